Background: an optimization exercise with open tools, aiming at small area. Do not read the settings as production practice. At most, simulation tests tie the RTL to the original design; equivalence was not proved. Order is by start time. A run may have started before the one above it ended, and the first run may already hold edits. Some runs may be left out. An edit can pass the tests and still lose a function that they never use. Function not checked in run 9: the RTL went through the layout flow alone. Power figures rest on the tool's default switching activity, not on a simulated workload.

===== design/flow/design.v =====
`default_nettype none
package exec_pkg;
    typedef enum logic [3:0] {
        ALU_ADD,
        ALU_SUB,
        ALU_SLL,
        ALU_SLT,
        ALU_SLTU,
        ALU_XOR,
        ALU_SRL,
        ALU_SRA,
        ALU_OR,
        ALU_AND,
        ALU_PASS
    } alu_op_e;
    typedef enum logic [2:0] {
        KIND_NONE,
        KIND_ALU,
        KIND_LUI,
        KIND_JAL,
        KIND_JALR,
        KIND_BRANCH
    } exec_kind_e;
    typedef struct packed {
        logic [32-1:0]       op1;
        logic [32-1:0]       op2;
        logic [32-1:0]       offset;
        logic [32-1:0]       inst;
        logic [32-1:0]       inst_addr;
        logic                        reg_wen;
        logic [5-1:0] reg_waddr;
        logic                        int_flag;
        logic [32-1:0]       int_addr;
    } issue_t;
    typedef struct packed {
        exec_kind_e                  kind;
        alu_op_e                     alu_op;
        logic [32-1:0]       alu_a;
        logic [32-1:0]       alu_b;
        logic [2:0]                  br_funct3;
        logic [32-1:0]       link_base;
        logic [32-1:0]       br_target;
        logic                        reg_wen;
        logic [5-1:0] reg_waddr;
        logic                        int_flag;
        logic [32-1:0]       int_addr;
    } decoded_t;
    typedef struct packed {
        exec_kind_e                  kind;
        logic [32-1:0]       alu_res;
        logic [2:0]                  br_funct3;
        logic [32-1:0]       link_base;
        logic [32-1:0]       br_target;
        logic                        reg_wen;
        logic [5-1:0] reg_waddr;
        logic                        int_flag;
        logic [32-1:0]       int_addr;
    } executed_t;
    typedef struct packed {
        logic                        wen;
        logic [5-1:0] waddr;
        logic [32-1:0]       wdata;
    } wb_t;
endpackage
`default_nettype wire
`default_nettype none
module exec_decode (
    input  wire      clk_i,
    input  wire      rst_n_i,
    input exec_pkg::issue_t issue_i,
    output exec_pkg::decoded_t dec_o
);
    logic [6:0] opcode;
    logic [2:0] funct3;
    logic [6:0] funct7;
    exec_pkg::decoded_t   dec_d;
    function automatic exec_pkg::alu_op_e arith_op(input logic [2:0] f3, input logic alt);
        exec_pkg::alu_op_e op;
        case (f3)
            3'b000:  op = alt ? exec_pkg::ALU_SUB : exec_pkg::ALU_ADD;
            3'b001:  op = exec_pkg::ALU_SLL;
            3'b010:  op = exec_pkg::ALU_SLT;
            3'b011: op = exec_pkg::ALU_SLTU;
            3'b100:  op = exec_pkg::ALU_XOR;
            3'b101:   op = alt ? exec_pkg::ALU_SRA : exec_pkg::ALU_SRL;
            3'b110:   op = exec_pkg::ALU_OR;
            default:       op = exec_pkg::ALU_AND;
        endcase
        arith_op = op;
    endfunction
    assign opcode = issue_i.inst[6:0];
    assign funct3 = issue_i.inst[14:12];
    assign funct7 = issue_i.inst[31:25];
    always_comb begin
        dec_d.kind      = exec_pkg::KIND_NONE;
        dec_d.alu_op    = exec_pkg::ALU_ADD;
        dec_d.alu_a     = issue_i.op1;
        dec_d.alu_b     = issue_i.op2;
        dec_d.br_funct3 = funct3;
        dec_d.link_base = issue_i.op1;
        dec_d.br_target = issue_i.inst_addr + issue_i.offset;
        dec_d.reg_wen   = issue_i.reg_wen;
        dec_d.reg_waddr = issue_i.reg_waddr;
        dec_d.int_flag  = issue_i.int_flag;
        dec_d.int_addr  = issue_i.int_addr;
        case (opcode)
            7'b0110011: begin
                dec_d.kind   = exec_pkg::KIND_ALU;
                dec_d.alu_op = arith_op(funct3, funct7[5]);
            end
            7'b0010011: begin
                dec_d.kind   = exec_pkg::KIND_ALU;
                dec_d.alu_op = (funct3 == 3'b000) ? exec_pkg::ALU_ADD : arith_op(funct3, funct7[5]);
            end
            7'b0110111: begin
                dec_d.kind   = exec_pkg::KIND_LUI;
                dec_d.alu_op = exec_pkg::ALU_PASS;
            end
            7'b0010111: begin
                dec_d.kind  = exec_pkg::KIND_ALU;
                dec_d.alu_b = issue_i.offset;
            end
            7'b1101111: begin
                dec_d.kind  = exec_pkg::KIND_JAL;
                dec_d.alu_b = issue_i.offset;
            end
            7'b1100111: begin
                dec_d.kind      = exec_pkg::KIND_JALR;
                dec_d.alu_b     = issue_i.offset;
                dec_d.link_base = issue_i.op2;
            end
            7'b1100011: begin
                dec_d.kind    = exec_pkg::KIND_BRANCH;
                dec_d.reg_wen = 1'b0;
                case (funct3)
                    3'b000, 3'b001:   dec_d.alu_op = exec_pkg::ALU_SUB;
                    3'b100, 3'b101:   dec_d.alu_op = exec_pkg::ALU_SLT;
                    3'b110, 3'b111: dec_d.alu_op = exec_pkg::ALU_SLTU;
                    default:                      dec_d.kind   = exec_pkg::KIND_NONE;
                endcase
            end
            default: begin
                dec_d.reg_wen = 1'b0;
            end
        endcase
    end
    always_ff @(posedge clk_i) begin
        dec_o <= dec_d;
        if (!rst_n_i) begin
            dec_o.kind     <= exec_pkg::KIND_NONE;
            dec_o.reg_wen  <= 1'b0;
            dec_o.int_flag <= 1'b0;
        end
    end
endmodule
`default_nettype wire
`default_nettype none
module exec_alu (
    input  wire       clk_i,
    input  wire       rst_n_i,
    input exec_pkg::decoded_t dec_i,
    output exec_pkg::executed_t exe_o
);
    logic [4:0]            shamt;
    logic                  lt_s;
    logic                  lt_u;
    logic [32-1:0] res;
    assign shamt = dec_i.alu_b[4:0];
    assign lt_s  = $signed(dec_i.alu_a) < $signed(dec_i.alu_b);
    assign lt_u  = dec_i.alu_a < dec_i.alu_b;
    always_comb begin
        case (dec_i.alu_op)
            exec_pkg::ALU_ADD:  res = dec_i.alu_a + dec_i.alu_b;
            exec_pkg::ALU_SUB:  res = dec_i.alu_a - dec_i.alu_b;
            exec_pkg::ALU_SLL:  res = dec_i.alu_a << shamt;
            exec_pkg::ALU_SLT:  res = {{(32-1){1'b0}}, lt_s};
            exec_pkg::ALU_SLTU: res = {{(32-1){1'b0}}, lt_u};
            exec_pkg::ALU_XOR:  res = dec_i.alu_a ^ dec_i.alu_b;
            exec_pkg::ALU_SRL:  res = dec_i.alu_a >> shamt;
            exec_pkg::ALU_SRA:  res = $signed(dec_i.alu_a) >>> shamt;
            exec_pkg::ALU_OR:   res = dec_i.alu_a | dec_i.alu_b;
            exec_pkg::ALU_AND:  res = dec_i.alu_a & dec_i.alu_b;
            exec_pkg::ALU_PASS: res = dec_i.alu_a;
            default:  res = '0;
        endcase
    end
    always_ff @(posedge clk_i) begin
        exe_o.kind      <= dec_i.kind;
        exe_o.alu_res   <= res;
        exe_o.br_funct3 <= dec_i.br_funct3;
        exe_o.link_base <= dec_i.link_base;
        exe_o.br_target <= dec_i.br_target;
        exe_o.reg_wen   <= dec_i.reg_wen;
        exe_o.reg_waddr <= dec_i.reg_waddr;
        exe_o.int_flag  <= dec_i.int_flag;
        exe_o.int_addr  <= dec_i.int_addr;
        if (!rst_n_i) begin
            exe_o.kind     <= exec_pkg::KIND_NONE;
            exe_o.reg_wen  <= 1'b0;
            exe_o.int_flag <= 1'b0;
        end
    end
endmodule
`default_nettype wire
`default_nettype none
module exec_resolve (
    input  wire                         clk_i,
    input  wire                         rst_n_i,
    input exec_pkg::executed_t             exe_i,
    output exec_pkg::wb_t                         wb_o,
    output logic                        jump_flag_o,
    output logic [32-1:0]       jump_addr_o
);
    logic                  taken;
    exec_pkg::wb_t                   wb_d;
    logic                  jump_flag_d;
    logic [32-1:0] jump_addr_d;
    always_comb begin
        case (exe_i.br_funct3)
            3'b000:  taken = ~|exe_i.alu_res;
            3'b001:  taken = |exe_i.alu_res;
            3'b100:  taken = exe_i.alu_res[0];
            3'b101:  taken = ~exe_i.alu_res[0];
            3'b110: taken = exe_i.alu_res[0];
            3'b111: taken = ~exe_i.alu_res[0];
            default:       taken = 1'b0;
        endcase
    end
    always_comb begin
        wb_d.wen    = exe_i.reg_wen;
        wb_d.waddr  = exe_i.reg_waddr;
        wb_d.wdata  = exe_i.alu_res;
        jump_flag_d = 1'b0;
        jump_addr_d = '0;
        case (exe_i.kind)
            exec_pkg::KIND_JAL: begin
                wb_d.wdata  = exe_i.link_base + 32'd4;
                jump_flag_d = 1'b1;
                jump_addr_d = exe_i.alu_res;
            end
            exec_pkg::KIND_JALR: begin
                wb_d.wdata  = exe_i.link_base + 32'd4;
                jump_flag_d = 1'b1;
                jump_addr_d = {exe_i.alu_res[32-1:1], 1'b0};
            end
            exec_pkg::KIND_BRANCH: begin
                jump_flag_d = taken;
                jump_addr_d = taken ? exe_i.br_target : '0;
            end
            default: begin
            end
        endcase
        if (exe_i.int_flag) begin
            wb_d.wen    = 1'b0;
            jump_flag_d = 1'b1;
            jump_addr_d = exe_i.int_addr;
        end
    end
    always_ff @(posedge clk_i) begin
        wb_o        <= wb_d;
        jump_flag_o <= jump_flag_d;
        jump_addr_o <= jump_addr_d;
        if (!rst_n_i) begin
            wb_o.wen    <= 1'b0;
            jump_flag_o <= 1'b0;
            jump_addr_o <= '0;
        end
    end
endmodule
`default_nettype wire
`default_nettype none
module exec_unit (
    input  wire                         clk_i,
    input  wire                         rst_n_i,
    input  wire [32-1:0]        op1_i,
    input  wire [32-1:0]        op2_i,
    input  wire [32-1:0]        offset_i,
    input  wire [32-1:0]        inst_i,
    input  wire [32-1:0]        inst_addr_i,
    input  wire                         reg_wen_i,
    input  wire [5-1:0]  reg_waddr_i,
    input  wire                         int_flag_i,
    input  wire [32-1:0]        int_addr_i,
    output logic                        reg_wen_o,
    output logic [5-1:0] reg_waddr_o,
    output logic [32-1:0]       reg_wdata_o,
    output logic                        jump_flag_o,
    output logic [32-1:0]       jump_addr_o
);
    exec_pkg::issue_t    issue;
    exec_pkg::decoded_t  dec;
    exec_pkg::executed_t exe;
    exec_pkg::wb_t       wb;
    assign issue.op1       = op1_i;
    assign issue.op2       = op2_i;
    assign issue.offset    = offset_i;
    assign issue.inst      = inst_i;
    assign issue.inst_addr = inst_addr_i;
    assign issue.reg_wen   = reg_wen_i;
    assign issue.reg_waddr = reg_waddr_i;
    assign issue.int_flag  = int_flag_i;
    assign issue.int_addr  = int_addr_i;
    exec_decode u_decode (
        .clk_i   (clk_i),
        .rst_n_i (rst_n_i),
        .issue_i (issue),
        .dec_o   (dec)
    );
    exec_alu u_alu (
        .clk_i   (clk_i),
        .rst_n_i (rst_n_i),
        .dec_i   (dec),
        .exe_o   (exe)
    );
    exec_resolve u_resolve (
        .clk_i       (clk_i),
        .rst_n_i     (rst_n_i),
        .exe_i       (exe),
        .wb_o        (wb),
        .jump_flag_o (jump_flag_o),
        .jump_addr_o (jump_addr_o)
    );
    assign reg_wen_o   = wb.wen;
    assign reg_waddr_o = wb.waddr;
    assign reg_wdata_o = wb.wdata;
endmodule
`default_nettype wire

===== design/flow/run.sh =====
#!/bin/bash
# synth_recipe.tcl (not shown) runs the flow's synth.tcl, then flattens the netlist and writes it again
# the make line also repeats each setting of config.mk as NAME=value (left out here)
make -C /OpenROAD-flow-scripts/flow DESIGN_CONFIG=/design/flow/config.mk WORK_HOME=/design/flow/orfs CLKGATE_MAP_FILE= SYNTH_SCRIPT=/design/flow/synth_recipe.tcl finish

===== design/flow/config.mk =====
export PLATFORM = sky130hd
export DESIGN_NAME = exec_unit
export DESIGN_NICKNAME = exec_unit
export VERILOG_FILES = /design/flow/design.v
export SDC_FILE = /design/flow/constraint.sdc
export NUM_CORES = 4
export LEC_CHECK = 0
export CAP_MARGIN = 20
export CORE_MARGIN = 2
export CORE_UTILIZATION = 40
export SLEW_MARGIN = 20

===== design/flow/constraint.sdc =====
create_clock -name core_clock -period 5.0 [get_ports {clk_i}]
set_input_delay 1.0000 -clock core_clock [delete_from_list [all_inputs] [get_ports {clk_i}]]
set_output_delay 1.0000 -clock core_clock [all_outputs]
set_load 0.01 [all_outputs]

==> results of run 1 <==
## sequential cells by signal, indices dropped and copies added (netlist names)
register / cells
u_resolve.jump_flag_o: 1
u_alu.exe_o: 141
u_decode.dec_o: 177
u_resolve.wb_o: 38
u_resolve.jump_addr_o: 32
## Yosys cell counts, types with 47 or more instances
| master | number | share of area |
|---|---|---|
| sky130_fd_sc_hd__dfxtp_1 | 389 | 0.37 |
| sky130_fd_sc_hd__nor2_1 | 232 | 0.041 |
| sky130_fd_sc_hd__nand2_1 | 186 | 0.033 |
| sky130_fd_sc_hd__a21oi_1 | 183 | 0.043 |
| sky130_fd_sc_hd__o21ai_0 | 148 | 0.035 |
| sky130_fd_sc_hd__ha_1 | 129 | 0.076 |
| sky130_fd_sc_hd__inv_1 | 116 | 0.020 |
| sky130_fd_sc_hd__clkbuf_1 | 82 | 0.014 |
| sky130_fd_sc_hd__mux2_2 | 79 | 0.042 |
| sky130_fd_sc_hd__nand3_1 | 54 | 0.013 |
| sky130_fd_sc_hd__a22oi_1 | 50 | 0.018 |
| sky130_fd_sc_hd__a21o_1 | 47 | 0.017 |
## how the worst max path moves through the flow
stage,endpoint,cells after the start
after floorplan,u_alu.exe_o[126],13
after global placement,u_decode.dec_o[67],11
after detailed placement,u_decode.dec_o[67],13
after CTS,u_alu.exe_o[137],11
after global routing,u_alu.exe_o[137],11
final,u_alu.exe_o[106],12
## power by group through the flow
stage	combinational, µW	clock [µW]	sequential (µW)
4_1_cts	1770	3110	3610
2_1_floorplan	1040	0	3620
5_1_grt	1930	3230	3640
6_report	1810	3050	3610
3_5_place_dp	1760	0	3680
3_3_place_gp	1750	0	3670
## cell type report
cell class / count / area (µm²) / share of cell area
multi-input cells: 1761 / 12500 / 0.484
repair buffers: 302 / 2890 / 0.112
well taps: 688 / 861 / 0.0332
diodes: 3 / 7.51 / 0.000290
inverters: 118 / 443 / 0.0171
flip-flops and latches: 389 / 7790 / 0.301
clock inverters: 15 / 195 / 0.00754
clock buffers: 56 / 1160 / 0.0448
## through the flow
stage               worst slack, ps  power, µW
CTS                            1110       8500
floorplan                      1500       4660
global placement                673       5430
finish                          997       8470
detailed placement              674       5440
global route                    888       8800
## routing by layer
metal  vias up  global-route usage  wire [µm]
met5         -                   0         32
met4         4               0.112       3470
met3       177              0.0406       5720
met2       985               0.467      37700
met1      9493               0.390      35700
li1       9160                   -          -
## cells by family after synthesis
family / share of synthesized area
AOI/OAI and AO/OA: 0.232
muxes: 0.101
DFF: 0.365
and+or+nand+nor: 0.149
xor gates and xnor gates: 0.0226
adders and majority gates: 0.0785
buffers and inverters: 0.0512
## cell usage in the layout (no fill, tap or decap), types with 54 or more instances in the layout
| master | instances |
|---|---|
| sky130_fd_sc_hd__dfxtp_1 | 385 |
| sky130_fd_sc_hd__clkdlybuf4s50_1 | 250 |
| sky130_fd_sc_hd__nor2_1 | 231 |
| sky130_fd_sc_hd__nand2_1 | 186 |
| sky130_fd_sc_hd__a21oi_1 | 182 |
| sky130_fd_sc_hd__o21ai_0 | 147 |
| sky130_fd_sc_hd__ha_1 | 129 |
| sky130_fd_sc_hd__inv_1 | 116 |
| sky130_fd_sc_hd__mux2_2 | 79 |
| sky130_fd_sc_hd__nand3_1 | 54 |
## worst reg2reg max path: stages, from the launching register on
cell                       delay, ps
sky130_fd_sc_hd__dfxtp_1         430
sky130_fd_sc_hd__inv_1           120
sky130_fd_sc_hd__ha_1            230
sky130_fd_sc_hd__fa_1            420
sky130_fd_sc_hd__o21ba_1         240
sky130_fd_sc_hd__or4_4           440
sky130_fd_sc_hd__o211ai_2        140
sky130_fd_sc_hd__a21oi_1         180
sky130_fd_sc_hd__o21ai_1         380
sky130_fd_sc_hd__a211oi_2        250
sky130_fd_sc_hd__o41ai_2         430
sky130_fd_sc_hd__nand2_1         230
sky130_fd_sc_hd__a211o_1         370
==> impl_results.md, run 1 <==
- Run status: complete, no violations
- Total placed instance area: between 0.02 and 0.025 mm²
- Cell family with most CP delay: compound AO/OA/AOI/OAI gates
- Number of nets in the layout: ~2900
- Number of warnings reported in the yosys synthesis log: 3
- Hold path cells: 0
- Setup crit start kind: flop
- Critical hold path startpoint: u_decode.dec_o[81]
- Post-route clock skew: 21.2 ps
- Clock latency at the later pin of the worst-skew pair: around 560 ps
- Pin count of the biggest net entering global routing: slightly below 60
- Final setup viols: 0
- Layout filler cell count: 5009
- Maximum capacitance violations: 0
- Arr. time, crit path: around 4400 ps
- Number of flip-flops and latches in the synthesized netlist: between 300 and 400
- Slew HR: 0.306
- Width of the die: between 200 and 250 µm
- Class of the most critical setup path: reg2reg
- Post-Place Cells: about 3300
- Count of input and output buffers: between 200 and 300
- Required time of the worst setup path: approximately 5400 ps
- Vias: 19819
- Vias in the first global route: ~19000
- Origin of the worst setup path: u_decode.dec_o[138]
- Slowest stage cell on the critical path: sky130_fd_sc_hd__or4_4
- Global-route wire length before repair: about 120000 µm
- Peak per-stage delay on the critical path: ~440 ps
- Transition time at the pin with the least slew margin: roughly 1000 ps
- Achievable Freq: roughly 0.25 GHz
- Number of cells traversed by the worst register-to-register path: 12
- Antenna violations before repair: 2
- Internal portion of total power: ~6000 µW
- Number of DRC markers after the initial detailed-route iteration: 2201
- Part of the power in combinational logic: 0.214
- Mean routed wirelength per cell: around 25 µm
- Post-Synthesis Cell Area: 0.0213 mm²
- Worst path buffer plus inverter count: 1
- # rows: between 80 and 90
- Non-filler instance count after layout: around 3300
- Count of instances resized after the clock tree is built: 0
- Setup fix buffers added after clock tree synthesis: 0
- Residual antenna-violating net count after detailed routing: 0
- Initial Util: 0.405
- Depth of the CTS H-tree: 2
- Mean Syn Cell Area: between 8 and 9 µm²
- Leftover overflow at the end of global routing: 0
- Total Neg Setup Slack: 0 ps
- Post-DP HPWL: between 60000 and 70000 µm
- Root buf cell: sky130_fd_sc_hd__clkbuf_16
- Hold path endpoint: u_alu.exe_o[81]
- Clock share of power: 0.360
- I/O pin count: 272
- Worst hold slack: approximately 320 ps
- Top flip-flop cell by instance count after synthesis: sky130_fd_sc_hd__dfxtp_1
- Startpoint of the worst-slack reg-to-reg timing path: u_decode.dec_o[138]
- Post-Syn Instances: approximately 2400
- R2R setup slack: between 900 and 1000 ps
- Net switching power: ~2500 µW
- Clock-pin slew on the worst setup and hold paths: approximately 60 ps
- Detailed-routing iteration count for the pre-antenna-repair pass: 7
- Maximum vdd drop: 0.000234 V
- Critical path peak fanout: 6
- Core region area: 0.0527 mm²
- Remaining design rule violation count: 0
- Share of post-route cells with drive strength above 1: 0.107
- Path category of the worst min-delay check: reg2reg
- Fraction of power spent switching nets: 0.290
- Die area: approximately 0.055 mm²
- Num CTS Buffers: 39
- Count of different cell masters after synthesis: 101
- Final worst path period need: ~4000 ps
- Die outline height: 235 µm
- Share of synthesized registers carrying an async set or reset: 0
- Number of buffers on the longest clock path: 3
- Tcrit/Tclk final: 0.801
- Detail-routed via count per cell: 5.95
- Num Clock Sinks: 389
- Final hold violation count: 0
- Endpoint of the worst register-to-register path: u_alu.exe_o[106]
- Setup repair after global routing missed its margin: false
- Post-synth EDFFs: 0
- Final core area utilization: 0.492
- Endpoint kind of the worst setup timing path: flop
- Routability Congestion: about 0.97
- Leakage power total: approximately 0.010 µW
- Clock tree from TritonCTS: built
- Number of buffers added to fix hold violations after cts: 0
- Post-route cell area: 0.0259 mm²
- Count of pins over their slew limit: 0
- Total power density per cell area: 327 mW/mm²
- Layout overhead on the synthesized area: 21.5%
- All-Layer GR Usage: 0.289
- Routed wire length: between 80000 and 90000 µm
- Sequential power share: 0.427
- Sequential area share after synthesis: 0.365
- Cells traversed along the worst timing path: inv_1 > ha_1 > fa_1 > o21ba_1 > or4_4 > o211ai_2 > a21oi_1 > o21ai_1 > a211oi_2 > o41ai_2 > nand2_1 > a211o_1
==> run 2, diff against run 1 <==
==> design/flow/design.v (replaced) <==
`default_nettype none
module exec_unit (
    input  wire         clk_i,
    input  wire         rst_n_i,
    input  wire [31:0]  op1_i,
    input  wire [31:0]  op2_i,
    input  wire [31:0]  offset_i,
    input  wire [31:0]  inst_i,
    input  wire [31:0]  inst_addr_i,
    input  wire         reg_wen_i,
    input  wire [4:0]   reg_waddr_i,
    input  wire         int_flag_i,
    input  wire [31:0]  int_addr_i,
    output logic        reg_wen_o,
    output logic [4:0]  reg_waddr_o,
    output logic [31:0] reg_wdata_o,
    output logic        jump_flag_o,
    output logic [31:0] jump_addr_o
);
    logic [6:0] opc;
    logic [2:0] f3;
    logic       alt;
    assign opc = inst_i[6:0];
    assign f3  = inst_i[14:12];
    assign alt = inst_i[30];
    logic is_op, is_opi, is_lui, is_auipc, is_jal, is_jalr, is_br;
    assign is_op    = (opc == 7'b0110011);
    assign is_opi   = (opc == 7'b0010011);
    assign is_lui   = (opc == 7'b0110111);
    assign is_auipc = (opc == 7'b0010111);
    assign is_jal   = (opc == 7'b1101111);
    assign is_jalr  = (opc == 7'b1100111);
    assign is_br    = (opc == 7'b1100011);
    logic d_link, d_jal, d_jalr, d_upper, d_lui, d_alu, d_br;
    assign d_link  = opc[6] & opc[2];         
    assign d_jal   = d_link & opc[3];
    assign d_jalr  = d_link & ~opc[3];
    assign d_upper = ~opc[6] & opc[2];        
    assign d_lui   = d_upper & opc[5];
    assign d_alu   = ~opc[6] & ~opc[2];       
    assign d_br    = opc[6] & ~opc[2];
    logic        sub;
    logic [31:0] a, b;
    assign sub = d_br | (d_alu & ((f3 == 3'b000) ? (opc[5] & alt) : (f3[2:1] == 2'b01)));
    always_comb begin
        a = op1_i & {32{~d_jalr}};
        a[2] = op1_i[2] | d_jalr;
        b = (op2_i & {32{~(d_jal | d_upper)}}) ^ {32{sub}};
        b[2] = ((op2_i[2] & ~(d_jal | d_upper)) ^ sub) | d_jal;
    end
    logic [31:0] pa, ga, sa;
    logic        ca;
    assign pa = a ^ b;
    assign ga = a & b;
    exec_prefix_add u_adda (.p_i(pa), .g_i(ga), .c_i(sub), .s_o(sa), .c_o(ca));
    logic eq, lt_u, lt_s;
    assign eq   = &pa;                        
    assign lt_u = ~ca;
    assign lt_s = (op1_i[31] ^ op2_i[31]) ? op1_i[31] : lt_u;
    logic [31:0] x, pb, gb, sb;
    logic        cb;
    assign x  = opc[2] ? op1_i : inst_addr_i;
    assign pb = x ^ offset_i;
    assign gb = x & offset_i;
    exec_prefix_add u_addb (.p_i(pb), .g_i(gb), .c_i(1'b0), .s_o(sb), .c_o(cb));
    logic        sl;
    logic [31:0] sx, sr;
    logic        fill;
    assign sl   = ~f3[2];
    assign fill = f3[2] & alt & op1_i[31];
    always_comb begin
        for (int i = 0; i < 32; i++) sx[i] = sl ? op1_i[31-i] : op1_i[i];
    end
    assign sr = 32'($signed({fill, sx}) >>> op2_i[4:0]);
    logic [31:0] wdata;
    always_comb begin
        if (d_link | d_lui) begin
            wdata = sa;
        end else if (d_upper) begin
            wdata = sb;
        end else begin
            case (f3)
                3'b000: wdata = sa;
                3'b001: for (int i = 0; i < 32; i++) wdata[i] = sr[31-i];
                3'b010: wdata = {31'd0, lt_s};
                3'b011: wdata = {31'd0, lt_u};
                3'b100: wdata = pa;
                3'b101: wdata = sr;
                3'b110: wdata = pa | ga;
                default: wdata = ga;
            endcase
        end
    end
    logic cond, taken, jf, wen;
    logic [31:0] jaddr;
    assign cond  = f3[2] ? (f3[1] ? lt_u : lt_s) : eq;
    assign taken = (cond ^ f3[0]) & (f3[2] | ~f3[1]);
    assign jf    = int_flag_i | is_jal | is_jalr | (is_br & taken);
    assign wen   = reg_wen_i & ~int_flag_i &
                   (is_op | is_opi | is_lui | is_auipc | is_jal | is_jalr);
    assign jaddr = int_flag_i ? int_addr_i : {sb[31:1], sb[0] & ~d_jalr};
    logic        wen1, wen2, jf1, jf2;
    logic [4:0]  waddr1, waddr2;
    logic [31:0] wdata1, wdata2, jaddr1, jaddr2;
    always_ff @(posedge clk_i) begin
        wen1        <= wen & rst_n_i;
        jf1         <= jf & rst_n_i;
        waddr1      <= reg_waddr_i;
        wdata1      <= wdata;
        jaddr1      <= jaddr;
        wen2        <= wen1 & rst_n_i;
        jf2         <= jf1 & rst_n_i;
        waddr2      <= waddr1;
        wdata2      <= wdata1;
        jaddr2      <= jaddr1;
        reg_wen_o   <= wen2 & rst_n_i;
        jump_flag_o <= jf2 & rst_n_i;
        reg_waddr_o <= waddr2;
        reg_wdata_o <= wdata2;
        jump_addr_o <= jaddr2;
    end
endmodule
module exec_prefix_add (
    input  wire  [31:0] p_i,
    input  wire  [31:0] g_i,
    input  wire         c_i,
    output logic [31:0] s_o,
    output logic        c_o
);
    logic [31:0] gg, pp;
    always_comb begin
        gg = g_i;
        pp = p_i;
        gg[0] = g_i[0] | (p_i[0] & c_i);
        for (int l = 0; l < 5; l++) begin
            for (int j = (2 << l) - 1; j < 32; j += (2 << l)) begin
                gg[j] = gg[j] | (pp[j] & gg[j - (1 << l)]);
                pp[j] = pp[j] & pp[j - (1 << l)];
            end
        end
        for (int l = 3; l >= 0; l--) begin
            for (int j = 3 * (1 << l) - 1; j < 32; j += (2 << l)) begin
                gg[j] = gg[j] | (pp[j] & gg[j - (1 << l)]);
                pp[j] = pp[j] & pp[j - (1 << l)];
            end
        end
    end
    assign s_o = p_i ^ {gg[30:0], c_i};
    assign c_o = gg[31];
endmodule
`default_nettype wire
==> run 2 against run 1 <==
Still clean on timing, DRC and antenna; global-route usage shrank 0.15 points; critical path depth grew 10; core utilization grew 6.5 points; clock skew shrank 6.1 ps; sequential share of layout area shrank 7.1 points; synthesized area shrank 37%; synthesized cell count shrank 39%; final cell count shrank 30%; die area shrank 37%; critical path type is now in2reg; highest routed layer is now met4.
==> impl_results.md, run 2 <==
- Worst Setup Slack, final: 116 ps (was 997 ps)
- Post-Place Cells: 2284 (was 3257)
- Final setup viols: 0 (unchanged)
- Largest cells by area after synthesis: sky130_fd_sc_hd__dfxtp_1 (32%), sky130_fd_sc_hd__ha_1 (8.7%), sky130_fd_sc_hd__a21oi_1 (6.8%) (was sky130_fd_sc_hd__dfxtp_1 (37%), sky130_fd_sc_hd__ha_1 (7.6%), sky130_fd_sc_hd__a21oi_1 (4.3%))
- Achievable Freq: 0.205 GHz (was 0.250 GHz)
- Antenna violations before repair: 1 (was 2)
- Maximum vdd drop: 0.000243 V (was 0.000234 V)
- Post-Syn Instances: 1469 (was 2411)
- Num Clock Sinks: 213 (was 389)
- Top cells by instance count after synthesis: sky130_fd_sc_hd__dfxtp_1 (213), sky130_fd_sc_hd__a21oi_1 (181), sky130_fd_sc_hd__nor2_1 (107), sky130_fd_sc_hd__ha_1 (93) (was sky130_fd_sc_hd__dfxtp_1 (389), sky130_fd_sc_hd__nor2_1 (232), sky130_fd_sc_hd__nand2_1 (186), sky130_fd_sc_hd__a21oi_1 (183), sky130_fd_sc_hd__o21ai_0 (148))
- Worst-case setup slack after placement: -637 ps (was 674 ps)
- Clock tree from TritonCTS: built (unchanged)
- Vias in the first global route: 12242 (was 19027)
- Setup repair after global routing missed its margin: true (was false)
- Endpoint kind of the worst setup timing path: flop (unchanged)
- Leftover overflow at the end of global routing: 0 (unchanged)
- Leakage power total: 0.00798 µW (was 0.0104 µW)
- Most repeated cell in the gate-level netlist after synthesis: sky130_fd_sc_hd__dfxtp_1 (unchanged)
- Slew HR: 0.299 (was 0.306)
- Cells traversed along the worst timing path: clkdlybuf4s50_1 > inv_1 > nand3_2 > o21ai_2 > nand2_1 > o21ai_2 > inv_1 > fa_2 > nand3b_1 > a21oi_2 > nor3_4 > o211ai_1 > a21o_1 > buf_4 > a21o_1 > a21oi_2 > fa_2 > o21ai_0 > a221oi_1 > buf_4 > o211a_1 > a21oi_1 (was inv_1 > ha_1 > fa_1 > o21ba_1 > or4_4 > o211ai_2 > a21oi_1 > o21ai_1 > a211oi_2 > o41ai_2 > nand2_1 > a211o_1)
- Routed wire length: 51400 µm (was 82600 µm)
- Startpoint of the worst-slack reg-to-reg timing path: jf2 (was u_decode.dec_o[138])
- Number of warnings reported in the yosys synthesis log: 2 (was 3)
- Arr. time, crit path: 5270 ps (was 4420 ps)
- Count of input and output buffers: 250 (unchanged)
- Maximum capacitance violations: 0 (unchanged)
- Routability Congestion: 1.02 (was 0.969)
- Transition time at the pin with the least slew margin: 1050 ps (was 1040 ps)
- Commonest cells after routing, fill and taps aside: sky130_fd_sc_hd__clkdlybuf4s50_1 (239), sky130_fd_sc_hd__buf_4 (221), sky130_fd_sc_hd__dfxtp_1 (213) (was sky130_fd_sc_hd__dfxtp_1 (385), sky130_fd_sc_hd__clkdlybuf4s50_1 (250), sky130_fd_sc_hd__nor2_1 (231))
- Detail-routed via count per cell: 5.42 (was 5.95)
- I/O pin count: 272 (unchanged)
- Die outline height: 187 µm (was 235 µm)
- Non-filler instance count after layout: 2324 (was 3332)
- Depth of the CTS H-tree: 1 (was 2)
- Setup crit start kind: input pin (was flop)
- Width of the die: 187 µm (was 235 µm)
- Most common cell after layout, fill and taps aside: sky130_fd_sc_hd__clkdlybuf4s50_1 (was sky130_fd_sc_hd__dfxtp_1)
- Sequential area share after synthesis: 0.318 (was 0.365)
- Layer carrying the most global-route usage: met2 (unchanged)
- Layout overhead on the synthesized area: 38.2% (was 21.5%)
- Detailed-routing iteration count for the pre-antenna-repair pass: 5 (was 7)
- Residual antenna-violating net count after detailed routing: 0 (unchanged)
- All-Layer GR Usage: 0.287 (was 0.289)
- Number of flip-flops and latches in the synthesized netlist: 213 (was 389)
- Top flip-flop cell by instance count after synthesis: sky130_fd_sc_hd__dfxtp_1 (unchanged)
- Total power density per cell area: 309 mW/mm² (was 327 mW/mm²)
- Post-synth EDFFs: 0 (unchanged)
- Clock latency at the later pin of the worst-skew pair: 500 ps (was 560 ps)
- Total placed instance area: 0.0177 mm² (was 0.0245 mm²)
- Peak per-stage delay on the critical path: 580 ps (was 440 ps)
- Routing usage on met2: 0.465 (was 0.467)
- Clock-pin slew on the worst setup and hold paths: 60 ps (about the same)
- Number of buffers on the longest clock path: 3 (unchanged)
- Slowest stage cell on the critical path: sky130_fd_sc_hd__fa_2 (was sky130_fd_sc_hd__or4_4)
- Count of different cell masters after synthesis: 68 (was 101)
- # rows: 67 (was 84)
- Origin of the worst setup path: inst_i[3] (was u_decode.dec_o[138])
- Layout filler cell count: 3038 (was 5009)
- Post-DP HPWL: 41700 µm (was 62800 µm)
- Share of synthesized registers carrying an async set or reset: 0 (unchanged)
- Share of post-route cells with drive strength above 1: 0.219 (was 0.107)
- GR Util met3: 0.0274 (was 0.0406)
- Run status: complete, no violations (unchanged)
- Die area: 0.0350 mm² (was 0.0552 mm²)
- Share of the synthesized area in the top cell type: 0.318 (was 0.365)
- Core region area: 0.0333 mm² (was 0.0527 mm²)
- Critical path peak fanout: 3 (was 6)
- Number of cells traversed by the worst register-to-register path: 1 (was 12)
- Initial Util: 0.403 (was 0.405)
- Post-route cell area: 0.0185 mm² (was 0.0259 mm²)
- Class of the most critical setup path: in2reg (was reg2reg)
- Num CTS Buffers: 21 (was 39)
- Total Power: 5730 µW (was 8470 µW)
- Mean routed wirelength per cell: 22.1 µm (was 24.8 µm)
- Final worst path period need: 4880 ps (was 4000 ps)
- Number of DRC markers after the initial detailed-route iteration: 1033 (was 2201)
- Vias: 12598 (was 19819)
- Number of buffers added to fix hold violations after cts: 0 (unchanged)
- Critical hold path startpoint: wdata2[4] (was u_decode.dec_o[81])
- Global-route wire length before repair: 76300 µm (was 122000 µm)
- Global routing met1 resource utilization: 0.394 (was 0.390)
- Post-Synthesis Cell Area: 0.0134 mm² (was 0.0213 mm²)
- Pin count of the biggest net entering global routing: 88 (was 58)
- Path category of the worst min-delay check: reg2reg (unchanged)
- Remaining design rule violation count: 0 (unchanged)
- Mean Syn Cell Area: 9.13 µm² (was 8.84 µm²)
- Required time of the worst setup path: 5380 ps (was 5410 ps)
- Cell taking the most area after synthesis: sky130_fd_sc_hd__dfxtp_1 (unchanged)
- Tcrit/Tclk final: 0.977 (was 0.801)
- Number of nets in the layout: 2189 (was 2944)
- Final hold violation count: 0 (unchanged)
- Hold path cells: 0 (unchanged)
- Post-route clock skew: 15.2 ps (was 21.2 ps)
- Count of pins over their slew limit: 0 (unchanged)
- Root buf cell: sky130_fd_sc_hd__clkbuf_16 (unchanged)
==> run 2: cell count changes after synthesis, moves of 24 or more <==
cell / before / now
sky130_fd_sc_hd__a22oi_1: 50 / 0
sky130_fd_sc_hd__nand2_1: 186 / 92
sky130_fd_sc_hd__nand3_1: 54 / 6
sky130_fd_sc_hd__inv_1: 116 / 92
sky130_fd_sc_hd__ha_1: 129 / 93
sky130_fd_sc_hd__fa_1: 3 / 32
sky130_fd_sc_hd__o21ai_1: 7 / 55
sky130_fd_sc_hd__nor2_1: 232 / 107
sky130_fd_sc_hd__o21ai_0: 148 / 40
sky130_fd_sc_hd__dfxtp_1: 389 / 213
sky130_fd_sc_hd__a211oi_1: 40 / 9
sky130_fd_sc_hd__a21o_1: 47 / 17
sky130_fd_sc_hd__xnor2_1: 37 / 1
==> run 2: worst paths after layout <==
| path | end | slack [ps] |
|---|---|---|
| hold / removal | reg_wdata_o[4] | 320 |
| setup / recovery | wdata1[26] | 120 |
| setup reg to reg | jump_flag_o | 4460 |
| hold reg to reg | reg_wdata_o[4] | 320 |
==> run 2: report_power, final <==
group | switching, µW | total, µW | internal, µW
logic | 1100 | 2150 | 1050
registers | 68.7 | 2070 | 2000
clock network | 621 | 1510 | 886
total | 1790 | 5730 | 3930
==> run 2: area by class of cell <==
cell class	count	area [µm²]	share of cell area
tap	448	561	0.0302
sequential	213	4260	0.230
clock inverter	6	70.1	0.00378
timing repair buffer	474	4210	0.227
antenna	1	2.50	0.000135
multi-input combinational	1058	8480	0.458
inverter	95	357	0.0192
clock buffer	29	596	0.0321
==> run 2: stage by stage <==
| stage | hold slack (ps) | util | TNS, ps |
|---|---|---|---|
| global placement | 310 | 0.533 | -9880 |
| global route | 314 | 0.557 | -411 |
| detailed placement | 312 | 0.533 | -11950 |
| CTS | 300 | 0.554 | 0 |
| floorplan | 310 | - | 0 |
| finish | 317 | 0.557 | 0 |
==> run 2: logic make-up after synthesis <==
logic type,Yosys count,synth area share
AOI/OAI and AO/OA,414,0.187
xor gates and xnor gates,34,0.0222
adders and majority gates,125,0.135
buffers and inverters,198,0.0603
DFF,213,0.318
muxes,170,0.170
and+or+nand+nor,315,0.108
==> run 2: worst max-delay path: cells and delay by family <==
| family | cells | cell delay [ps] |
|---|---|---|
| AO/OA/AOI/OAI | 11 | 1810 |
| adder cells (fa/ha/maj) | 2 | 960 |
| buffers and inverters | 5 | 980 |
| AND/OR/NAND/NOR | 4 | 520 |
==> run 2: timing repair <==
action / in CTS / in global routing
gates cloned: 0 / 0
pin swaps: 5 / 10
resized for setup: 7 / 24
endpoints found under the setup margin: 13 / 21
setup buffers: 2 / 2
==> run 2: per-layer routing <==
| layer | wire length [µm] | share of wire |
|---|---|---|
| met1 | 22400 | 0.44 |
| met2 | 23300 | 0.45 |
| met3 | 3310 | 0.064 |
| met4 | 2460 | 0.048 |
| met5 | 0 | 0 |
==> run 3, diff against run 2 <==
--- a/design/flow/config.mk
+++ b/design/flow/config.mk
@@ -10,2 +10,3 @@
 export CORE_UTILIZATION = 40
+export GPL_TIMING_DRIVEN = 0
 export SLEW_MARGIN = 20
==> run 3 against run 2 <==
Clock skew is 1.0 ps lower; maximum frequency down 0.12%; still clean on timing, DRC and antenna; via count shrank 1.3%; cell area is 5.1% lower.
==> impl_results.md, run 3 <==
- Arr. time, crit path: 5260 ps (was 5270 ps)
- Share of synthesized registers carrying an async set or reset: 0 (unchanged)
- Number of DRC markers after the initial detailed-route iteration: 1206 (was 1033)
- Maximum capacitance violations: 0 (unchanged)
- # rows: 67 (unchanged)
- Post-synth EDFFs: 0 (unchanged)
- All-Layer GR Usage: 0.314 (was 0.287)
- Path category of the worst min-delay check: reg2reg (unchanged)
- Number of nets in the layout: 2069 (was 2189)
- Setup repair after global routing missed its margin: true (unchanged)
- Final setup viols: 0 (unchanged)
- Number of buffers on the longest clock path: 3 (unchanged)
- Remaining design rule violation count: 0 (unchanged)
- Vias in the first global route: 11900 (was 12242)
- Worst Setup Slack, final: 110 ps (was 116 ps)
- Die area: 0.0350 mm² (unchanged)
- Met2 wire length: 24500 µm (was 23300 µm)
- Top cells by instance count after synthesis: sky130_fd_sc_hd__dfxtp_1 (213), sky130_fd_sc_hd__a21oi_1 (181), sky130_fd_sc_hd__nor2_1 (107), sky130_fd_sc_hd__ha_1 (93) (unchanged)
- Post-Synthesis Cell Area: 0.0134 mm² (unchanged)
- Core region area: 0.0333 mm² (unchanged)
- Vias: 12433 (was 12598)
- Total met3 wirelength after detailed routing: 4980 µm (was 3310 µm)
- Post-DP HPWL: 46000 µm (was 41700 µm)
- Endpoint kind of the worst setup timing path: flop (unchanged)
- Leakage power total: 0.00725 µW (was 0.00798 µW)
- Detailed-routing iteration count for the pre-antenna-repair pass: 5 (unchanged)
- Slew HR: 0.365 (was 0.299)
- Run status: complete, no violations (unchanged)
- I/O pin count: 272 (unchanged)
- Most common cell after layout, fill and taps aside: sky130_fd_sc_hd__clkdlybuf4s50_1 (unchanged)
- Global-route wire length before repair: 80800 µm (was 76300 µm)
- Detail-routed via count per cell: 5.64 (was 5.42)
- Class of the most critical setup path: in2reg (unchanged)
- Num Clock Sinks: 213 (unchanged)
- Clock latency at the later pin of the worst-skew pair: 480 ps (was 500 ps)
- Top metal layer carrying routed signals: met5 (was met4)
- Number of warnings reported in the yosys synthesis log: 2 (unchanged)
- Initial Util: 0.403 (unchanged)
- Post-Syn Instances: 1469 (unchanged)
- Mean routed wirelength per cell: 25.7 µm (was 22.1 µm)
- Layout overhead on the synthesized area: 31.2% (was 38.2%)
- Antenna violations before repair: 3 (was 1)
- Post-route met1 wirelength: 24300 µm (was 22400 µm)
- Routability Congestion: 1.06 (was 1.02)
- Residual antenna-violating net count after detailed routing: 0 (unchanged)
- Number of buffers added to fix hold violations after cts: 0 (unchanged)
- Cell taking the most area after synthesis: sky130_fd_sc_hd__dfxtp_1 (unchanged)
- Worst-case setup slack after placement: -2010 ps (was -637 ps)
- Num CTS Buffers: 19 (was 21)
- Post-route clock skew: 14.1 ps (was 15.2 ps)
- Tcrit/Tclk final: 0.978 (was 0.977)
- Clock-pin slew on the worst setup and hold paths: 70 ps (was 60 ps)
- Clock tree from TritonCTS: built (unchanged)
- Pin count of the biggest net entering global routing: 29 (was 88)
- Final worst path period need: 4890 ps (was 4880 ps)
- Die outline height: 187 µm (unchanged)
- Count of different cell masters after synthesis: 68 (unchanged)
- Largest cells by area after synthesis: sky130_fd_sc_hd__dfxtp_1 (32%), sky130_fd_sc_hd__ha_1 (8.7%), sky130_fd_sc_hd__a21oi_1 (6.8%) (unchanged)
- Count of pins over their slew limit: 0 (unchanged)
- Total Neg Setup Slack: 0 ps (unchanged)
- Leftover overflow at the end of global routing: 0 (unchanged)
- Maximum vdd drop: 0.000332 V (was 0.000243 V)
- Critical path peak fanout: 8 (was 3)
- Number of flip-flops and latches in the synthesized netlist: 213 (unchanged)
- Count of input and output buffers: 243 (was 250)
- Root buf cell: sky130_fd_sc_hd__clkbuf_16 (unchanged)
- Post-Place Cells: 2160 (was 2284)
- Sequential area share after synthesis: 0.318 (unchanged)
- Setup crit start kind: input pin (unchanged)
- Achievable Freq: 0.204 GHz (was 0.205 GHz)
- Required time of the worst setup path: 5370 ps (was 5380 ps)
- Width of the die: 187 µm (unchanged)
- Mean Syn Cell Area: 9.13 µm² (unchanged)
- Most repeated cell in the gate-level netlist after synthesis: sky130_fd_sc_hd__dfxtp_1 (unchanged)
- Depth of the CTS H-tree: 1 (unchanged)
- Routed wire length: 56700 µm (was 51400 µm)
- Non-filler instance count after layout: 2205 (was 2324)
- Top flip-flop cell by instance count after synthesis: sky130_fd_sc_hd__dfxtp_1 (unchanged)
- Final hold violation count: 0 (unchanged)
- Share of the synthesized area in the top cell type: 0.318 (unchanged)
- Total power density per cell area: 318 mW/mm² (was 309 mW/mm²)
- Share of post-route cells with drive strength above 1: 0.149 (was 0.219)
- Transition time at the pin with the least slew margin: 948 ps (was 1050 ps)
- Commonest cells after routing, fill and taps aside: sky130_fd_sc_hd__clkdlybuf4s50_1 (234), sky130_fd_sc_hd__dfxtp_1 (213), sky130_fd_sc_hd__a21oi_1 (174) (was sky130_fd_sc_hd__clkdlybuf4s50_1 (239), sky130_fd_sc_hd__buf_4 (221), sky130_fd_sc_hd__dfxtp_1 (213))
-- run 3: routing by layer --
layer	vias up	track usage
met5	-	0
li1	5782	-
met3	113	0.0559
met2	620	0.481
met1	5916	0.434
met4	2	0.135
-- run 3: final timing paths --
check	startpoint	slack, ps	to	cells after the start
setup / recovery	inst_i[12]	110	wdata1[18]	22
setup reg to reg	wen2	4470	reg_wen_o	1
hold / removal	wdata1[6]	320	wdata2[6]	0
hold reg to reg	wdata1[6]	320	wdata2[6]	0
-- run 3: what timing repair did --
item / 4_1_cts / 5_1_grt
setup buffers: 14 / 9
resized for setup: 71 / 68
setup endpoints to repair: 51 / 16
pin swaps: 15 / 19
hold endpoints to repair: 0 / 0
-- run 3: logic make-up (layout without fill, tap and decap cells) --
group	Yosys count	in the layout	share of synthesized area
compound gates	414	414	0.187
xor+xnor	34	34	0.0222
fa+ha+maj	125	125	0.135
buf+inv	198	485	0.0603
flops	213	213	0.318
mux	170	170	0.170
other cells	0	1	0
simple gates	315	315	0.108
-- run 3: final cells by class --
type                       instances  area (µm²)
clock inverter                     9         138
inverter                          95         372
fill                            3183       15700
multi-input combinational       1058        8600
tap                              448         561
clock buffer                      25         538
buffer                            90         502
timing repair buffer             266        2620
antenna                            1        2.50
sequential                       213        4260
-- run 3: metrics by stage --
stage	hold slack (ps)	power [µW]	area, µm²	utilization
5_1_grt	317	5850	17600	0.529
3_3_place_gp	310	3990	16500	0.495
6_report	316	5600	17600	0.529
4_1_cts	312	5560	17400	0.523
3_5_place_dp	312	4000	16500	0.495
2_1_floorplan	310	3100	13500	-
-- run 3: where the power goes --
part           leakage [µW]  switching (µW)  internal (µW)  total [µW]
Clock              0.000335             597            924        1520
Sequential          0.00180            66.9           2000        2070
Combinational       0.00512            1130            879        2010
Total               0.00725            1800           3800        5600
-- run 3: critical path, cell delays in order --
cell and delay, ps:
sky130_fd_sc_hd__buf_12 120, sky130_fd_sc_hd__clkinv_8 50, sky130_fd_sc_hd__a31oi_4 80, sky130_fd_sc_hd__o21ai_4 240, sky130_fd_sc_hd__nand2b_4 100, sky130_fd_sc_hd__clkbuf_16 170, sky130_fd_sc_hd__o21ai_4 200, sky130_fd_sc_hd__inv_2 80
sky130_fd_sc_hd__fa_2 360, sky130_fd_sc_hd__nand3b_1 230, sky130_fd_sc_hd__a21oi_2 230, sky130_fd_sc_hd__nor3_4 80, sky130_fd_sc_hd__o211ai_1 160, sky130_fd_sc_hd__buf_4 180, sky130_fd_sc_hd__a21oi_4 80, sky130_fd_sc_hd__o21bai_1 130
sky130_fd_sc_hd__a21oi_1 120, sky130_fd_sc_hd__fa_1 610, sky130_fd_sc_hd__o21ai_0 130, sky130_fd_sc_hd__a222oi_1 400, sky130_fd_sc_hd__o211ai_1 240, sky130_fd_sc_hd__a21o_1 230
==> run 4, diff against run 3 <==
==> design/flow/flow/run.sh (new file) <==
#!/bin/bash
set -euo pipefail
export BUFFER_PORTS_ARGS="-buffer_cell sky130_fd_sc_hd__buf_1"
bash standard.sh > flow_standard.log 2>&1
==> design/flow/standard.sh (new file) <==
#!/bin/bash
# synth_recipe.tcl (not shown) runs the flow's synth.tcl, then flattens the netlist and writes it again
# the make line also repeats each setting of config.mk as NAME=value (left out here)
make -C /OpenROAD-flow-scripts/flow DESIGN_CONFIG=/design/flow/config.mk WORK_HOME=/design/flow/orfs CLKGATE_MAP_FILE= SYNTH_SCRIPT=/design/flow/synth_recipe.tcl "${@:-finish}"
--- a/design/flow/config.mk
+++ b/design/flow/config.mk
@@ -10,3 +10,2 @@
 export CORE_UTILIZATION = 40
-export GPL_TIMING_DRIVEN = 0
 export SLEW_MARGIN = 20
removed: design/flow/run.sh
==> run 4 against run 3 <==
First-iteration DRC count is 4.9% higher; maximum frequency is 1.5% higher; wire length is 14% lower; via count is 1.5% lower; clock skew is 13 ps higher; still clean on timing, DRC and antenna; final cell count is 4.2% higher; setup slack better by 71 ps; core utilization is 2.6 points lower; worst hold slack worse by 9.3 ps; non-clock buffer count is 87 higher.
==> impl_results.md, run 4 <==
- Run status: complete, no violations (unchanged)
- Post-route cell area: 0.0167 mm² (was 0.0176 mm²)
- Remaining design rule violation count: 0 (unchanged)
- Depth of the CTS H-tree: 1 (unchanged)
- Detail-routed via count per cell: 5.33 (was 5.64)
- Commonest cells after routing, fill and taps aside: sky130_fd_sc_hd__buf_1 (242), sky130_fd_sc_hd__dfxtp_1 (213), sky130_fd_sc_hd__buf_4 (190) (was sky130_fd_sc_hd__clkdlybuf4s50_1 (234), sky130_fd_sc_hd__dfxtp_1 (213), sky130_fd_sc_hd__a21oi_1 (174))
- Total placed instance area: 0.0160 mm² (was 0.0165 mm²)
- Post-Place Cells: 2254 (was 2160)
- Most repeated cell in the gate-level netlist after synthesis: sky130_fd_sc_hd__dfxtp_1 (unchanged)
- Leakage power total: 0.00712 µW (was 0.00725 µW)
- Setup crit start kind: input pin (unchanged)
- Clock share of power: 0.275 (was 0.272)
- Class of the most critical setup path: in2reg (unchanged)
- Most common cell after layout, fill and taps aside: sky130_fd_sc_hd__buf_1 (was sky130_fd_sc_hd__clkdlybuf4s50_1)
- # rows: 67 (unchanged)
- Clock-pin slew on the worst setup and hold paths: 60 ps (was 70 ps)
- Fraction of power spent switching nets: 0.322 (was 0.321)
- Residual antenna-violating net count after detailed routing: 0 (unchanged)
- Transition time at the pin with the least slew margin: 983 ps (was 948 ps)
- Number of flip-flops and latches in the synthesized netlist: 213 (unchanged)
- Clock latency at the later pin of the worst-skew pair: 490 ps (was 480 ps)
- Non-filler instance count after layout: 2297 (was 2205)
- Share of post-route cells with drive strength above 1: 0.199 (was 0.149)
- Worst path buffer plus inverter count: 5 (unchanged)
- I/O pin count: 272 (unchanged)
- Internal portion of total power: 3680 µW (was 3800 µW)
- Post-Syn Instances: 1469 (unchanged)
- Final hold violation count: 0 (unchanged)
- Number of DRC markers after the initial detailed-route iteration: 1265 (was 1206)
- Final worst path period need: 4820 ps (was 4890 ps)
- Part of the power in combinational logic: 0.344 (was 0.359)
- Antenna violations before repair: 4 (was 3)
- Post-route clock skew: 27.4 ps (was 14.1 ps)
- Routability Congestion: 1.03 (was 1.06)
- Share of the synthesized area in the top cell type: 0.318 (unchanged)
- Number of warnings reported in the yosys synthesis log: 2 (unchanged)
- Vias in the first global route: 11761 (was 11900)
- Layout filler cell count: 3206 (was 3183)
- Slew HR: 0.345 (was 0.365)
- Share of synthesized registers carrying an async set or reset: 0 (unchanged)
- Count of pins over their slew limit: 0 (unchanged)
- Post-DP HPWL: 39300 µm (was 46000 µm)
- Critical path peak fanout: 7 (was 8)
- Peak per-stage delay on the critical path: 370 ps (was 610 ps)
- Die outline height: 187 µm (unchanged)
- Clock tree from TritonCTS: built (unchanged)
- Maximum vdd drop: 0.000285 V (was 0.000332 V)
- Top flip-flop cell by instance count after synthesis: sky130_fd_sc_hd__dfxtp_1 (unchanged)
- Cell family with most CP delay: compound AO/OA/AOI/OAI gates (unchanged)
- Routed wire length: 48500 µm (was 56700 µm)
- Mean Syn Cell Area: 9.13 µm² (unchanged)
- Cell taking the most area after synthesis: sky130_fd_sc_hd__dfxtp_1 (unchanged)
- Top cells by instance count after synthesis: sky130_fd_sc_hd__dfxtp_1 (213), sky130_fd_sc_hd__a21oi_1 (181), sky130_fd_sc_hd__nor2_1 (107), sky130_fd_sc_hd__ha_1 (93) (unchanged)
- Count of different cell masters after synthesis: 68 (unchanged)
- Core region area: 0.0333 mm² (unchanged)
- Top cell by count, worst path: sky130_fd_sc_hd__a21oi_1
- Path category of the worst min-delay check: reg2reg (unchanged)
- Arr. time, crit path: 5190 ps (was 5260 ps)
- Number of buffers on the longest clock path: 3 (unchanged)
- Vias: 12246 (was 12433)
- Post-synth EDFFs: 0 (unchanged)
- Tcrit/Tclk final: 0.964 (was 0.978)
- Post-Synthesis Cell Area: 0.0134 mm² (unchanged)
- Pin count of the biggest net entering global routing: 88 (was 29)
- Leftover overflow at the end of global routing: 0 (unchanged)
- Root buf cell: sky130_fd_sc_hd__clkbuf_16 (unchanged)
- Sequential area share after synthesis: 0.318 (unchanged)
- Sequential power share: 0.381 (was 0.369)
- Endpoint kind of the worst setup timing path: flop (unchanged)
- Global-route wire length before repair: 71400 µm (was 80800 µm)
- Net switching power: 1740 µW (was 1800 µW)
- Largest cells by area after synthesis: sky130_fd_sc_hd__dfxtp_1 (32%), sky130_fd_sc_hd__ha_1 (8.7%), sky130_fd_sc_hd__a21oi_1 (6.8%) (unchanged)
- Num Clock Sinks: 213 (unchanged)
- Layout overhead on the synthesized area: 24.6% (was 31.2%)
- Achievable Freq: 0.208 GHz (was 0.204 GHz)
- Num CTS Buffers: 20 (was 19)
- R2R setup slack: 4460 ps (was 4470 ps)
- Final setup viols: 0 (unchanged)
- Die area: 0.0350 mm² (unchanged)
- Detailed-routing iteration count for the pre-antenna-repair pass: 5 (unchanged)
- Count of input and output buffers: 250 (was 243)
- Initial Util: 0.403 (unchanged)
- Number of nets in the layout: 2157 (was 2069)
- Required time of the worst setup path: 5370 ps (about the same)
- Width of the die: 187 µm (unchanged)
- Mean routed wirelength per cell: 21.1 µm (was 25.7 µm)
- Setup repair after global routing missed its margin: false (was true)
- Slowest stage cell on the critical path: sky130_fd_sc_hd__fa_2 (was sky130_fd_sc_hd__fa_1)
- All-Layer GR Usage: 0.268 (was 0.314)
- Total power density per cell area: 324 mW/mm² (was 318 mW/mm²)
- Maximum capacitance violations: 0 (unchanged)
[run 4: through the flow]
step           setup TNS, ps  power, µW  utilization  setup slack, ps  hold slack, ps
2_1_floorplan              0       3100            -             1.28             310
3_3_place_gp           -4190       3900        0.480             -349             310
3_5_place_dp           -6400       3930        0.480             -430             312
4_1_cts                    0       5420        0.500             52.4             314
5_1_grt                    0       5690        0.502            0.656             319
6_report                   0       5420        0.502              181             307
[run 4: power by group through the flow]
| stage | registers (µW) | clock network, µW | logic [µW] |
|---|---|---|---|
| 5_1_grt | 2090 | 1600 | 2010 |
| 4_1_cts | 2070 | 1520 | 1830 |
| 2_1_floorplan | 2140 | 0 | 967 |
| 3_5_place_dp | 2110 | 0 | 1820 |
| 3_3_place_gp | 2100 | 0 | 1810 |
| 6_report | 2070 | 1490 | 1860 |
[run 4: routing by layer]
| layer | GRT usage | routed length (µm) | vias up |
|---|---|---|---|
| met2 | 0.431 | 21800 | 472 |
| met1 | 0.366 | 21000 | 5738 |
| met3 | 0.0381 | 3640 | 82 |
| met4 | 0.100 | 2040 | 0 |
| met5 | 0 | 0 | - |
| li1 | - | - | 5954 |
[run 4: kinds of logic (layout without fill, tap and decap cells)]
kind of cell	after synthesis	count (layout)	synth area share
mux	170	170	0.170
other cells	0	5	0
compound gates	414	414	0.187
simple gates	315	315	0.108
fa+ha+maj	125	125	0.135
flops	213	213	0.318
xor+xnor	34	34	0.0222
buf+inv	198	573	0.0603
[run 4: final timing paths]
kind                            startpoint          end  depth (start not counted)
worst min register to register  wdata1[10]   wdata2[10]                          0
worst max-delay path             inst_i[5]   wdata1[31]                         25
worst max register to register         jf2  jump_flag_o                          1
worst min-delay path            wdata1[10]   wdata2[10]                          0
[run 4: area by class of cell]
type | count | area [µm²] | share of cell area
clock buffer | 25 | 539 | 0.0323
timing repair buffer | 443 | 2440 | 0.146
tap | 448 | 561 | 0.0335
inverter | 95 | 357 | 0.0213
clock inverter | 10 | 129 | 0.00771
multi-input combinational | 1058 | 8410 | 0.503
sequential | 213 | 4260 | 0.255
antenna | 5 | 12.5 | 0.000749
[run 4: timing repair]
item	CTS	global route
setup endpoints to repair	0	15
hold endpoints to repair	0	0
setup buffers	0	3
hold buffers	0	0
gates resized for setup	0	9
==> run 5, diff against run 4 <==
--- a/design/flow/design.v
+++ b/design/flow/design.v
@@ -75,19 +75,18 @@
     logic [31:0] wdata;
+    logic        sel_a, sel_b, sel_r, sel_l, sel_p, sel_g, sel_t;
+    logic [31:0] srrev;
+    assign sel_a = d_link | d_lui | (d_alu & (f3 == 3'b000));
+    assign sel_b = d_upper & ~opc[5];
+    assign sel_r = d_alu & (f3 == 3'b101);
+    assign sel_l = d_alu & (f3 == 3'b001);
+    assign sel_p = d_alu & f3[2] & ~f3[0];
+    assign sel_g = d_alu & f3[2] & f3[1];
+    assign sel_t = d_alu & ~f3[2] & f3[1];
     always_comb begin
-        if (d_link | d_lui) begin
-            wdata = sa;
-        end else if (d_upper) begin
-            wdata = sb;
-        end else begin
-            case (f3)
-                3'b000: wdata = sa;
-                3'b001: for (int i = 0; i < 32; i++) wdata[i] = sr[31-i];
-                3'b010: wdata = {31'd0, lt_s};
-                3'b011: wdata = {31'd0, lt_u};
-                3'b100: wdata = pa;
-                3'b101: wdata = sr;
-                3'b110: wdata = pa | ga;
-                default: wdata = ga;
-            endcase
-        end
+        for (int i = 0; i < 32; i++) srrev[i] = sr[31-i];
+    end
+    always_comb begin
+        wdata = (sa & {32{sel_a}}) | (sb & {32{sel_b}}) | (sr & {32{sel_r}}) | (srrev & {32{sel_l}})
+              | (pa & {32{sel_p}}) | (ga & {32{sel_g}});
+        wdata[0] = wdata[0] | (sel_t & (f3[0] ? lt_u : lt_s));
     end
--- a/design/flow/config.mk
+++ b/design/flow/config.mk
@@ -10,2 +10,4 @@
 export CORE_UTILIZATION = 40
+export CTS_BUF_LIST = sky130_fd_sc_hd__clkbuf_4
+export GPL_TIMING_DRIVEN = 0
 export SLEW_MARGIN = 20
==> run 5 against run 4 <==
The layout now fails its checks (setup timing); combinational power is 16% lower; worst hold slack better by 13 ps; count of clock-buffer cells in the layout is 48 higher; non-clock buffer count is 120 lower; sequential cell count stayed put; clock skew is 13 ps lower; synthesized area is 14% lower; critical path type unchanged; critical endpoint is now wdata1[30].
==> impl_results.md, run 5 <==
- Run status: failed layout checks (was complete, no violations)
- Reasons for failing layout checks: setup timing
- Post-Syn Instances: 1173 (was 1469)
- Global-route wire length before repair: 62200 µm (was 71400 µm)
- Pin count of the biggest net entering global routing: 16 (was 88)
- Vias: 10506 (was 12246)
- Post-route cell area: 0.0140 mm² (was 0.0167 mm²)
- Root buf cell: sky130_fd_sc_hd__clkbuf_4 (was sky130_fd_sc_hd__clkbuf_16)
- Most common cell after layout, fill and taps aside: sky130_fd_sc_hd__buf_1 (unchanged)
- Leakage power total: 0.00578 µW (was 0.00712 µW)
- Total Neg Setup Slack: -56.1 ps (was 0 ps)
- Leftover overflow at the end of global routing: 0 (unchanged)
- Number of warnings reported in the yosys synthesis log: 2 (unchanged)
- Number of buffers added to fix hold violations after cts: 0 (unchanged)
- Num CTS Buffers: 55 (was 20)
- Residual antenna-violating net count after detailed routing: 0 (unchanged)
- I/O pin count: 272 (unchanged)
- Initial Util: 0.405 (was 0.403)
- Post-Synthesis Cell Area: 0.0116 mm² (was 0.0134 mm²)
- Worst Setup Slack, final: -56.1 ps (was 181 ps)
- Setup repair after global routing missed its margin: false (unchanged)
- Most repeated cell in the gate-level netlist after synthesis: sky130_fd_sc_hd__dfxtp_1 (unchanged)
- Share of synthesized registers carrying an async set or reset: 0 (unchanged)
- Slew HR: 0.408 (was 0.345)
- Final setup viols: 1 (was 0)
- Endpoint kind of the worst setup timing path: flop (unchanged)
- Count of different cell masters after synthesis: 64 (was 68)
- Total power density per cell area: 366 mW/mm² (was 324 mW/mm²)
- Final hold violation count: 0 (unchanged)
- R2R setup slack: 4460 ps (about the same)
- Post-route clock skew: 14.9 ps (was 27.4 ps)
- Total placed instance area: 0.0130 mm² (was 0.0160 mm²)
- Count of input and output buffers: 242 (was 250)
- Maximum capacitance violations: 0 (unchanged)
- Top cells by instance count after synthesis: sky130_fd_sc_hd__dfxtp_1 (213), sky130_fd_sc_hd__nor2_1 (113), sky130_fd_sc_hd__nand2_1 (82), sky130_fd_sc_hd__a21oi_1 (80), sky130_fd_sc_hd__mux2_2 (64) (was sky130_fd_sc_hd__dfxtp_1 (213), sky130_fd_sc_hd__a21oi_1 (181), sky130_fd_sc_hd__nor2_1 (107), sky130_fd_sc_hd__ha_1 (93))
- Sequential area share after synthesis: 0.368 (was 0.318)
- # rows: 62 (was 67)
- Number of buffers on the longest clock path: 3 (unchanged)
- Count of pins over their slew limit: 0 (unchanged)
- Largest cells by area after synthesis: sky130_fd_sc_hd__dfxtp_1 (37%), sky130_fd_sc_hd__ha_1 (6.6%), sky130_fd_sc_hd__mux2_2 (6.2%) (was sky130_fd_sc_hd__dfxtp_1 (32%), sky130_fd_sc_hd__ha_1 (8.7%), sky130_fd_sc_hd__a21oi_1 (6.8%))
- Routed wire length: 40900 µm (was 48500 µm)
- Tcrit/Tclk final: 1.01 (was 0.964)
- Share of the synthesized area in the top cell type: 0.368 (was 0.318)
- Antenna violations before repair: 2 (was 4)
- All-Layer GR Usage: 0.269 (was 0.268)
- Width of the die: 174 µm (was 187 µm)
- Achievable Freq: 0.198 GHz (was 0.208 GHz)
- Clock tree from TritonCTS: built (unchanged)
- Layout overhead on the synthesized area: 20.9% (was 24.6%)
- Number of DRC markers after the initial detailed-route iteration: 763 (was 1265)
- Class of the most critical setup path: in2reg (unchanged)
- Share of post-route cells with drive strength above 1: 0.175 (was 0.199)
- Mean routed wirelength per cell: 21.5 µm (was 21.1 µm)
- Mean Syn Cell Area: 9.88 µm² (was 9.13 µm²)
- Setup crit start kind: input pin (unchanged)
- Number of nets in the layout: 1775 (was 2157)
- Detailed-routing iteration count for the pre-antenna-repair pass: 6 (was 5)
- Post-DP HPWL: 32700 µm (was 39300 µm)
- Detail-routed via count per cell: 5.52 (was 5.33)
- Commonest cells after routing, fill and taps aside: sky130_fd_sc_hd__buf_1 (242), sky130_fd_sc_hd__dfxtp_1 (213), sky130_fd_sc_hd__nor2_1 (110) (was sky130_fd_sc_hd__buf_1 (242), sky130_fd_sc_hd__dfxtp_1 (213), sky130_fd_sc_hd__buf_4 (190))
- Core region area: 0.0286 mm² (was 0.0333 mm²)
- Critical path peak fanout: 10 (was 7)
- Worst hold slack: 320 ps (was 307 ps)
- Maximum vdd drop: 0.000175 V (was 0.000285 V)
- Die outline height: 174 µm (was 187 µm)
- Vias in the first global route: 10699 (was 11761)
- Clock-pin slew on the worst setup and hold paths: 60 ps (about the same)
- Die area: 0.0303 mm² (was 0.0350 mm²)
- Clock latency at the later pin of the worst-skew pair: 670 ps (was 490 ps)
- Transition time at the pin with the least slew margin: 888 ps (was 983 ps)
- Required time of the worst setup path: 5480 ps (was 5370 ps)
- Number of flip-flops and latches in the synthesized netlist: 213 (unchanged)
- Num Clock Sinks: 213 (unchanged)
- Arr. time, crit path: 5540 ps (was 5190 ps)
- Final worst path period need: 5060 ps (was 4820 ps)
- Routability Congestion: 0.963 (was 1.03)
- Cell taking the most area after synthesis: sky130_fd_sc_hd__dfxtp_1 (unchanged)
- Path category of the worst min-delay check: reg2reg (unchanged)
- Remaining design rule violation count: 0 (unchanged)
- Depth of the CTS H-tree: 2 (was 1)
- Post-synth EDFFs: 0 (unchanged)
- Top flip-flop cell by instance count after synthesis: sky130_fd_sc_hd__dfxtp_1 (unchanged)
run 5: changes by cell type in the layout (fill, tap and decap cells not counted), sizes merged, moves of 16 or more:
cell    before  now
a21oi      181   86
mux2i       45   29
ha          93   61
mux2        88   65
inv         96   37
o21ai       95   62
clkbuf      31  115
o211ai      27    6
buf        437  281
run 5: cell type report:
class / count / area [µm²]
timing repair buffer: 253 / 1010
clock buffer: 73 / 548
clock inverter: 20 / 119
sequential: 213 / 4260
tap: 384 / 480
fill: 2862 / 14600
inverter: 38 / 143
antenna: 2 / 5.00
buffer: 70 / 407
multi-input combinational: 850 / 7030
run 5: cells by family after synthesis:
family / share of synthesized area
buffers and inverters: 0.0419
adders and majority gates: 0.121
muxes: 0.149
DFF: 0.368
AOI/OAI and AO/OA: 0.167
and+or+nand+nor: 0.115
xor gates and xnor gates: 0.0378
run 5: worst paths after layout:
kind	start	endpoint	cells after the start
worst max-delay path	inst_i[2]	wdata1[30]	17
worst max register to register	wen1	wen2	1
worst min-delay path	wdata2[0]	reg_wdata_o[0]	0
worst min register to register	wdata2[0]	reg_wdata_o[0]	0
run 5: stage by stage:
step | std cells | power (µW) | worst slack [ps] | util
floorplan | 1173 | 3090 | -0.421 | -
global placement | 1799 | 3640 | -1860 | 0.455
detailed placement | 1799 | 3660 | -1850 | 0.455
CTS | 1892 | 5130 | 7.35 | 0.482
global route | 1902 | 5450 | 5.06 | 0.489
finish | 1903 | 5130 | -56.1 | 0.489
run 5: routing by layer:
metal	vias up	GRT usage	wire (µm)
li1	4897	-	-
met1	4968	0.341	16800
met2	543	0.432	18700
met3	98	0.0728	3790
met4	0	0.111	1630
met5	-	0	0
run 5: critical path, stage by stage:
cell and delay [ps]:
sky130_fd_sc_hd__buf_6 130, sky130_fd_sc_hd__buf_12 140, sky130_fd_sc_hd__buf_8 140, sky130_fd_sc_hd__mux2_2 360, sky130_fd_sc_hd__ha_1 300, sky130_fd_sc_hd__a21o_1 180
sky130_fd_sc_hd__a21oi_2 140, sky130_fd_sc_hd__o21ai_2 90, sky130_fd_sc_hd__a211o_1 350, sky130_fd_sc_hd__a31oi_4 280, sky130_fd_sc_hd__o21ai_4 110, sky130_fd_sc_hd__a211o_4 410
sky130_fd_sc_hd__a41oi_4 280, sky130_fd_sc_hd__a21oi_2 90, sky130_fd_sc_hd__fa_1 490, sky130_fd_sc_hd__a222oi_1 760, sky130_fd_sc_hd__o2111ai_1 250
run 5: what timing repair did:
action	in CTS	in global routing
setup endpoints to repair	25	16
setup buffers	0	10
pin swaps	6	14
gates cloned	0	1
hold endpoints to repair	0	0
gates resized for setup	26	37
run 5: where the power goes:
group          switching (µW)  internal (µW)
clock network             680            731
registers                78.4           2070
logic                     956            614
total                    1720           3410
==> run 6, diff against run 5 <==
==> design/flow/flow/run.sh (replaced) <==
#!/bin/bash
set -euo pipefail
export BUFFER_PORTS_ARGS="-buffer_cell sky130_fd_sc_hd__buf_1"
export CTS_ARGS="-sink_clustering_enable -repair_clock_nets -buf_list sky130_fd_sc_hd__clkbuf_4 -sink_clustering_size 12 -sink_clustering_max_diameter 40 -dont_use_dummy_load"
bash standard.sh > flow_standard.log 2>&1
--- a/design/flow/config.mk
+++ b/design/flow/config.mk
@@ -7,7 +7,8 @@
 export LEC_CHECK = 0
-export CAP_MARGIN = 20
+export CAP_MARGIN = 0
 export CORE_MARGIN = 2
-export CORE_UTILIZATION = 40
+export CORE_UTILIZATION = 60
 export CTS_BUF_LIST = sky130_fd_sc_hd__clkbuf_4
 export GPL_TIMING_DRIVEN = 0
-export SLEW_MARGIN = 20
+export SETUP_SLACK_MARGIN = 0.15
+export SLEW_MARGIN = 0
==> run 6 against run 5 <==
Now clean on timing, DRC and antenna; synthesized cell count stayed put; sequential cell count stayed put; register-to-register slack hardly changed; combinational power is 3% higher; clock skew is 40 ps higher; count of clock-buffer cells in the layout is 47 lower; total power is 12% lower; largest cell class unchanged; highest routed layer is now met5.
==> impl_results.md, run 6 <==
- Met2 wire length: 17800 µm (was 18700 µm)
- Vias in the first global route: 10454 (was 10699)
- Leftover overflow at the end of global routing: 0 (unchanged)
- Residual antenna-violating net count after detailed routing: 0 (unchanged)
- Share of post-route cells with drive strength above 1: 0.162 (was 0.175)
- Worst Setup Slack, final: 134 ps (was -56.1 ps)
- Initial Util: 0.615 (was 0.405)
- Die outline height: 143 µm (was 174 µm)
- Routability Congestion: 1.03 (was 0.963)
- Net switching power: 1560 µW (was 1720 µW)
- Slew HR: 0.375 (was 0.408)
- Count of different cell masters after synthesis: 64 (unchanged)
- Core region area: 0.0188 mm² (was 0.0286 mm²)
- Total placed instance area: 0.0129 mm² (was 0.0130 mm²)
- Num Clock Sinks: 213 (unchanged)
- Routed wire length: 38500 µm (was 40900 µm)
- Count of input and output buffers: 242 (unchanged)
- Post-Syn Instances: 1173 (unchanged)
- Tcrit/Tclk final: 0.973 (was 1.01)
- Final setup viols: 0 (was 1)
- Part of the power in combinational logic: 0.358 (was 0.306)
- Layout overhead on the synthesized area: 17.0% (was 20.9%)
- Post-Synthesis Cell Area: 0.0116 mm² (unchanged)
- Post-route met1 wirelength: 14500 µm (was 16800 µm)
- Maximum capacitance violations: 0 (unchanged)
- I/O pin count: 272 (unchanged)
- All-Layer GR Usage: 0.366 (was 0.269)
- Hold path cells: 0 (unchanged)
- Leakage power total: 0.00556 µW (was 0.00578 µW)
- Mean Syn Cell Area: 9.88 µm² (unchanged)
- Class of the most critical setup path: in2reg (unchanged)
- Cell taking the most area after synthesis: sky130_fd_sc_hd__dfxtp_1 (unchanged)
- Top metal layer carrying routed signals: met5 (was met4)
- Number of cells traversed by the worst register-to-register path: 1 (unchanged)
- Path category of the worst min-delay check: reg2reg (unchanged)
- Total power density per cell area: 331 mW/mm² (was 366 mW/mm²)
- Required time of the worst setup path: 5500 ps (was 5480 ps)
- Top flip-flop cell by instance count after synthesis: sky130_fd_sc_hd__dfxtp_1 (unchanged)
- Count of pins over their slew limit: 0 (unchanged)
- Fraction of power spent switching nets: 0.346 (was 0.334)
- Die area: 0.0204 mm² (was 0.0303 mm²)
- Clock tree from TritonCTS: built (unchanged)
- Commonest cells after routing, fill and taps aside: sky130_fd_sc_hd__buf_1 (240), sky130_fd_sc_hd__dfxtp_1 (213), sky130_fd_sc_hd__nor2_1 (109) (was sky130_fd_sc_hd__buf_1 (242), sky130_fd_sc_hd__dfxtp_1 (213), sky130_fd_sc_hd__nor2_1 (110))
- Number of nets in the layout: 1752 (was 1775)
- Transition time at the pin with the least slew margin: 938 ps (was 888 ps)
- Sequential area share after synthesis: 0.368 (unchanged)
- Endpoint kind of the worst setup timing path: flop (unchanged)
- Setup repair after global routing missed its margin: true (was false)
- Total met3 wirelength after detailed routing: 4320 µm (was 3790 µm)
- Top cells by instance count after synthesis: sky130_fd_sc_hd__dfxtp_1 (213), sky130_fd_sc_hd__nor2_1 (113), sky130_fd_sc_hd__nand2_1 (82), sky130_fd_sc_hd__a21oi_1 (80), sky130_fd_sc_hd__mux2_2 (64) (unchanged)
- Sequential power share: 0.479 (was 0.419)
- Achievable Freq: 0.205 GHz (was 0.198 GHz)
- Remaining design rule violation count: 0 (unchanged)
- Number of warnings reported in the yosys synthesis log: 2 (unchanged)
- Final hold violation count: 0 (unchanged)
- Detailed-routing iteration count for the pre-antenna-repair pass: 8 (was 6)
- Depth of the CTS H-tree: 1 (was 2)
- Post-DP HPWL: 30500 µm (was 32700 µm)
- Most common cell after layout, fill and taps aside: sky130_fd_sc_hd__buf_1 (unchanged)
- Most repeated cell in the gate-level netlist after synthesis: sky130_fd_sc_hd__dfxtp_1 (unchanged)
- Arr. time, crit path: 5360 ps (was 5540 ps)
- Share of the synthesized area in the top cell type: 0.368 (unchanged)
- Setup crit start kind: input pin (unchanged)
- Largest cells by area after synthesis: sky130_fd_sc_hd__dfxtp_1 (37%), sky130_fd_sc_hd__ha_1 (6.6%), sky130_fd_sc_hd__mux2_2 (6.2%) (unchanged)
- Num CTS Buffers: 26 (was 55)
- Clock latency at the later pin of the worst-skew pair: 630 ps (was 670 ps)
- Critical path peak fanout: 10 (unchanged)
- Post-synth EDFFs: 0 (unchanged)
- Share of synthesized registers carrying an async set or reset: 0 (unchanged)
- Antenna violations before repair: 5 (was 2)
- Vias: 10749 (was 10506)
- # rows: 50 (was 62)
- Post-route clock skew: 54.5 ps (was 14.9 ps)
- Clock share of power: 0.163 (was 0.275)
- Pin count of the biggest net entering global routing: 14 (was 16)
- Number of flip-flops and latches in the synthesized netlist: 213 (unchanged)
- Final worst path period need: 4870 ps (was 5060 ps)
- Number of buffers on the longest clock path: 3 (unchanged)
- Internal portion of total power: 2940 µW (was 3410 µW)
- Detail-routed via count per cell: 6.25 (was 5.52)
- Post-route cell area: 0.0136 mm² (was 0.0140 mm²)
- Run status: complete, no violations (was failed layout checks)
- Width of the die: 143 µm (was 174 µm)
- Global-route wire length before repair: 56700 µm (was 62200 µm)
- Worst hold slack: 260 ps (was 320 ps)
- Worst-case setup slack after placement: -1200 ps (was -1850 ps)
- Mean routed wirelength per cell: 22.4 µm (was 21.5 µm)
- Root buf cell: sky130_fd_sc_hd__clkbuf_4 (unchanged)
- Maximum vdd drop: 0.000253 V (was 0.000175 V)
- Number of DRC markers after the initial detailed-route iteration: 1072 (was 763)
- Clock-pin slew on the worst setup and hold paths: 110 ps (was 60 ps)
[run 6: critical path: stages]
cell and delay (ps):
sky130_fd_sc_hd__buf_4 150, sky130_fd_sc_hd__buf_12 150, sky130_fd_sc_hd__clkbuf_16 160, sky130_fd_sc_hd__mux2_2 360, sky130_fd_sc_hd__ha_1 300, sky130_fd_sc_hd__a21o_1 180, sky130_fd_sc_hd__a21oi_2 160, sky130_fd_sc_hd__o21ai_2 100
sky130_fd_sc_hd__a211o_1 350, sky130_fd_sc_hd__a31oi_4 240, sky130_fd_sc_hd__o21ai_4 100, sky130_fd_sc_hd__a211o_4 390, sky130_fd_sc_hd__a21o_1 220, sky130_fd_sc_hd__fa_2 530, sky130_fd_sc_hd__a222oi_1 580, sky130_fd_sc_hd__o221a_2 280
sky130_fd_sc_hd__o21ai_0 90
[run 6: path summary, 6_finish.rpt]
| check | startpoint | end | slack, ps |
|---|---|---|---|
| worst max-delay path | inst_i[2] | wdata1[26] | 130 |
| worst min-delay path | jaddr1[24] | jaddr2[24] | 260 |
| worst max register to register | wen1 | wen2 | 4460 |
| worst min register to register | jaddr1[24] | jaddr2[24] | 260 |
[run 6: logic make-up after synthesis]
logic type	count (synthesis)	synth area share
compound gates	287	0.167
xor+xnor	50	0.0378
fa+ha+maj	93	0.121
buf+inv	110	0.0419
flops	213	0.368
mux	124	0.149
simple gates	296	0.115
[run 6: area by class of cell]
class | count | area, µm²
Tap cell | 260 | 325
Timing Repair Buffer | 257 | 1020
Clock buffer | 26 | 195
Fill cell | 1447 | 5270
Antenna cell | 3 | 7.51
Buffer | 72 | 444
Inverter | 38 | 145
Sequential cell | 213 | 4260
Multi-Input combinational cell | 850 | 7160
[run 6: metal layers]
layer,vias to the layer above,track usage
met5,-,0
met4,2,0.164
met3,167,0.108
met2,702,0.598
met1,5082,0.447
li1,4796,-
[run 6: stage by stage]
| stage | util | power [µW] | instances | TNS, ps |
|---|---|---|---|---|
| after global placement | 0.688 | 3610 | 1675 | -20750 |
| after detailed placement | 0.688 | 3660 | 1675 | -22270 |
| after CTS | 0.702 | 4400 | 1701 | 0 |
| after floorplan | - | 3110 | 1173 | 0 |
| final | 0.720 | 4490 | 1719 | 0 |
| after global routing | 0.720 | 4720 | 1718 | 0 |
[run 6: power groups by stage]
stage | sequential, µW | clock [µW] | combinational (µW)
after floorplan | 2230 | 0 | 873
after global placement | 2170 | 0 | 1430
after global routing | 2190 | 812 | 1710
after CTS | 2160 | 756 | 1480
after detailed placement | 2200 | 0 | 1460
final | 2150 | 733 | 1610
[run 6: repair_timing]
| action | 4_1_cts | 5_1_grt |
|---|---|---|
| resized for setup | 21 | 55 |
| setup endpoints to repair | 18 | 14 |
| pin swaps | 3 | 27 |
| hold buffers | 0 | 0 |
| setup buffers | 0 | 15 |
| endpoints found under the hold margin | 0 | 0 |
==> run 7, diff against run 6 <==
--- a/design/flow/design.v
+++ b/design/flow/design.v
@@ -43,3 +43,3 @@
     logic [31:0] a, b;
-    assign sub = d_br | (d_alu & ((f3 == 3'b000) ? (opc[5] & alt) : (f3[2:1] == 2'b01)));
+    assign sub = ~opc[2] & (opc[6] | (~f3[2] & (f3[1] | f3[0] | (opc[5] & alt))));
     always_comb begin
@@ -54,3 +54,3 @@
     assign ga = a & b;
-    exec_prefix_add u_adda (.p_i(pa), .g_i(ga), .c_i(sub), .s_o(sa), .c_o(ca));
+    exec_prefix_add #(.SKL(1)) u_adda (.p_i(pa), .g_i(ga), .c_i(sub), .s_o(sa), .c_o(ca));
     logic eq, lt_u, lt_s;
@@ -88,5 +88,5 @@
     always_comb begin
-        wdata = (sa & {32{sel_a}}) | (sb & {32{sel_b}}) | (sr & {32{sel_r}}) | (srrev & {32{sel_l}})
-              | (pa & {32{sel_p}}) | (ga & {32{sel_g}});
+        wdata = (sr & {32{sel_r}}) | (srrev & {32{sel_l}}) | (pa & {32{sel_p}}) | (ga & {32{sel_g}});
         wdata[0] = wdata[0] | (sel_t & (f3[0] ? lt_u : lt_s));
+        wdata = sel_b ? sb : sel_a ? sa : wdata;
     end
@@ -121,3 +121,3 @@
 endmodule
-module exec_prefix_add (
+module exec_prefix_add #(parameter bit SKL = 0) (
     input  wire  [31:0] p_i,
@@ -133,2 +133,10 @@
         gg[0] = g_i[0] | (p_i[0] & c_i);
+      if (SKL) begin
+        for (int l = 0; l < 5; l++)
+            for (int j = 0; j < 32; j++)
+                if (j[l]) begin
+                    gg[j] = gg[j] | (pp[j] & gg[((j >> l) << l) - 1]);
+                    pp[j] = pp[j] & pp[((j >> l) << l) - 1];
+                end
+      end else begin
         for (int l = 0; l < 5; l++) begin
@@ -145,2 +153,3 @@
         end
+      end
     end
==> design/flow/flow/run.sh (replaced) <==
#!/bin/bash
set -euo pipefail
export BUFFER_PORTS_ARGS="-buffer_cell sky130_fd_sc_hd__buf_1"
export CTS_ARGS="-sink_clustering_enable -repair_clock_nets -buf_list sky130_fd_sc_hd__clkbuf_4 -sink_clustering_size 8 -sink_clustering_max_diameter 40 -dont_use_dummy_load"
bash standard.sh > flow_standard.log 2>&1
==> run 7 against run 6 <==
Wire length rose by 3.0%; still clean on timing, DRC and antenna; worst hold slack improved by 54 ps; cell area fell by 2.0%; setup slack improved by 160 ps; via count rose by 0.42%; sequential power fell by 4%; sequential share of layout area rose by 0.63 points; synthesized cell count fell by 0.94%; maximum frequency rose by 3.4%; core utilization fell by 3.3 points; die area rose by 1.0%; largest cell class unchanged; global-route usage rose by 1.2 points.
==> impl_results.md, run 7 <==
- Vias in the first global route: 10491 (was 10454)
- Number of buffers added to fix hold violations after cts: 0 (unchanged)
- Number of buffers on the longest clock path: 3 (unchanged)
- Critical path peak fanout: 10 (unchanged)
- Most common cell after layout, fill and taps aside: sky130_fd_sc_hd__buf_1 (unchanged)
- Detailed-routing iteration count for the pre-antenna-repair pass: 6 (was 8)
- Detail-routed via count per cell: 6.32 (was 6.25)
- Final core area utilization: 0.688 (was 0.720)
- Post-Syn Instances: 1162 (was 1173)
- Post-route met1 wirelength: 15000 µm (was 14500 µm)
- Remaining design rule violation count: 0 (unchanged)
- Root buf cell: sky130_fd_sc_hd__clkbuf_4 (unchanged)
- Residual antenna-violating net count after detailed routing: 0 (unchanged)
- Number of cells traversed by the worst register-to-register path: 1 (unchanged)
- Top cells by instance count after synthesis: sky130_fd_sc_hd__dfxtp_1 (213), sky130_fd_sc_hd__o21ai_0 (88), sky130_fd_sc_hd__nand2_1 (87), sky130_fd_sc_hd__mux2_2 (82), sky130_fd_sc_hd__nor2_1 (72) (was sky130_fd_sc_hd__dfxtp_1 (213), sky130_fd_sc_hd__nor2_1 (113), sky130_fd_sc_hd__nand2_1 (82), sky130_fd_sc_hd__a21oi_1 (80), sky130_fd_sc_hd__mux2_2 (64))
- Mean routed wirelength per cell: 23.2 µm (was 22.4 µm)
- Core region area: 0.0193 mm² (was 0.0188 mm²)
- Commonest cells after routing, fill and taps aside: sky130_fd_sc_hd__buf_1 (248), sky130_fd_sc_hd__dfxtp_1 (213), sky130_fd_sc_hd__nand2_1 (87) (was sky130_fd_sc_hd__buf_1 (240), sky130_fd_sc_hd__dfxtp_1 (213), sky130_fd_sc_hd__nor2_1 (109))
- Top flip-flop cell by instance count after synthesis: sky130_fd_sc_hd__dfxtp_1 (unchanged)
- Num Clock Sinks: 213 (unchanged)
- Achievable Freq: 0.212 GHz (was 0.205 GHz)
- Endpoint of the worst register-to-register path: wen2 (unchanged)
- Number of flip-flops and latches in the synthesized netlist: 213 (unchanged)
- Antenna violations before repair: 1 (was 5)
- Largest cells by area after synthesis: sky130_fd_sc_hd__dfxtp_1 (36%), sky130_fd_sc_hd__mux2_2 (7.9%), sky130_fd_sc_hd__mux4_2 (7.1%) (was sky130_fd_sc_hd__dfxtp_1 (37%), sky130_fd_sc_hd__ha_1 (6.6%), sky130_fd_sc_hd__mux2_2 (6.2%))
- Depth of the CTS H-tree: 1 (unchanged)
- Number of warnings reported in the yosys synthesis log: 3 (was 2)
- Arr. time, crit path: 5270 ps (was 5360 ps)
- Layout filler cell count: 1560 (was 1447)
- Top metal layer carrying routed signals: met4 (was met5)
- Number of DRC markers after the initial detailed-route iteration: 1032 (was 1072)
- Worst hold slack: 314 ps (was 260 ps)
- I/O pin count: 272 (unchanged)
- Maximum capacitance violations: 0 (unchanged)
- Routed wire length: 39600 µm (was 38500 µm)
- Layout overhead on the synthesized area: 13.6% (was 17.0%)
- Endpoint kind of the worst setup timing path: flop (unchanged)
- Clock-pin slew on the worst setup and hold paths: 80 ps (was 110 ps)
- Final setup viols: 0 (unchanged)
- Num CTS Buffers: 31 (was 26)
- Sequential standard cell area: 0.00426 mm² (unchanged)
- Width of the die: 144 µm (was 143 µm)
- Total met3 wirelength after detailed routing: 4950 µm (was 4320 µm)
- Met2 wire length: 17800 µm (about the same)
- Mean Syn Cell Area: 10.1 µm² (was 9.88 µm²)
- Share of post-route cells with drive strength above 1: 0.142 (was 0.162)
- Multi-input gate area in the final layout: 0.00707 mm² (was 0.00716 mm²)
- Most repeated cell in the gate-level netlist after synthesis: sky130_fd_sc_hd__dfxtp_1 (unchanged)
- Count of different cell masters after synthesis: 71 (was 64)
- Clock tree from TritonCTS: built (unchanged)
- All-Layer GR Usage: 0.377 (was 0.366)
- Die outline height: 144 µm (was 143 µm)
- # rows: 51 (was 50)
- Slew HR: 0.352 (was 0.375)
- Vias: 10794 (was 10749)
- Share of the synthesized area in the top cell type: 0.364 (was 0.368)
- Critical hold path startpoint: wdata1[13] (was jaddr1[24])
- Startpoint of the worst-slack reg-to-reg timing path: wen1 (unchanged)
- Required time of the worst setup path: 5570 ps (was 5500 ps)
- Final hold violation count: 0 (unchanged)
- Tcrit/Tclk final: 0.942 (was 0.973)
- Setup crit start kind: input pin (unchanged)
- Count of pins over their slew limit: 0 (unchanged)
- Hold path endpoint: wdata2[13] (was jaddr2[24])
- Hold path cells: 0 (unchanged)
- Share of synthesized registers carrying an async set or reset: 0 (unchanged)
- Post-route cell area: 0.0133 mm² (was 0.0136 mm²)
- Total placed instance area: 0.0130 mm² (was 0.0129 mm²)
- Post-Synthesis Cell Area: 0.0117 mm² (was 0.0116 mm²)
- Transition time at the pin with the least slew margin: 972 ps (was 938 ps)
- Leftover overflow at the end of global routing: 0 (unchanged)
- Setup repair after global routing missed its margin: false (was true)
- Class of the most critical setup path: in2reg (unchanged)
- Sequential area share after synthesis: 0.364 (was 0.368)
- Post-route clock skew: 47.7 ps (was 54.5 ps)
- Leakage power total: 0.00525 µW (was 0.00556 µW)
- Pin count of the biggest net entering global routing: 17 (was 14)
- Run status: complete, no violations (unchanged)
- Maximum vdd drop: 0.000271 V (was 0.000253 V)
- Cell taking the most area after synthesis: sky130_fd_sc_hd__dfxtp_1 (unchanged)
- Path category of the worst min-delay check: reg2reg (unchanged)
- Global-route wire length before repair: 58700 µm (was 56700 µm)
- R2R setup slack: 4450 ps (was 4460 ps)
- Count of input and output buffers: 241 (was 242)
- Routability Congestion: 1.03 (about the same)
- Clock latency at the later pin of the worst-skew pair: 680 ps (was 630 ps)
- Total power density per cell area: 317 mW/mm² (was 331 mW/mm²)
- Post-synth EDFFs: 0 (unchanged)
- Initial Util: 0.606 (was 0.615)
- Final worst path period need: 4710 ps (was 4870 ps)
- Post-DP HPWL: 31500 µm (was 30500 µm)
- Die area: 0.0206 mm² (was 0.0204 mm²)
- Number of nets in the layout: 1725 (was 1752)
-- run 7: cell count changes after synthesis, moves of 14 or more --
cell,delta
sky130_fd_sc_hd__o21ai_1,-15
sky130_fd_sc_hd__xor2_1,-22
sky130_fd_sc_hd__o21ai_0,+43
sky130_fd_sc_hd__mux2_2,+18
sky130_fd_sc_hd__xnor2_1,+14
sky130_fd_sc_hd__inv_1,-15
sky130_fd_sc_hd__nor2_1,-41
-- run 7: metal layers --
metal  vias to the layer above  global-route usage
li1                       4852                   -
met1                      5079               0.472
met2                       735               0.606
met3                       128               0.115
met4                         0               0.162
met5                         -                   0
-- run 7: timing repair --
action,CTS,global route
setup buffers,1,4
resized for setup,12,13
endpoints found under the setup margin,22,9
pin swaps,1,3
-- run 7: stage by stage --
stage	setup WS, ps	std cells	setup TNS (ps)	power [µW]
floorplan	175	1162	0	2920
global placement	-1430	1668	-27480	3350
detailed placement	-1470	1669	-29580	3390
CTS	169	1701	0	4190
global route	165	1706	0	4430
finish	292	1708	0	4210
-- run 7: final cells by class --
cell class                      instances  share of cell area
Timing Repair Buffer                  247              0.0717
Multi-Input combinational cell        852               0.532
Tap cell                              265              0.0249
Inverter                               23             0.00649
Clock buffer                           31              0.0175
Antenna cell                            3            0.000565
Buffer                                 74              0.0263
Sequential cell                       213               0.321
-- run 7: how the worst max path moves through the flow --
stage,start,endpoint,slack [ps],depth (start not counted)
after global routing,op2_i[2],wdata1[0],170,16
after detailed placement,inst_i[14],wdata1[27],-1470,17
after CTS,inst_i[6],jf1,170,16
final,inst_i[14],wdata1[0],290,18
after global placement,inst_i[14],wdata1[27],-1430,17
after floorplan,inst_i[2],jaddr1[31],170,17
-- run 7: power by group --
part / switching (µW) / internal (µW)
Clock: 519 / 282
Combinational: 815 / 539
Sequential: 68.0 / 1990
Total: 1400 / 2810
-- run 7: worst max-delay path: stages --
cell	delay, ps
sky130_fd_sc_hd__buf_4	150
sky130_fd_sc_hd__buf_4	190
sky130_fd_sc_hd__buf_4	190
sky130_fd_sc_hd__o21bai_4	260
sky130_fd_sc_hd__o21ai_2	160
sky130_fd_sc_hd__clkbuf_2	310
sky130_fd_sc_hd__nand2_1	130
sky130_fd_sc_hd__o21ai_1	110
sky130_fd_sc_hd__fa_1	480
sky130_fd_sc_hd__a211oi_1	320
sky130_fd_sc_hd__o211ai_1	310
sky130_fd_sc_hd__a211oi_4	420
sky130_fd_sc_hd__o211ai_1	270
sky130_fd_sc_hd__buf_4	240
sky130_fd_sc_hd__nand2_1	60
sky130_fd_sc_hd__o21ai_0	80
sky130_fd_sc_hd__a2111o_1	420
sky130_fd_sc_hd__a21oi_1	130
-- run 7: logic make-up after synthesis --
logic type      Yosys count  share of synthesized area
flops                   213                      0.364
xor+xnor                 42                     0.0314
compound gates          315                      0.179
buf+inv                  97                     0.0359
simple gates            261                      0.104
fa+ha+maj                82                      0.101
mux                     152                      0.184
==> run 8, diff against run 7 <==
==> design/flow/flow/run.sh (replaced) <==
#!/bin/bash
set -euo pipefail
export BUFFER_PORTS_ARGS="-buffer_cell sky130_fd_sc_hd__buf_1"
export REMOVE_ABC_BUFFERS=1
export CTS_ARGS="-sink_clustering_enable -repair_clock_nets -buf_list sky130_fd_sc_hd__clkbuf_4 -sink_clustering_size 8 -sink_clustering_max_diameter 40 -dont_use_dummy_load"
bash standard.sh > flow_standard.log 2>&1
==> run 8 against run 7 <==
Total power is 0.26% lower; wire length decreased by 10%; sequential share of layout area increased by 0.16 points; clock skew is 7.5 ps higher; non-clock buffer count shrank 56; critical path depth shrank 4; combinational power down 4%; first-iteration DRC count fell by 21%; largest cell class unchanged.
==> impl_results.md, run 8 <==
- Run status: complete, no violations (unchanged)
- Remaining design rule violation count: 0 (unchanged)
- Maximum capacitance violations: 0 (unchanged)
- Total Power: 4200 µW (was 4210 µW)
- Clock-pin slew on the worst setup and hold paths: 80 ps (about the same)
- Post-Syn Instances: 1162 (unchanged)
- Post-Place Cells: 1611 (was 1669)
- Tcrit/Tclk final: 0.961 (was 0.942)
- Worst Setup Slack, final: 194 ps (was 292 ps)
- Slew HR: 0.0661 (was 0.352)
- Die area: 0.0206 mm² (unchanged)
- Setup crit start kind: input pin (unchanged)
- Largest cells by area after synthesis: sky130_fd_sc_hd__dfxtp_1 (36%), sky130_fd_sc_hd__mux2_2 (7.9%), sky130_fd_sc_hd__mux4_2 (7.1%) (unchanged)
- Sequential area share after synthesis: 0.364 (unchanged)
- Critical path peak fanout: 31 (was 10)
- Number of buffers on the longest clock path: 3 (unchanged)
- Non-filler instance count after layout: 1655 (was 1708)
- Setup repair after global routing missed its margin: false (unchanged)
- Die outline height: 144 µm (unchanged)
- Leftover overflow at the end of global routing: 0 (unchanged)
- Post-Synthesis Cell Area: 0.0117 mm² (unchanged)
- Number of flip-flops and latches in the synthesized netlist: 213 (unchanged)
- Endpoint of the worst register-to-register path: jump_flag_o (was wen2)
- Pin count of the biggest net entering global routing: 53 (was 17)
- Share of synthesized registers carrying an async set or reset: 0 (unchanged)
- Transition time at the pin with the least slew margin: 1400 ps (was 972 ps)
- Residual antenna-violating net count after detailed routing: 0 (unchanged)
- Hold path endpoint: wdata2[24] (was wdata2[13])
- Number of cells traversed by the worst register-to-register path: 1 (unchanged)
- Top flip-flop cell by instance count after synthesis: sky130_fd_sc_hd__dfxtp_1 (unchanged)
- Vias in the first global route: 9729 (was 10491)
- Net switching power: 1370 µW (was 1400 µW)
- Share of post-route cells with drive strength above 1: 0.150 (was 0.142)
- Most repeated cell in the gate-level netlist after synthesis: sky130_fd_sc_hd__dfxtp_1 (unchanged)
- Endpoint kind of the worst setup timing path: flop (unchanged)
- Internal portion of total power: 2840 µW (was 2810 µW)
- Mean routed wirelength per cell: 21.5 µm (was 23.2 µm)
- Sequential power share: 0.489 (was 0.488)
- Final setup viols: 0 (unchanged)
- I/O pin count: 272 (unchanged)
- Depth of the CTS H-tree: 2 (was 1)
- Worst-case setup slack after placement: -2010 ps (was -1470 ps)
- Antenna violations before repair: 1 (unchanged)
- Clock latency at the later pin of the worst-skew pair: 610 ps (was 680 ps)
- Commonest cells after routing, fill and taps aside: sky130_fd_sc_hd__buf_1 (243), sky130_fd_sc_hd__dfxtp_1 (213), sky130_fd_sc_hd__nand2_1 (87) (was sky130_fd_sc_hd__buf_1 (248), sky130_fd_sc_hd__dfxtp_1 (213), sky130_fd_sc_hd__nand2_1 (87))
- Global-route wire length before repair: 53300 µm (was 58700 µm)
- Initial Util: 0.606 (unchanged)
- Num Clock Sinks: 213 (unchanged)
- Num CTS Buffers: 34 (was 31)
- Count of pins over their slew limit: 0 (unchanged)
- Critical hold path startpoint: wdata1[24] (was wdata1[13])
- Root buf cell: sky130_fd_sc_hd__clkbuf_4 (unchanged)
- Path category of the worst min-delay check: reg2reg (unchanged)
- Routed wire length: 35600 µm (was 39600 µm)
- Post-synth EDFFs: 0 (unchanged)
- Maximum vdd drop: 0.000275 V (was 0.000271 V)
- Number of buffers added to fix hold violations after cts: 0 (unchanged)
- Final worst path period need: 4810 ps (was 4710 ps)
- Detailed-routing iteration count for the pre-antenna-repair pass: 5 (was 6)
- Multi-input gate area in the final layout: 0.00713 mm² (was 0.00707 mm²)
- Most common cell after layout, fill and taps aside: sky130_fd_sc_hd__buf_1 (unchanged)
- Final hold violation count: 0 (unchanged)
- Total Neg Setup Slack: 0 ps (unchanged)
- Layout filler cell count: 1570 (was 1560)
- Top cells by instance count after synthesis: sky130_fd_sc_hd__dfxtp_1 (213), sky130_fd_sc_hd__o21ai_0 (88), sky130_fd_sc_hd__nand2_1 (87), sky130_fd_sc_hd__mux2_2 (82), sky130_fd_sc_hd__nor2_1 (72) (unchanged)
- Cell taking the most area after synthesis: sky130_fd_sc_hd__dfxtp_1 (unchanged)
- Layout overhead on the synthesized area: 13.0% (was 13.6%)
- Post-DP HPWL: 26300 µm (was 31500 µm)
- Clock share of power: 0.201 (was 0.190)
- Share of the synthesized area in the top cell type: 0.364 (unchanged)
- Hold path cells: 0 (unchanged)
- Mean Syn Cell Area: 10.1 µm² (unchanged)
- Routability Congestion: 0.952 (was 1.03)
- Arr. time, crit path: 5250 ps (was 5270 ps)
- Leakage power total: 0.00522 µW (was 0.00525 µW)
- Total power density per cell area: 318 mW/mm² (was 317 mW/mm²)
- All-Layer GR Usage: 0.342 (was 0.377)
- Clock tree from TritonCTS: built (unchanged)
- # rows: 51 (unchanged)
- Worst hold slack: 265 ps (was 314 ps)
- Sequential standard cell area: 0.00426 mm² (unchanged)
- Count of different cell masters after synthesis: 71 (unchanged)
- Required time of the worst setup path: 5450 ps (was 5570 ps)
- Core region area: 0.0193 mm² (unchanged)
- Part of the power in combinational logic: 0.310 (was 0.321)
- Count of input and output buffers: 250 (was 241)
- Number of warnings reported in the yosys synthesis log: 3 (unchanged)
- Class of the most critical setup path: in2reg (unchanged)
- Vias: 10236 (was 10794)
- Number of nets in the layout: 1674 (was 1725)
- Post-route clock skew: 55.2 ps (was 47.7 ps)
- Detail-routed via count per cell: 6.18 (was 6.32)
- Width of the die: 144 µm (unchanged)
- Number of DRC markers after the initial detailed-route iteration: 812 (was 1032)
- Startpoint of the worst-slack reg-to-reg timing path: jf2 (was wen1)
- Fraction of power spent switching nets: 0.325 (was 0.333)
- Achievable Freq: 0.208 GHz (was 0.212 GHz)
- R2R setup slack: 4450 ps (about the same)
[run 8: cell counts after synthesis]
Identical to the previous run, type by type.
[run 8: layer usage]
| layer | part of all wire | wire (µm) | vias up | GRT usage |
|---|---|---|---|---|
| met5 | 0 | 0 | - | 0 |
| met4 | 0.058 | 2070 | 0 | 0.190 |
| met3 | 0.099 | 3510 | 145 | 0.0810 |
| met2 | 0.45 | 15900 | 609 | 0.532 |
| met1 | 0.40 | 14100 | 4734 | 0.441 |
| li1 | - | - | 4748 | - |
[run 8: logic make-up (layout without fill, tap and decap cells)]
logic type	Yosys count	in the layout	synth area share
AOI/OAI and AO/OA	315	316	0.179
xor gates and xnor gates	42	42	0.0314
adders and majority gates	82	82	0.101
buffers and inverters	97	322	0.0359
DFF	213	213	0.364
muxes	152	152	0.184
other	0	1	0
and+or+nand+nor	261	262	0.104
[run 8: worst max-delay path by stage]
| stage | from | to | cells after the start |
|---|---|---|---|
| 2_1_floorplan | inst_i[5] | jf1 | 14 |
| 3_3_place_gp | inst_i[2] | wdata1[27] | 14 |
| 3_5_place_dp | inst_i[2] | wdata1[27] | 14 |
| 4_1_cts | inst_i[12] | jf1 | 15 |
| 5_1_grt | inst_i[12] | wdata1[27] | 15 |
| 6_report | inst_i[12] | wdata1[22] | 14 |
[run 8: metrics by stage]
stage,instance area [µm²],utilization
floorplan,11400,-
global placement,12600,0.654
detailed placement,12800,0.664
CTS,13100,0.680
global route,13200,0.684
finish,13200,0.684
[run 8: power groups by stage]
stage               registers (µW)  logic (µW)  clock network (µW)
CTS                           2060        1270                 873
global placement              2080        1230                   0
global route                  2080        1420                 951
detailed placement            2100        1250                   0
floorplan                     2130         738                   0
finish                        2050        1300                 844
[run 8: layout make-up]
type                            instances  share of cell area
Antenna cell                            1            0.000189
Clock buffer                           34              0.0193
Inverter                               23             0.00653
Multi-Input combinational cell        854               0.539
Sequential cell                       213               0.322
Tap cell                              265              0.0251
Timing Repair Buffer                  265              0.0875
[run 8: worst max-delay path, stage by stage]
cell                       delay [ps]
sky130_fd_sc_hd__buf_1            210
sky130_fd_sc_hd__a211oi_1         420
sky130_fd_sc_hd__o21bai_4         190
sky130_fd_sc_hd__nand2b_4         390
sky130_fd_sc_hd__o21ai_0          230
sky130_fd_sc_hd__fa_1             510
sky130_fd_sc_hd__a211oi_1         400
sky130_fd_sc_hd__o211ai_1         140
sky130_fd_sc_hd__buf_4            190
sky130_fd_sc_hd__a211oi_2         480
sky130_fd_sc_hd__o31ai_2          220
sky130_fd_sc_hd__a211oi_1         280
sky130_fd_sc_hd__nor2_1           110
sky130_fd_sc_hd__a211oi_1         500
[run 8: what timing repair did]
action,CTS,global route
endpoints found under the setup margin,29,13
gates cloned,2,0
endpoints found under the hold margin,0,0
setup buffers,1,6
pin swaps,2,3
resized for setup,10,8
==> run 9, diff against run 8 <==
--- a/design/flow/design.v
+++ b/design/flow/design.v
@@ -54,3 +54,3 @@
     assign ga = a & b;
-    exec_prefix_add #(.SKL(1)) u_adda (.p_i(pa), .g_i(ga), .c_i(sub), .s_o(sa), .c_o(ca));
+    exec_prefix_add u_adda (.p_i(pa), .g_i(ga), .c_i(sub), .s_o(sa), .c_o(ca));
     logic eq, lt_u, lt_s;
@@ -88,5 +88,5 @@
     always_comb begin
-        wdata = (sr & {32{sel_r}}) | (srrev & {32{sel_l}}) | (pa & {32{sel_p}}) | (ga & {32{sel_g}});
+        wdata = (sa & {32{sel_a}}) | (sb & {32{sel_b}}) | (sr & {32{sel_r}}) | (srrev & {32{sel_l}})
+              | (pa & {32{sel_p}}) | (ga & {32{sel_g}});
         wdata[0] = wdata[0] | (sel_t & (f3[0] ? lt_u : lt_s));
-        wdata = sel_b ? sb : sel_a ? sa : wdata;
     end
@@ -121,3 +121,3 @@
 endmodule
-module exec_prefix_add #(parameter bit SKL = 0) (
+module exec_prefix_add (
     input  wire  [31:0] p_i,
@@ -133,10 +133,2 @@
         gg[0] = g_i[0] | (p_i[0] & c_i);
-      if (SKL) begin
-        for (int l = 0; l < 5; l++)
-            for (int j = 0; j < 32; j++)
-                if (j[l]) begin
-                    gg[j] = gg[j] | (pp[j] & gg[((j >> l) << l) - 1]);
-                    pp[j] = pp[j] & pp[((j >> l) << l) - 1];
-                end
-      end else begin
         for (int l = 0; l < 5; l++) begin
@@ -153,3 +145,2 @@
         end
-      end
     end
==> run 9 against run 8 <==
First-iteration DRC count rose by 34%; still clean; critical path type unchanged; largest cell class unchanged; die area fell by 2.3%; register-to-register slack barely moved.
==> impl_results.md, run 9 <==
- Num CTS Buffers: 35 (was 34)
- Slew HR: 0.152 (was 0.0661)
- Die outline height: 142 µm (was 144 µm)
- Number of DRC markers after the initial detailed-route iteration: 1085 (was 812)
- Most repeated cell in the gate-level netlist after synthesis: sky130_fd_sc_hd__dfxtp_1 (unchanged)
- Non-filler instance count after layout: 1657 (was 1655)
- Arr. time, crit path: 5330 ps (was 5250 ps)
- Clock-pin slew on the worst setup and hold paths: 70 ps (was 80 ps)
- Initial Util: 0.611 (was 0.606)
- Tcrit/Tclk final: 0.958 (was 0.961)
- Detailed-routing iteration count for the pre-antenna-repair pass: 6 (was 5)
- Post-route clock skew: 61.9 ps (was 55.2 ps)
- Cell taking the most area after synthesis: sky130_fd_sc_hd__dfxtp_1 (unchanged)
- Total placed instance area: 0.0125 mm² (was 0.0128 mm²)
- I/O pin count: 272 (unchanged)
- # rows: 50 (was 51)
- Number of flip-flops and latches in the synthesized netlist: 213 (unchanged)
- Endpoint kind of the worst setup timing path: flop (unchanged)
- Transition time at the pin with the least slew margin: 1270 ps (was 1400 ps)
- Worst hold slack: 309 ps (was 265 ps)
- Post-Synthesis Cell Area: 0.0114 mm² (was 0.0117 mm²)
- Leftover overflow at the end of global routing: 0 (unchanged)
- Final core area utilization: 0.709 (was 0.684)
- Maximum capacitance violations: 0 (unchanged)
- Path category of the worst min-delay check: reg2reg (unchanged)
- Remaining design rule violation count: 0 (unchanged)
- Number of nets in the layout: 1718 (was 1674)
- Post-Place Cells: 1599 (was 1611)
- Largest cells by area after synthesis: sky130_fd_sc_hd__dfxtp_1 (37%), sky130_fd_sc_hd__ha_1 (6.7%), sky130_fd_sc_hd__mux2_2 (6.2%) (was sky130_fd_sc_hd__dfxtp_1 (36%), sky130_fd_sc_hd__mux2_2 (7.9%), sky130_fd_sc_hd__mux4_2 (7.1%))
- Residual antenna-violating net count after detailed routing: 0 (unchanged)
- Pin count of the biggest net entering global routing: 52 (was 53)
- Antenna violations before repair: 1 (unchanged)
- Final hold violation count: 0 (unchanged)
- Root buf cell: sky130_fd_sc_hd__clkbuf_4 (unchanged)
- Critical path peak fanout: 12 (was 31)
- Width of the die: 142 µm (was 144 µm)
- Final setup viols: 0 (unchanged)
- Fraction of power spent switching nets: 0.322 (was 0.325)
- Vias: 10247 (was 10236)
- Depth of the CTS H-tree: 2 (unchanged)
- Detail-routed via count per cell: 6.18 (about the same)
- Count of input and output buffers: 250 (unchanged)
- Setup repair after global routing missed its margin: true (was false)
- Net switching power: 1370 µW (about the same)
- Number of buffers added to fix hold violations after cts: 0 (unchanged)
- Clock share of power: 0.197 (was 0.201)
- Clock latency at the later pin of the worst-skew pair: 620 ps (was 610 ps)
- Sequential power share: 0.490 (was 0.489)
- Total power density per cell area: 321 mW/mm² (was 318 mW/mm²)
- Class of the most critical setup path: in2reg (unchanged)
- Share of the synthesized area in the top cell type: 0.373 (was 0.364)
- Run status: complete, no violations (unchanged)
- Post-Syn Instances: 1178 (was 1162)
- Mean Syn Cell Area: 9.70 µm² (was 10.1 µm²)
- Post-DP HPWL: 24300 µm (was 26300 µm)
- Achievable Freq: 0.209 GHz (was 0.208 GHz)
- Vias in the first global route: 9447 (was 9729)
- Top flip-flop cell by instance count after synthesis: sky130_fd_sc_hd__dfxtp_1 (unchanged)
- Required time of the worst setup path: 5540 ps (was 5450 ps)
- Maximum vdd drop: 0.000225 V (was 0.000275 V)
- Most common cell after layout, fill and taps aside: sky130_fd_sc_hd__buf_1 (unchanged)
- Number of buffers on the longest clock path: 3 (unchanged)
- Setup crit start kind: input pin (unchanged)
- Mean routed wirelength per cell: 20.2 µm (was 21.5 µm)
- Share of synthesized registers carrying an async set or reset: 0 (unchanged)
- Final worst path period need: 4790 ps (was 4810 ps)
- Top cells by instance count after synthesis: sky130_fd_sc_hd__dfxtp_1 (213), sky130_fd_sc_hd__nor2_1 (114), sky130_fd_sc_hd__a21oi_1 (88), sky130_fd_sc_hd__nand2_1 (87), sky130_fd_sc_hd__o21ai_0 (67) (was sky130_fd_sc_hd__dfxtp_1 (213), sky130_fd_sc_hd__o21ai_0 (88), sky130_fd_sc_hd__nand2_1 (87), sky130_fd_sc_hd__mux2_2 (82), sky130_fd_sc_hd__nor2_1 (72))
- Clock tree from TritonCTS: built (unchanged)
- Part of the power in combinational logic: 0.313 (was 0.310)
- Sequential area share after synthesis: 0.373 (was 0.364)
- Count of different cell masters after synthesis: 65 (was 71)
- Post-route cell area: 0.0133 mm² (was 0.0132 mm²)
- Routed wire length: 33500 µm (was 35600 µm)
- Number of warnings reported in the yosys synthesis log: 2 (was 3)
- Num Clock Sinks: 213 (unchanged)
- All-Layer GR Usage: 0.318 (was 0.342)
- Leakage power total: 0.00538 µW (was 0.00522 µW)
- Layout overhead on the synthesized area: 16.0% (was 13.0%)
- Routability Congestion: 0.961 (was 0.952)
- Count of pins over their slew limit: 0 (unchanged)
- Post-synth EDFFs: 0 (unchanged)
- Core region area: 0.0187 mm² (was 0.0193 mm²)
- Internal portion of total power: 2890 µW (was 2840 µW)
- Share of post-route cells with drive strength above 1: 0.153 (was 0.150)
- Commonest cells after routing, fill and taps aside: sky130_fd_sc_hd__buf_1 (238), sky130_fd_sc_hd__dfxtp_1 (213), sky130_fd_sc_hd__nor2_1 (112) (was sky130_fd_sc_hd__buf_1 (243), sky130_fd_sc_hd__dfxtp_1 (213), sky130_fd_sc_hd__nand2_1 (87))
- Die area: 0.0202 mm² (was 0.0206 mm²)
- Global-route wire length before repair: 50100 µm (was 53300 µm)
## run 9: cell types whose count changed in the layout (fill, tap and decap cells not counted), sizes merged, moves of 8 or more
| cell | delta |
|---|---|
| a21oi | +21 |
| o22ai | -10 |
| fa | +11 |
| nor2 | +41 |
| xor2 | -8 |
| o21ai | +13 |
| inv | +12 |
| a222oi | +12 |
| xnor2 | -15 |
| mux2 | -18 |
| mux4 | -10 |
| a221oi | -11 |
## run 9: area by class of cell
| cell class | count | area (µm²) |
|---|---|---|
| Sequential cell | 213 | 4260 |
| Inverter | 37 | 144 |
| Multi-Input combinational cell | 861 | 6970 |
| Tap cell | 234 | 293 |
| Clock buffer | 35 | 263 |
| Fill cell | 1489 | 5450 |
| Antenna cell | 1 | 2.50 |
| Timing Repair Buffer | 276 | 1320 |
## run 9: cell families (layout without fill, tap and decap cells)
logic type                 count (synthesis)  count (layout)  share of synthesized area
muxes                                    122             122                      0.148
xor gates and xnor gates                  19              19                     0.0146
buffers and inverters                    106             348                     0.0395
adders and majority gates                 93              93                      0.123
other                                      0               1                          0
DFF                                      213             213                      0.373
AOI/OAI and AO/OA                        325             325                      0.184
and+or+nand+nor                          300             302                      0.118
## run 9: worst paths after layout
check / from / end / slack [ps] / cells after the start
worst max-delay path: inst_i[13] / wdata1[22] / 210 / 21
worst min-delay path: jaddr2[0] / jump_addr_o[0] / 310 / 0
worst max register to register: wen1 / wen2 / 4460 / 1
worst min register to register: jaddr2[0] / jump_addr_o[0] / 310 / 0
## run 9: worst max-delay path, stage by stage
cell,delay (ps)
sky130_fd_sc_hd__buf_2,180
sky130_fd_sc_hd__a211oi_4,270
sky130_fd_sc_hd__o21bai_4,150
sky130_fd_sc_hd__o21ai_4,170
sky130_fd_sc_hd__buf_12,150
sky130_fd_sc_hd__buf_12,140
sky130_fd_sc_hd__nand2_1,50
sky130_fd_sc_hd__o21ai_0,90
sky130_fd_sc_hd__ha_1,320
sky130_fd_sc_hd__a211o_1,320
sky130_fd_sc_hd__a21oi_2,140
sky130_fd_sc_hd__o21ai_2,120
sky130_fd_sc_hd__a221o_1,420
sky130_fd_sc_hd__a21o_1,210
sky130_fd_sc_hd__a21oi_2,170
sky130_fd_sc_hd__o21ai_2,130
sky130_fd_sc_hd__a21o_1,210
sky130_fd_sc_hd__a21oi_2,170
sky130_fd_sc_hd__fa_1,400
sky130_fd_sc_hd__o211ai_1,340
sky130_fd_sc_hd__a221o_1,170
## run 9: per-stage QoR
| step | power, µW | setup WS, ps | TNS [ps] |
|---|---|---|---|
| 2_1_floorplan | 2860 | -1070 | -15880 |
| 3_3_place_gp | 3300 | -5220 | -178990 |
| 3_5_place_dp | 3340 | -1880 | -39090 |
| 4_1_cts | 4220 | 168 | 0 |
| 5_1_grt | 4500 | 78.2 | 0 |
| 6_report | 4250 | 210 | 0 |
## run 9: power groups by stage
stage,Combinational (µW),Clock (µW),Sequential [µW]
finish,1330,837,2090
global route,1440,940,2120
CTS,1250,875,2090
detailed placement,1210,0,2130
global placement,1180,0,2110
floorplan,696,0,2170
## run 9: routing by layer
layer	up-vias	wire length, µm	global-route usage
met2	632	15000	0.507
met5	-	0	0
met1	4751	13100	0.424
li1	4775	-	-
met4	0	1210	0.0942
met3	89	4100	0.0912
## run 9: repair_timing
action	4_1_cts	5_1_grt
setup buffers	4	14
cloned	2	2
gates resized for setup	37	34
setup endpoints to repair	33	14
pin swaps	9	22
==> run 10, diff against run 9 <==
--- a/design/flow/design.v
+++ b/design/flow/design.v
@@ -54,3 +54,3 @@
     assign ga = a & b;
-    exec_prefix_add u_adda (.p_i(pa), .g_i(ga), .c_i(sub), .s_o(sa), .c_o(ca));
+    exec_prefix_add #(.SKL(1)) u_adda (.p_i(pa), .g_i(ga), .c_i(sub), .s_o(sa), .c_o(ca));
     logic eq, lt_u, lt_s;
@@ -88,5 +88,5 @@
     always_comb begin
-        wdata = (sa & {32{sel_a}}) | (sb & {32{sel_b}}) | (sr & {32{sel_r}}) | (srrev & {32{sel_l}})
-              | (pa & {32{sel_p}}) | (ga & {32{sel_g}});
+        wdata = (sr & {32{sel_r}}) | (srrev & {32{sel_l}}) | (pa & {32{sel_p}}) | (ga & {32{sel_g}});
         wdata[0] = wdata[0] | (sel_t & (f3[0] ? lt_u : lt_s));
+        wdata = sel_b ? sb : sel_a ? sa : wdata;
     end
@@ -121,3 +121,3 @@
 endmodule
-module exec_prefix_add (
+module exec_prefix_add #(parameter bit SKL = 0) (
     input  wire  [31:0] p_i,
@@ -133,2 +133,10 @@
         gg[0] = g_i[0] | (p_i[0] & c_i);
+      if (SKL) begin
+        for (int l = 0; l < 5; l++)
+            for (int j = 0; j < 32; j++)
+                if (j[l]) begin
+                    gg[j] = gg[j] | (pp[j] & gg[((j >> l) << l) - 1]);
+                    pp[j] = pp[j] & pp[((j >> l) << l) - 1];
+                end
+      end else begin
         for (int l = 0; l < 5; l++) begin
@@ -145,2 +153,3 @@
         end
+      end
     end
==> design/flow/flow/run.sh (replaced) <==
#!/bin/bash
set -euo pipefail
export BUFFER_PORTS_ARGS="-buffer_cell sky130_fd_sc_hd__buf_1"
export REMOVE_ABC_BUFFERS=1
export CTS_ARGS="-sink_clustering_enable -repair_clock_nets -buf_list {sky130_fd_sc_hd__clkbuf_4 sky130_fd_sc_hd__clkbuf_8} -sink_clustering_size 14 -sink_clustering_max_diameter 40 -dont_use_dummy_load"
bash standard.sh > flow_standard.log 2>&1
==> run 10 against run 9 <==
Still clean on timing, DRC and antenna; critical path depth decreased by 5; clock power increased by 11%; maximum frequency is 1.6% higher; clock skew decreased by 23 ps; sequential share of layout area decreased by 0.22 points; register-to-register slack worse by 30 ps; worst hold slack lost 19 ps; via count is 0.70% higher; critical endpoint is now wdata1[27].
==> impl_results.md, run 10 <==
- Achievable Freq: 0.212 GHz (was 0.209 GHz)
- Required time of the worst setup path: 5400 ps (was 5540 ps)
- Post-Syn Instances: 1162 (was 1178)
- Depth of the CTS H-tree: 1 (was 2)
- Met2 wire length: 16100 µm (was 15000 µm)
- Final core area utilization: 0.691 (was 0.709)
- Post-route met1 wirelength: 14100 µm (was 13100 µm)
- Sequential standard cell area: 0.00426 mm² (unchanged)
- Remaining design rule violation count: 0 (unchanged)
- Largest cells by area after synthesis: sky130_fd_sc_hd__dfxtp_1 (36%), sky130_fd_sc_hd__mux2_2 (7.9%), sky130_fd_sc_hd__mux4_2 (7.1%) (was sky130_fd_sc_hd__dfxtp_1 (37%), sky130_fd_sc_hd__ha_1 (6.7%), sky130_fd_sc_hd__mux2_2 (6.2%))
- Diodes inserted: 0 (was 1)
- Leftover overflow at the end of global routing: 0 (unchanged)
- Startpoint of the worst-slack reg-to-reg timing path: jf1 (was wen1)
- Pin count of the biggest net entering global routing: 53 (was 52)
- Hold path cells: 0 (unchanged)
- Number of cells traversed by the worst register-to-register path: 1 (unchanged)
- Residual antenna-violating net count after detailed routing: 0 (unchanged)
- Vias in the first global route: 9655 (was 9447)
- Endpoint of the worst register-to-register path: jf2 (was wen2)
- Routed wire length: 35900 µm (was 33500 µm)
- Final worst path period need: 4710 ps (was 4790 ps)
- Clock latency at the later pin of the worst-skew pair: 540 ps (was 620 ps)
- Most common cell after layout, fill and taps aside: sky130_fd_sc_hd__buf_1 (unchanged)
- Global-route wire length before repair: 53000 µm (was 50100 µm)
- Detail-routed via count per cell: 6.27 (was 6.18)
- Width of the die: 144 µm (was 142 µm)
- Final setup viols: 0 (unchanged)
- Hold path endpoint: reg_wdata_o[7] (was jump_addr_o[0])
- Sequential power share: 0.477 (was 0.490)
- Total met3 wirelength after detailed routing: 3640 µm (was 4100 µm)
- Commonest cells after routing, fill and taps aside: sky130_fd_sc_hd__buf_1 (242), sky130_fd_sc_hd__dfxtp_1 (213), sky130_fd_sc_hd__nand2_1 (87) (was sky130_fd_sc_hd__buf_1 (238), sky130_fd_sc_hd__dfxtp_1 (213), sky130_fd_sc_hd__nor2_1 (112))
- I/O pin count: 272 (unchanged)
- Num CTS Buffers: 23 (was 35)
- Peak per-stage delay on the critical path: 510 ps (was 420 ps)
- Part of the power in combinational logic: 0.306 (was 0.313)
- Initial Util: 0.606 (was 0.611)
- Routability Congestion: 0.952 (was 0.961)
- Final hold violation count: 0 (unchanged)
- Path category of the worst min-delay check: reg2reg (unchanged)
- Top cell by count, worst path: sky130_fd_sc_hd__a211oi_1 (was sky130_fd_sc_hd__a21oi_2)
- Top cells by instance count after synthesis: sky130_fd_sc_hd__dfxtp_1 (213), sky130_fd_sc_hd__o21ai_0 (88), sky130_fd_sc_hd__nand2_1 (87), sky130_fd_sc_hd__mux2_2 (82), sky130_fd_sc_hd__nor2_1 (72) (was sky130_fd_sc_hd__dfxtp_1 (213), sky130_fd_sc_hd__nor2_1 (114), sky130_fd_sc_hd__a21oi_1 (88), sky130_fd_sc_hd__nand2_1 (87), sky130_fd_sc_hd__o21ai_0 (67))
- Run status: complete, no violations (unchanged)
- Clock-pin slew on the worst setup and hold paths: 80 ps (was 70 ps)
- Share of post-route cells with drive strength above 1: 0.146 (was 0.153)
- Mean routed wirelength per cell: 21.8 µm (was 20.2 µm)
- Antenna violations before repair: 0 (was 1)
- Arr. time, crit path: 5120 ps (was 5330 ps)
- Die area: 0.0206 mm² (was 0.0202 mm²)
- Number of DRC markers after the initial detailed-route iteration: 858 (was 1085)
- Clock share of power: 0.217 (was 0.197)
- Multi-input gate area in the final layout: 0.00715 mm² (was 0.00697 mm²)
- Post-Synthesis Cell Area: 0.0117 mm² (was 0.0114 mm²)
- Most repeated cell in the gate-level netlist after synthesis: sky130_fd_sc_hd__dfxtp_1 (unchanged)
- Setup crit start kind: input pin (unchanged)
- Cells traversed along the worst timing path: buf_1 > a211oi_1 > o21bai_4 > o21ai_4 > buf_12 > nand2_1 > o21ai_0 > fa_1 > a211oi_1 > o211ai_1 > a211oi_4 > o21ai_2 > a41oi_1 > xnor2_1 > a221oi_1 > nor2_1 (was buf_2 > a211oi_4 > o21bai_4 > o21ai_4 > buf_12 > buf_12 > nand2_1 > o21ai_0 > ha_1 > a211o_1 > a21oi_2 > o21ai_2 > a221o_1 > a21o_1 > a21oi_2 > o21ai_2 > a21o_1 > a21oi_2 > fa_1 > o211ai_1 > a221o_1)
- Fraction of power spent switching nets: 0.318 (was 0.322)
- Root buf cell: sky130_fd_sc_hd__clkbuf_8 (was sky130_fd_sc_hd__clkbuf_4)
- Total power density per cell area: 323 mW/mm² (was 321 mW/mm²)
- Class of the most critical setup path: in2reg (unchanged)
- Count of input and output buffers: 250 (unchanged)
- Top metal layer carrying routed signals: met4 (unchanged)
- Number of buffers on the longest clock path: 3 (unchanged)
- Layout overhead on the synthesized area: 14.0% (was 16.0%)
- Leakage power total: 0.00526 µW (was 0.00538 µW)
- Endpoint kind of the worst setup timing path: flop (unchanged)
- Worst hold slack: 290 ps (was 309 ps)
- Sequential area share after synthesis: 0.364 (was 0.373)
- Slowest stage cell on the critical path: sky130_fd_sc_hd__fa_1 (was sky130_fd_sc_hd__a221o_1)
- Setup repair after global routing missed its margin: false (was true)
- Maximum capacitance violations: 0 (unchanged)
- Layout filler cell count: 1546 (was 1489)
- Clock tree from TritonCTS: built (unchanged)
- Mean Syn Cell Area: 10.1 µm² (was 9.70 µm²)
- Number of nets in the layout: 1666 (was 1718)
- Slew HR: 0.0648 (was 0.152)
- Total Neg Setup Slack: 0 ps (unchanged)
- # rows: 51 (was 50)
- Tcrit/Tclk final: 0.943 (was 0.958)
- Number of warnings reported in the yosys synthesis log: 3 (was 2)
- Post-synth EDFFs: 0 (unchanged)
- Post-route clock skew: 38.5 ps (was 61.9 ps)
- Share of synthesized registers carrying an async set or reset: 0 (unchanged)
- Share of the synthesized area in the top cell type: 0.364 (was 0.373)
- Number of flip-flops and latches in the synthesized netlist: 213 (unchanged)
- Vias: 10319 (was 10247)
- Internal portion of total power: 2940 µW (was 2890 µW)
- Origin of the worst setup path: inst_i[13] (unchanged)
- Count of pins over their slew limit: 0 (unchanged)
- Num Clock Sinks: 213 (unchanged)
- Net switching power: 1370 µW (about the same)
- Top flip-flop cell by instance count after synthesis: sky130_fd_sc_hd__dfxtp_1 (unchanged)
- Transition time at the pin with the least slew margin: 1400 ps (was 1270 ps)
- Cell taking the most area after synthesis: sky130_fd_sc_hd__dfxtp_1 (unchanged)
- Count of different cell masters after synthesis: 71 (was 65)
- Core region area: 0.0193 mm² (was 0.0187 mm²)
- Critical path peak fanout: 13 (was 12)
- Post-DP HPWL: 26300 µm (was 24300 µm)
- R2R setup slack: 4430 ps (was 4460 ps)
- Detailed-routing iteration count for the pre-antenna-repair pass: 5 (was 6)
- Maximum vdd drop: 0.000353 V (was 0.000225 V)
- Critical hold path startpoint: wdata2[7] (was jaddr2[0])
- All-Layer GR Usage: 0.339 (was 0.318)
- Die outline height: 144 µm (was 142 µm)
[run 10: area by class of cell]
type,count,share of cell area
multi-input combinational,855,0.536
inverter,23,0.00647
sequential,213,0.319
clock buffer,23,0.0237
tap,265,0.0248
timing repair buffer,267,0.0898
[run 10: what timing repair did]
item | CTS | global route
endpoints found under the hold margin | 0 | 0
setup buffers | 2 | 7
gates cloned | 2 | 1
gates resized for setup | 13 | 7
setup endpoints to repair | 30 | 8
hold buffers | 0 | 0
pin swaps | 3 | 3
[run 10: power by group through the flow]
| stage | Sequential, µW | Combinational [µW] | Clock, µW |
|---|---|---|---|
| after CTS | 2060 | 1280 | 955 |
| after detailed placement | 2100 | 1250 | 0 |
| after floorplan | 2130 | 738 | 0 |
| after global placement | 2080 | 1230 | 0 |
| final | 2060 | 1320 | 933 |
| after global routing | 2080 | 1430 | 1020 |
[run 10: critical path: cells and delay by family]
kind | cells | cell delay [ps]
simple gates | 2 | 150
buf+inv | 2 | 460
compound gates | 10 | 2880
fa+ha+maj | 1 | 510
xor+xnor | 1 | 100
[run 10: cell families after synthesis]
kind of cell               share of synthesized area
AOI/OAI and AO/OA                              0.179
xor gates and xnor gates                      0.0314
adders and majority gates                      0.101
buffers and inverters                         0.0359
DFF                                            0.364
muxes                                          0.184
and+or+nand+nor                                0.104
[run 10: worst max path at each step]
stage	to	slack, ps	depth (start not counted)
finish	wdata1[27]	290	16
global route	wdata1[31]	190	17
CTS	wdata1[22]	220	14
detailed placement	wdata1[27]	-2010	14
global placement	wdata1[27]	-5030	14
floorplan	jf1	-400	14
[run 10: through the flow]
stage / instance area [µm²] / instances / worst slack, ps / power [µW]
after floorplan: 11400 / 1088 / -404 / 2870
after global placement: 12600 / 1603 / -5030 / 3310
after detailed placement: 12800 / 1611 / -2010 / 3350
after CTS: 13200 / 1638 / 217 / 4290
after global routing: 13400 / 1646 / 194 / 4530
final: 13400 / 1646 / 287 / 4310
[run 10: metal layers]
metal / vias up / global-route usage
li1: 4742 / -
met3: 137 / 0.0703
met2: 647 / 0.527
met5: - / 0
met1: 4793 / 0.440
met4: 0 / 0.193
==> run 11, diff against run 10 <==
==> design/flow/flow/run.sh (replaced) <==
#!/bin/bash
set -euo pipefail
export BUFFER_PORTS_ARGS="-buffer_cell sky130_fd_sc_hd__buf_1"
export REMOVE_ABC_BUFFERS=1
export CTS_ARGS="-sink_clustering_enable -repair_clock_nets -buf_list sky130_fd_sc_hd__clkbuf_4 -sink_clustering_size 10 -sink_clustering_max_diameter 45 -dont_use_dummy_load"
bash standard.sh > flow_standard.log 2>&1
==> run 11 against run 10 <==
First-iteration DRC count is 3.6% higher; still clean on timing, DRC and antenna; highest routed layer unchanged; cell area decreased by 1.5%; synthesized cell count stayed put; critical endpoint unchanged; combinational power is essentially flat; die area stayed put; worst hold slack worse by 12 ps; critical path type unchanged.
==> impl_results.md, run 11 <==
- XOR/XNOR Fraction of Synth Area: 0.0314 (unchanged)
- Largest cells by area after synthesis: sky130_fd_sc_hd__dfxtp_1 (36%), sky130_fd_sc_hd__mux2_2 (7.9%), sky130_fd_sc_hd__mux4_2 (7.1%) (unchanged)
- Num Clock Sinks: 213 (unchanged)
- Post-Syn Instances: 1162 (unchanged)
- R2R setup slack: 4440 ps (was 4430 ps)
- Detailed-routing iteration count for the pre-antenna-repair pass: 7 (was 5)
- Cell family with most CP delay: compound AO/OA/AOI/OAI gates (unchanged)
- Worst-case setup slack after placement: -2010 ps (unchanged)
- Setup crit start kind: input pin (unchanged)
- Worst path buffer plus inverter count: 2 (unchanged)
- Maximum vdd drop: 0.000314 V (was 0.000353 V)
- Maximum capacitance violations: 0 (unchanged)
- Number of buffers on the longest clock path: 3 (unchanged)
- Endpoint kind of the worst setup timing path: flop (unchanged)
- Core region area: 0.0193 mm² (unchanged)
- Fraction of the mapped netlist area in compound gates: 0.179 (unchanged)
- Leftover overflow at the end of global routing: 0 (unchanged)
- Routed wire length: 35500 µm (was 35900 µm)
- Hold path endpoint: reg_wdata_o[9] (was reg_wdata_o[7])
- Setup repair after global routing missed its margin: true (was false)
- Run status: complete, no violations (unchanged)
- Top flip-flop cell by instance count after synthesis: sky130_fd_sc_hd__dfxtp_1 (unchanged)
- Commonest cells after routing, fill and taps aside: sky130_fd_sc_hd__buf_1 (243), sky130_fd_sc_hd__dfxtp_1 (213), sky130_fd_sc_hd__nand2_1 (87) (was sky130_fd_sc_hd__buf_1 (242), sky130_fd_sc_hd__dfxtp_1 (213), sky130_fd_sc_hd__nand2_1 (87))
- Leakage power total: 0.00517 µW (was 0.00526 µW)
- Post-route clock skew: 53.1 ps (was 38.5 ps)
- Slowest stage cell on the critical path: sky130_fd_sc_hd__a211oi_1 (was sky130_fd_sc_hd__fa_1)
- Width of the die: 144 µm (unchanged)
- Routability Congestion: 0.952 (unchanged)
- Peak per-stage delay on the critical path: 730 ps (was 510 ps)
- Count of input and output buffers: 250 (unchanged)
- Number of warnings reported in the yosys synthesis log: 3 (unchanged)
- Achievable Freq: 0.206 GHz (was 0.212 GHz)
- Worst Setup Slack, final: 156 ps (was 287 ps)
- Die outline height: 144 µm (unchanged)
- # rows: 51 (unchanged)
- Number of flip-flops and latches in the synthesized netlist: 213 (unchanged)
- Remaining design rule violation count: 0 (unchanged)
- Share of post-route cells with drive strength above 1: 0.144 (was 0.146)
- Mean Syn Cell Area: 10.1 µm² (unchanged)
- Worst hold slack: 279 ps (was 290 ps)
- Mean routed wirelength per cell: 21.6 µm (was 21.8 µm)
- Post-DP HPWL: 26300 µm (unchanged)
- Vias: 10304 (was 10319)
- Required time of the worst setup path: 5530 ps (was 5400 ps)
- Pin count of the biggest net entering global routing: 53 (unchanged)
- Sequential area share after synthesis: 0.364 (unchanged)
- Count of pins over their slew limit: 0 (unchanged)
- Tcrit/Tclk final: 0.969 (was 0.943)
- Post-synthesis share of cell area spent on and, or, nand and nor gates: 0.104 (unchanged)
- Class of the most critical setup path: in2reg (unchanged)
- Detail-routed via count per cell: 6.26 (was 6.27)
- Most common cell after layout, fill and taps aside: sky130_fd_sc_hd__buf_1 (unchanged)
- Arr. time, crit path: 5370 ps (was 5120 ps)
- Final hold violation count: 0 (unchanged)
- Initial Util: 0.606 (unchanged)
- Number of nets in the layout: 1664 (was 1666)
- Endpoint of the worst register-to-register path: jump_flag_o (was jf2)
- Critical path peak fanout: 13 (unchanged)
- Final setup viols: 0 (unchanged)
- Cells traversed along the worst timing path: buf_1 > a211oi_1 > o21bai_4 > o21ai_4 > buf_4 > nand2_1 > o21ai_0 > ha_1 > a21oi_1 > o21ai_0 > a211oi_1 > o21ai_2 > a41oi_1 > xnor2_1 > a221oi_1 > nor2_1 (was buf_1 > a211oi_1 > o21bai_4 > o21ai_4 > buf_12 > nand2_1 > o21ai_0 > fa_1 > a211oi_1 > o211ai_1 > a211oi_4 > o21ai_2 > a41oi_1 > xnor2_1 > a221oi_1 > nor2_1)
- I/O pin count: 272 (unchanged)
- Root buf cell: sky130_fd_sc_hd__clkbuf_4 (was sky130_fd_sc_hd__clkbuf_8)
- All-Layer GR Usage: 0.338 (was 0.339)
- Cell taking the most area after synthesis: sky130_fd_sc_hd__dfxtp_1 (unchanged)
- Share of the synthesized area in the top cell type: 0.364 (unchanged)
- Antenna violations before repair: 1 (was 0)
- Top cells by instance count after synthesis: sky130_fd_sc_hd__dfxtp_1 (213), sky130_fd_sc_hd__o21ai_0 (88), sky130_fd_sc_hd__nand2_1 (87), sky130_fd_sc_hd__mux2_2 (82), sky130_fd_sc_hd__nor2_1 (72) (unchanged)
- Path category of the worst min-delay check: reg2reg (unchanged)
- Global-route wire length before repair: 53000 µm (unchanged)
- Post-synth EDFFs: 0 (unchanged)
- Count of different cell masters after synthesis: 71 (unchanged)
- Die area: 0.0206 mm² (unchanged)
- Total power density per cell area: 313 mW/mm² (was 323 mW/mm²)
- Number of DRC markers after the initial detailed-route iteration: 889 (was 858)
- Num CTS Buffers: 27 (was 23)
- Post-synthesis adder-cell area fraction: 0.101 (unchanged)
- Critical hold path startpoint: wdata2[9] (was wdata2[7])
- Residual antenna-violating net count after detailed routing: 0 (unchanged)
- Post-synthesis mux area share: 0.184 (unchanged)
- Vias in the first global route: 9647 (was 9655)
- Depth of the CTS H-tree: 1 (unchanged)
- Share of synthesized registers carrying an async set or reset: 0 (unchanged)
- Final worst path period need: 4840 ps (was 4710 ps)
- Clock-pin slew on the worst setup and hold paths: 100 ps (was 80 ps)
- Clock tree from TritonCTS: built (unchanged)
- Post-Synthesis Cell Area: 0.0117 mm² (unchanged)
- Clock latency at the later pin of the worst-skew pair: 670 ps (was 540 ps)
- Combinational family with the most area after synthesis: multiplexers (unchanged)
- Most repeated cell in the gate-level netlist after synthesis: sky130_fd_sc_hd__dfxtp_1 (unchanged)
- Hold path cells: 0 (unchanged)
- Slew HR: 0.0693 (was 0.0648)
- Layout overhead on the synthesized area: 12.3% (was 14.0%)
- Number of buffers added to fix hold violations after cts: 0 (unchanged)
- Transition time at the pin with the least slew margin: 1400 ps (about the same)
- Startpoint of the worst-slack reg-to-reg timing path: jf2 (was jf1)
- Number of cells traversed by the worst register-to-register path: 1 (unchanged)
## run 11: cell count changes in the layout (fill, tap and decap cells not counted), moves of 2 or more
| cell | before | now |
|---|---|---|
| sky130_fd_sc_hd__buf_4 | 7 | 4 |
| sky130_fd_sc_hd__diode_2 | 0 | 2 |
| sky130_fd_sc_hd__clkbuf_4 | 0 | 27 |
| sky130_fd_sc_hd__buf_12 | 4 | 2 |
| sky130_fd_sc_hd__clkbuf_8 | 23 | 0 |
## run 11: per-stage QoR
| stage | instances | power, µW | utilization | instance area (µm²) | setup TNS [ps] |
|---|---|---|---|---|---|
| 4_1_cts | 1641 | 4110 | 0.677 | 13100 | 0 |
| 3_5_place_dp | 1611 | 3350 | 0.664 | 12800 | -37180 |
| 3_3_place_gp | 1603 | 3310 | 0.654 | 12600 | -172770 |
| 2_1_floorplan | 1088 | 2870 | - | 11400 | -2000 |
| 5_1_grt | 1646 | 4340 | 0.680 | 13100 | 0 |
| 6_report | 1646 | 4110 | 0.680 | 13100 | 0 |
## run 11: area by class of cell
| class | count | area [µm²] |
|---|---|---|
| clock buffer | 27 | 203 |
| tap | 265 | 332 |
| fill | 1564 | 6190 |
| timing repair buffer | 262 | 1130 |
| antenna | 2 | 5.00 |
| multi-input combinational | 854 | 7130 |
| sequential | 213 | 4260 |
| inverter | 23 | 86.3 |
## run 11: cells by family (layout without fill, tap and decap cells)
| logic type | after synthesis | in the layout |
|---|---|---|
| AO/OA/AOI/OAI | 315 | 316 |
| AND/OR/NAND/NOR | 261 | 262 |
| flip-flops | 213 | 213 |
| multiplexers | 152 | 152 |
| buffers and inverters | 97 | 312 |
| adder cells (fa/ha/maj) | 82 | 82 |
| XOR/XNOR | 42 | 42 |
| other | 0 | 2 |
## run 11: what timing repair did
action / in CTS / in global routing
gates cloned: 2 / 0
setup endpoints to repair: 28 / 9
setup buffers: 1 / 3
resized for setup: 9 / 7
pin swaps: 2 / 2
## run 11: worst max path at each step
stage | slack, ps | from | cells after the start | endpoint
finish | 160 | inst_i[12] | 16 | wdata1[27]
CTS | 160 | inst_i[2] | 17 | wdata1[31]
floorplan | -400 | inst_i[5] | 14 | jf1
global placement | -5030 | inst_i[2] | 14 | wdata1[27]
detailed placement | -2010 | inst_i[2] | 14 | wdata1[27]
global route | 100 | inst_i[12] | 16 | wdata1[27]
## run 11: layer usage
metal,share of wire,vias to the layer above,track usage
met5,0,-,0
met4,0.057,0,0.178
met3,0.096,135,0.0766
met2,0.45,618,0.528
met1,0.40,4821,0.440
li1,-,4730,-
## run 11: power breakdown
part           internal (µW)  total [µW]  switching [µW]  leakage [µW]
clock                    247         751             504      0.000124
combinational            533        1310             772       0.00326
sequential              1990        2050            64.4       0.00179

static timing again, ports no longer ideal:
The flow's constraints put no driver on any port. The routed layouts listed below were extracted and timed again, unchanged, in two steps.
Step 1: set_driving_cell puts a clkbuf_16 on clk_i and a buf_2 on each other input, an assumption about the parent block.
Step 2 moves the port delays by t, midway between the first and last clock arrival at a register: inputs arrive t later, outputs are due t later. That takes back most of the time a late clock gives input paths.
a / b / c = no drivers / after step 1 / after step 2; a / b = the first two.
| run | t (ns) | slack for setup (ns) | clock arrival spread, ns | worst slew at a driven data input, ns | pins driven straight from the clock port |
|---|---|---|---|---|---|
| run 1 | 0.607 | 0.997 / 0.997 / 0.538 | 0.021 / 0.021 | 0.09 | 1 |
| run 2 | 0.542 | 0.116 / 0.141 / -0.400 | 0.024 / 0.023 | 0.08 | 1 |
| run 3 | 0.528 | 0.110 / 0.111 / -0.417 | 0.024 / 0.024 | 0.08 | 1 |
| run 4 | 0.526 | 0.181 / 0.205 / -0.322 | 0.031 / 0.031 | 0.08 | 1 |
| run 5 | 0.714 | -0.056 / -0.054 / -0.768 | 0.033 / 0.034 | 0.10 | 1 |
| run 6 | 0.669 | 0.134 / 0.143 / -0.527 | 0.093 / 0.093 | 0.09 | 1 |
| run 7 | 0.697 | 0.292 / 0.312 / -0.385 | 0.063 / 0.063 | 0.05 | 1 |
| run 8 | 0.631 | 0.194 / 0.219 / -0.412 | 0.075 / 0.075 | 0.05 | 1 |
| run 9 | 0.634 | 0.210 / 0.187 / -0.447 | 0.062 / 0.062 | 0.09 | 1 |
| run 10 | 0.558 | 0.287 / 0.301 / -0.257 | 0.078 / 0.078 | 0.05 | 1 |
| run 11 | 0.686 | 0.156 / 0.179 / -0.507 | 0.054 / 0.054 | 0.05 | 1 |
Met with ideal ports but missed after step 2: setup timing in 9 of these runs. The setup slack of run 5, which loses most, moves by +0.002 ns with the drivers and by -0.712 ns with both steps.
